From an optimization exercise on the open Yosys and OpenROAD flow, aimed at small area, a short achievable clock period and few clock cycles per item; shortcuts taken in it are not production practice.
Where RTL was checked, it was by simulation tests only, not by an equivalence proof against the original.
Runs are listed by start time; runs that overlapped did not see each other's results, and the first one shown may already differ from the original design.
Not every run is shown, and edits may drop behaviour that the tests do not exercise.
The RTL of run 2 was laid out without a check of its function.

`run.sh`:
```
#!/bin/bash
# synth_recipe.tcl (not shown) runs the flow's synth.tcl, then flattens the netlist and writes it again
# the make line also repeats each setting of config.mk as NAME=value (left out here)
make -C /OpenROAD-flow-scripts/flow DESIGN_CONFIG=/design/flow/config.mk WORK_HOME=/design/flow/orfs CLKGATE_MAP_FILE= SYNTH_SCRIPT=/design/flow/synth_recipe.tcl finish
```
`config.mk`:
```
export PLATFORM = sky130hd
export DESIGN_NAME = md5_stream_hasher
export DESIGN_NICKNAME = md5_stream_hasher
export VERILOG_FILES = /design/flow/design.v
export SDC_FILE = /design/flow/constraint.sdc
export NUM_CORES = 4
export LEC_CHECK = 0
export ABC_CLOCK_PERIOD_IN_PS = 6000
export CAP_MARGIN = 20
export CORE_MARGIN = 2
export CORE_UTILIZATION = 40
export SETUP_SLACK_MARGIN = 2.5
export SLEW_MARGIN = 20
```
`constraint.sdc`:
```
create_clock -name core_clock -period 9.0 [get_ports {clk}]
set_input_delay 1.8000 -clock core_clock [delete_from_list [all_inputs] [get_ports {clk}]]
set_output_delay 1.8000 -clock core_clock [all_outputs]
set_load 0.01 [all_outputs]
```
`design.v`:
```
package md5_pkg;
    localparam int WORD_W      = 32;
    localparam int BLOCK_WORDS = 16;
    localparam int BUF_ADDR_W  = $clog2(BLOCK_WORDS);
    localparam logic [31:0] IV_A = 32'h6745_2301;
    localparam logic [31:0] IV_B = 32'hefcd_ab89;
    localparam logic [31:0] IV_C = 32'h98ba_dcfe;
    localparam logic [31:0] IV_D = 32'h1032_5476;
    localparam logic [7:0] PAD_BYTE = 8'h80;
    typedef struct packed {
        logic [31:0] a;
        logic [31:0] b;
        logic [31:0] c;
        logic [31:0] d;
    } md5_abcd_t;
    function automatic logic [31:0] md5_k(input logic [5:0] rnd);
        case (rnd)
            6'd0:  md5_k = 32'hd76aa478;
            6'd1:  md5_k = 32'he8c7b756;
            6'd2:  md5_k = 32'h242070db;
            6'd3:  md5_k = 32'hc1bdceee;
            6'd4:  md5_k = 32'hf57c0faf;
            6'd5:  md5_k = 32'h4787c62a;
            6'd6:  md5_k = 32'ha8304613;
            6'd7:  md5_k = 32'hfd469501;
            6'd8:  md5_k = 32'h698098d8;
            6'd9:  md5_k = 32'h8b44f7af;
            6'd10: md5_k = 32'hffff5bb1;
            6'd11: md5_k = 32'h895cd7be;
            6'd12: md5_k = 32'h6b901122;
            6'd13: md5_k = 32'hfd987193;
            6'd14: md5_k = 32'ha679438e;
            6'd15: md5_k = 32'h49b40821;
            6'd16: md5_k = 32'hf61e2562;
            6'd17: md5_k = 32'hc040b340;
            6'd18: md5_k = 32'h265e5a51;
            6'd19: md5_k = 32'he9b6c7aa;
            6'd20: md5_k = 32'hd62f105d;
            6'd21: md5_k = 32'h02441453;
            6'd22: md5_k = 32'hd8a1e681;
            6'd23: md5_k = 32'he7d3fbc8;
            6'd24: md5_k = 32'h21e1cde6;
            6'd25: md5_k = 32'hc33707d6;
            6'd26: md5_k = 32'hf4d50d87;
            6'd27: md5_k = 32'h455a14ed;
            6'd28: md5_k = 32'ha9e3e905;
            6'd29: md5_k = 32'hfcefa3f8;
            6'd30: md5_k = 32'h676f02d9;
            6'd31: md5_k = 32'h8d2a4c8a;
            6'd32: md5_k = 32'hfffa3942;
            6'd33: md5_k = 32'h8771f681;
            6'd34: md5_k = 32'h6d9d6122;
            6'd35: md5_k = 32'hfde5380c;
            6'd36: md5_k = 32'ha4beea44;
            6'd37: md5_k = 32'h4bdecfa9;
            6'd38: md5_k = 32'hf6bb4b60;
            6'd39: md5_k = 32'hbebfbc70;
            6'd40: md5_k = 32'h289b7ec6;
            6'd41: md5_k = 32'heaa127fa;
            6'd42: md5_k = 32'hd4ef3085;
            6'd43: md5_k = 32'h04881d05;
            6'd44: md5_k = 32'hd9d4d039;
            6'd45: md5_k = 32'he6db99e5;
            6'd46: md5_k = 32'h1fa27cf8;
            6'd47: md5_k = 32'hc4ac5665;
            6'd48: md5_k = 32'hf4292244;
            6'd49: md5_k = 32'h432aff97;
            6'd50: md5_k = 32'hab9423a7;
            6'd51: md5_k = 32'hfc93a039;
            6'd52: md5_k = 32'h655b59c3;
            6'd53: md5_k = 32'h8f0ccc92;
            6'd54: md5_k = 32'hffeff47d;
            6'd55: md5_k = 32'h85845dd1;
            6'd56: md5_k = 32'h6fa87e4f;
            6'd57: md5_k = 32'hfe2ce6e0;
            6'd58: md5_k = 32'ha3014314;
            6'd59: md5_k = 32'h4e0811a1;
            6'd60: md5_k = 32'hf7537e82;
            6'd61: md5_k = 32'hbd3af235;
            6'd62: md5_k = 32'h2ad7d2bb;
            6'd63: md5_k = 32'heb86d391;
            default: md5_k = 32'h0;
        endcase
    endfunction
    function automatic logic [4:0] md5_rot(input logic [5:0] rnd);
        case ({rnd[5:4], rnd[1:0]})
            4'd0:  md5_rot = 5'd7;
            4'd1:  md5_rot = 5'd12;
            4'd2:  md5_rot = 5'd17;
            4'd3:  md5_rot = 5'd22;
            4'd4:  md5_rot = 5'd5;
            4'd5:  md5_rot = 5'd9;
            4'd6:  md5_rot = 5'd14;
            4'd7:  md5_rot = 5'd20;
            4'd8:  md5_rot = 5'd4;
            4'd9:  md5_rot = 5'd11;
            4'd10: md5_rot = 5'd16;
            4'd11: md5_rot = 5'd23;
            4'd12: md5_rot = 5'd6;
            4'd13: md5_rot = 5'd10;
            4'd14: md5_rot = 5'd15;
            4'd15: md5_rot = 5'd21;
            default: md5_rot = 5'd0;
        endcase
    endfunction
    function automatic logic [3:0] md5_g(input logic [5:0] rnd);
        logic [3:0] ri;
        ri = rnd[3:0];
        case (rnd[5:4])
            2'd0: md5_g = ri;
            2'd1: md5_g = (ri << 2) + ri + 4'd1;
            2'd2: md5_g = (ri << 1) + ri + 4'd5;
            2'd3: md5_g = (ri << 3) - ri;
            default: md5_g = ri;
        endcase
    endfunction
endpackage
module md5_ram #(
    parameter int WIDTH = 32,
    parameter int DEPTH = 16
) (
    input  logic                     clk,
    input  logic                     we,
    input  logic [$clog2(DEPTH)-1:0] waddr,
    input  logic [WIDTH-1:0]         wdata,
    input  logic [$clog2(DEPTH)-1:0] raddr,
    output logic [WIDTH-1:0]         rdata
);
    logic [WIDTH-1:0] mem [DEPTH];
    logic [WIDTH-1:0] rdata_reg;
    always_ff @(posedge clk)
    begin
        if (we)
        begin
            mem[waddr] <= wdata;
        end
        rdata_reg <= mem[raddr];
    end
    assign rdata = rdata_reg;
endmodule
module md5_round (
    input  logic [5:0]          rnd,
    input  md5_pkg::md5_abcd_t  work,
    input  logic [31:0]         msg_word,
    output md5_pkg::md5_abcd_t  work_next
);
    logic [31:0] f;
    logic [31:0] sum;
    logic [63:0] rot_wide;
    always_comb
    begin
        case (rnd[5:4])
            2'd0: f = (work.b & work.c) | (~work.b & work.d);
            2'd1: f = (work.d & work.b) | (~work.d & work.c);
            2'd2: f = work.b ^ work.c ^ work.d;
            2'd3: f = work.c ^ (work.b | ~work.d);
            default: f = '0;
        endcase
        sum      = work.a + f + md5_pkg::md5_k(rnd) + msg_word;
        rot_wide = {sum, sum} << md5_pkg::md5_rot(rnd);
        work_next.a = work.d;
        work_next.b = work.b + rot_wide[63:32];
        work_next.c = work.b;
        work_next.d = work.c;
    end
endmodule
module md5_stream_hasher (
    input  logic        clk,
    input  logic        rst_n,
    input  logic        in_valid,
    output logic        in_ready,
    input  logic [31:0] in_word,
    input  logic [2:0]  in_byte_count,
    input  logic        in_last,
    output logic        out_valid,
    input  logic        out_ready,
    output logic [31:0] digest_a,
    output logic [31:0] digest_b,
    output logic [31:0] digest_c,
    output logic [31:0] digest_d
);
    localparam logic [2:0] ST_IDLE = 3'd0;
    localparam logic [2:0] ST_PRE  = 3'd1;
    localparam logic [2:0] ST_COMP = 3'd2;
    localparam logic [2:0] ST_FIN  = 3'd3;
    localparam logic [2:0] ST_HEAD = 3'd4;
    localparam logic [2:0] ST_FILL = 3'd5;
    localparam logic [2:0] ST_DONE = 3'd6;
    logic [2:0]            state_reg, state_next;
    logic [5:0]            bib_reg, bib_next;
    logic [60:0]           msg_bytes_reg, msg_bytes_next;
    logic [23:0]           partial_reg, partial_next;
    logic [5:0]            rnd_reg, rnd_next;
    logic [md5_pkg::BUF_ADDR_W-1:0] idx_reg, idx_next;
    logic                  pad_pending_reg, pad_pending_next;
    logic                  pad_mode_reg, pad_mode_next;
    logic                  extra_reg, extra_next;
    md5_pkg::md5_abcd_t             chain_reg, chain_next;
    md5_pkg::md5_abcd_t             work_reg, work_next;
    md5_pkg::md5_abcd_t             round_out;
    logic                  out_valid_reg, out_valid_next;
    md5_pkg::md5_abcd_t             out_reg, out_next;
    logic                  ram_we;
    logic [md5_pkg::BUF_ADDR_W-1:0] ram_waddr;
    logic [md5_pkg::WORD_W-1:0]     ram_wdata;
    logic [md5_pkg::BUF_ADDR_W-1:0] ram_raddr;
    logic [md5_pkg::WORD_W-1:0]     ram_rdata;
    logic                  accept;
    logic [2:0]            cnt;
    logic [31:0]           word_masked;
    logic [55:0]           merged;
    logic [2:0]            fill_sum;
    logic [63:0]           bit_len;
    logic                  out_free;
    md5_ram #(
        .WIDTH (md5_pkg::WORD_W),
        .DEPTH (md5_pkg::BLOCK_WORDS)
    ) u_buf (
        .clk   (clk),
        .we    (ram_we),
        .waddr (ram_waddr),
        .wdata (ram_wdata),
        .raddr (ram_raddr),
        .rdata (ram_rdata)
    );
    md5_round u_round (
        .rnd       (rnd_reg),
        .work      (work_reg),
        .msg_word  (ram_rdata),
        .work_next (round_out)
    );
    assign in_ready = (state_reg == ST_IDLE);
    assign accept       = in_valid && in_ready;
    assign out_free     = !out_valid_reg || out_ready;
    assign bit_len      = {msg_bytes_reg, 3'b000};
    always_comb
    begin
        cnt = (in_byte_count > 3'd4) ? 3'd4 : in_byte_count;
        for (int k = 0; k < 4; k++)
        begin
            word_masked[8*k +: 8] = (3'(k) < cnt) ? in_word[8*k +: 8] : 8'h00;
        end
        merged   = {32'h0, partial_reg} | ({24'h0, word_masked} << {bib_reg[1:0], 3'b000});
        fill_sum = {1'b0, bib_reg[1:0]} + cnt;
    end
    always_comb
    begin
        state_next       = state_reg;
        bib_next         = bib_reg;
        msg_bytes_next   = msg_bytes_reg;
        partial_next     = partial_reg;
        rnd_next         = rnd_reg;
        idx_next         = idx_reg;
        pad_pending_next = pad_pending_reg;
        pad_mode_next    = pad_mode_reg;
        extra_next       = extra_reg;
        chain_next       = chain_reg;
        work_next        = work_reg;
        out_valid_next   = out_valid_reg;
        out_next         = out_reg;
        ram_we           = 1'b0;
        ram_waddr        = bib_reg[5:2];
        ram_wdata        = merged[31:0];
        ram_raddr        = md5_pkg::md5_g(6'd0);
        if (out_ready)
        begin
            out_valid_next = 1'b0;
        end
        case (state_reg)
            ST_IDLE:
            begin
                if (accept)
                begin
                    bib_next       = bib_reg + {3'b000, cnt};
                    msg_bytes_next = msg_bytes_reg + {58'h0, cnt};
                    if (fill_sum[2])
                    begin
                        ram_we       = 1'b1;
                        partial_next = merged[55:32];
                    end
                    else
                    begin
                        partial_next = merged[23:0];
                    end
                    if (fill_sum[2] && (bib_reg[5:2] == 4'd15))
                    begin
                        pad_pending_next = in_last;
                        state_next       = ST_PRE;
                    end
                    else if (in_last)
                    begin
                        state_next = ST_HEAD;
                    end
                end
            end
            ST_PRE:
            begin
                work_next  = chain_reg;
                rnd_next   = 6'd0;
                state_next = ST_COMP;
            end
            ST_COMP:
            begin
                ram_raddr = md5_pkg::md5_g(rnd_reg + 6'd1);
                work_next = round_out;
                rnd_next  = rnd_reg + 6'd1;
                if (rnd_reg == 6'd63)
                begin
                    state_next = ST_FIN;
                end
            end
            ST_FIN:
            begin
                chain_next.a = chain_reg.a + work_reg.a;
                chain_next.b = chain_reg.b + work_reg.b;
                chain_next.c = chain_reg.c + work_reg.c;
                chain_next.d = chain_reg.d + work_reg.d;
                if (pad_mode_reg)
                begin
                    if (extra_reg)
                    begin
                        extra_next = 1'b0;
                        idx_next   = '0;
                        state_next = ST_FILL;
                    end
                    else
                    begin
                        state_next = ST_DONE;
                    end
                end
                else if (pad_pending_reg)
                begin
                    pad_pending_next = 1'b0;
                    state_next       = ST_HEAD;
                end
                else
                begin
                    state_next = ST_IDLE;
                end
            end
            ST_HEAD:
            begin
                ram_we        = 1'b1;
                ram_wdata     = {8'h00, partial_reg}
                              | ({24'h0, md5_pkg::PAD_BYTE} << {bib_reg[1:0], 3'b000});
                pad_mode_next = 1'b1;
                extra_next    = (bib_reg[5:3] == 3'b111);
                idx_next      = bib_reg[5:2] + 4'd1;
                if (bib_reg[5:2] == 4'd15)
                begin
                    state_next = ST_PRE;
                end
                else
                begin
                    state_next = ST_FILL;
                end
            end
            ST_FILL:
            begin
                ram_we    = 1'b1;
                ram_waddr = idx_reg;
                if ((idx_reg >= 4'd14) && !extra_reg)
                begin
                    ram_wdata = idx_reg[0] ? bit_len[63:32] : bit_len[31:0];
                end
                else
                begin
                    ram_wdata = '0;
                end
                idx_next = idx_reg + 4'd1;
                if (idx_reg == 4'd15)
                begin
                    state_next = ST_PRE;
                end
            end
            ST_DONE:
            begin
                if (out_free)
                begin
                    out_next       = chain_reg;
                    out_valid_next = 1'b1;
                    chain_next     = {md5_pkg::IV_A, md5_pkg::IV_B, md5_pkg::IV_C, md5_pkg::IV_D};
                    bib_next       = '0;
                    msg_bytes_next = '0;
                    partial_next   = '0;
                    pad_mode_next  = 1'b0;
                    state_next     = ST_IDLE;
                end
            end
            default:
            begin
                state_next = ST_IDLE;
            end
        endcase
    end
    always_ff @(posedge clk or negedge rst_n)
    begin
        if (!rst_n)
        begin
            state_reg       <= ST_IDLE;
            bib_reg         <= '0;
            msg_bytes_reg   <= '0;
            partial_reg     <= '0;
            rnd_reg         <= '0;
            idx_reg         <= '0;
            pad_pending_reg <= 1'b0;
            pad_mode_reg    <= 1'b0;
            extra_reg       <= 1'b0;
            chain_reg       <= {md5_pkg::IV_A, md5_pkg::IV_B, md5_pkg::IV_C, md5_pkg::IV_D};
            out_valid_reg   <= 1'b0;
        end
        else
        begin
            state_reg       <= state_next;
            bib_reg         <= bib_next;
            msg_bytes_reg   <= msg_bytes_next;
            partial_reg     <= partial_next;
            rnd_reg         <= rnd_next;
            idx_reg         <= idx_next;
            pad_pending_reg <= pad_pending_next;
            pad_mode_reg    <= pad_mode_next;
            extra_reg       <= extra_next;
            chain_reg       <= chain_next;
            out_valid_reg   <= out_valid_next;
        end
    end
    always_ff @(posedge clk)
    begin
        work_reg <= work_next;
        out_reg  <= out_next;
    end
    assign out_valid = out_valid_reg;
    assign digest_a  = out_reg.a;
    assign digest_b  = out_reg.b;
    assign digest_c  = out_reg.c;
    assign digest_d  = out_reg.d;
endmodule
```
==> flow_summary.ini, run 1 <==
[status]
status = finished clean

[timing]
grt_setup_unrepaired = yes
setup_ws_ns = 0.7667
final-hold-violation-count = 0
worst_slew_pin_slew_ns = 1.205
hold_ws_ns = 0.5129
report.final.slew_viol_count = 0
post-route-period-util_pct = 91.48
fmax_ghz = 0.1215
post-route-min-period_ns = 8.233
tns_ns = 0
fin_skew_ns = 0.07391
setup_viol = 0
slew_headroom_pct = 19.02

[finish]
largest_reg_flops = 512
nets = 6810
multi_input_area_um2 = 29860
drive_gt1_share_pct = 16.51
fillers = 13790
largest-register = u_buf.mem
ff_latch_area_um2 = 29700
stdcell_count = 8597
syn_to_final_growth_pct = 20.50

[synth]
synth_compound_area_share_pct = 18.67
yosysTopAreaCell = edfxtp_1
synth_edf_count = 768
syn_nets = 6395
synthesis.instances = 6064
avgSynthCellArea_um2 = 9.907
synthMuxAreaShare_pct = 2.549
synth_top_area_share_pct = 38.39
synthTopCellsByArea = edfxtp_1 38%, dfrtp_1 7.2%, nand2_1 6.1%
synthAdderAreaFrac_pct = 6.936
synth-seq-cells = 1036
yosysMostFrequentCell = nand2_1
synthDistinctLibCells = 99
async_flop_share_pct = 22.78
synthTopCellsByCount = 969 x nand2_1, 768 x edfxtp_1, 480 x a21oi_1
yosysSeqAreaShare_pct = 49.42
synth_area_um2 = 60070
synth_comb_area_leader = compound AO/OA/AOI/OAI gates
synth_xor_area_share_pct = 3.310
synth_flop_cell = edfxtp_1
yosysWarnings = 3
synth_simple_gate_area_share_pct = 15.46

[global_route]
grt_pass1_vias = 46780
antenna_found_initial = 2
overflow = 0
grt_max_degree = 167
grt_pass1_wl_mm = 305.4
grtUsageTotal_pct = 26.51

[detailed_routing]
drtIter0Drc = 4468
via_per_inst = 5.760
routed_wl_mm = 207.7
vias = 49520
ant_nets = 0
drt_first_pass_iters = 6
drc = 0
wl_per_cell_um = 24.16

[worst_setup_path]
worstSetupEndpointType = register
worstSetupPathType = reg2reg
worstSetupStartpointType = register
cpPeakStageDelay_ns = 0.49
critPathMaxFanout = 14
slowest_stage = fa_1
required_ns = 9.47
timing.critical_path.mode_cell = buf_4
crit_arrival_ns = 8.70

[place]
dpl.hpwl_mm = 144.7
port_buffers = 169
dp_cells = 8303
place_congestion = 1.015
place_ws_ns = 0.1523

[die]
die_width_um = 391.5
start_util_pct = 40.20
die_h_um = 391.5
fp.dieArea_um2 = 153300
rows = 142
ios = 170
core_um2 = 149400

[clock_tree]
cts_tree = built
cts.sinks = 1036
numCtsBuffers = 113
cts.path.max_buffers = 3
h-tree-depth = 3
clkLatencyLatePin_ns = 0.77
clk_pin_slew_worst_paths_ns = 0.07
ctsHoldBuffers = 0
cts-root-buf = clkbuf_16

[job]
maxCapViolCount = 0

[worst_hold_path]
hp-class = reg2reg
-- kinds of logic (layout without fill, tap and decap cells) --
logic type	after synthesis	after routing
AO/OA/AOI/OAI	1745	1745
other	0	2
adder cells (fa/ha/maj)	291	291
AND/OR/NAND/NOR	2055	2055
XOR/XNOR	227	227
buffers and inverters	571	1086
multiplexers	139	139
flip-flops	1036	1036
-- timing repair --
action | CTS | global route
resized for setup | 162 | 137
pin swaps | 71 | 61
setup endpoints to repair | 32 | 32
gates cloned | 1 | 0
setup buffers | 44 | 32
hold endpoints to repair | 0 | 0
-- through the flow --
step,area (um^2),util (%)
after floorplan,60390,-
after global placement,66660,44.61
after detailed placement,66670,44.62
after CTS,71550,47.88
after global routing,72380,48.44
final,72390,48.45
-- critical path: cells and delay by family (launching register included) --
kind	cells	cell delay, ns
flip-flops	1	0.42
multiplexers	2	0.31
adder cells (fa/ha/maj)	5	1.87
buffers and inverters	8	1.06
AND/OR/NAND/NOR	8	1.18
AO/OA/AOI/OAI	16	3.15
-- cell usage in the layout, fill, tap and decap left out, types with 65 or more instances in the layout --
master             n
nand2_1          952
nor3_1            92
a21o_1            83
clkdlybuf4s50_1  168
a21oi_1          433
ha_1             195
o21ai_0          309
edfxtp_1         768
a311oi_1          77
nor2_1           352
buf_4            457
a211oi_1         195
and2_1           168
xnor2_1          107
fa_1              65
xor2_1           108
clkbuf_16        115
mux2i_1           94
inv_1            196
nand3_1          109
a31oi_1          120
dfrtp_1          167
-- final timing paths --
| kind | slack, ns | from | endpoint | depth (start not counted) |
|---|---|---|---|---|
| max | 0.77 | rnd_reg[1]$_DFFE_PN0P_ | work_reg[95]$_DFFE_PP_ | 39 |
| min | 0.51 | chain_reg[127]$_DFFE_PN0P_ | out_reg[127]$_DFFE_PP_ | 0 |
| max reg2reg | 0.77 | rnd_reg[1]$_DFFE_PN0P_ | work_reg[95]$_DFFE_PP_ | 39 |
| min reg2reg | 0.51 | chain_reg[127]$_DFFE_PN0P_ | out_reg[127]$_DFFE_PP_ | 0 |
| max in group asynchronous | 6.54 | rst_n | msg_bytes_reg[51]$_DFFE_PN0P_ | 2 |
| min in group asynchronous | 1.01 | rst_n | chain_reg[41]$_DFFE_PN0P_ | 1 |
-- per-layer routing --
metal / wire length (um) / global-route usage, % / vias to the layer above
met2: 97760 / 43.26 / 1588
met4: 9693 / 11.38 / 2
li1: - / - / 23100
met3: 12410 / 3.933 / 397
met5: 12 / 0 / -
met1: 87800 / 35.07 / 24430
-- cell type report --
cell class / instances / share of cell area, %
diodes: 2 / 0.006914
clock buffers: 149 / 4.262
clock inverters: 66 / 1.018
inverters: 209 / 1.115
multi-input cells: 4457 / 41.26
flip-flops and latches: 1036 / 41.03
well taps: 2016 / 3.485
repair buffers: 662 / 7.826
Testbench counts, summed over its fixed seeds: cycles 71,730, bytes 44,906.
Power of run 1 is not shown: default switching activity piles up to over one toggle a cycle in this logic, so the estimate is an artifact.
==> run 2, diff against run 1 <==
==> design.v (replaced) <==
package md5_pkg;
    localparam logic [31:0] IV_A = 32'h6745_2301;
    localparam logic [31:0] IV_B = 32'hefcd_ab89;
    localparam logic [31:0] IV_C = 32'h98ba_dcfe;
    localparam logic [31:0] IV_D = 32'h1032_5476;
    function automatic logic [31:0] md5_k(input logic [5:0] rnd);
        case (rnd)
            6'd0:  md5_k = 32'hd76aa478;
            6'd1:  md5_k = 32'he8c7b756;
            6'd2:  md5_k = 32'h242070db;
            6'd3:  md5_k = 32'hc1bdceee;
            6'd4:  md5_k = 32'hf57c0faf;
            6'd5:  md5_k = 32'h4787c62a;
            6'd6:  md5_k = 32'ha8304613;
            6'd7:  md5_k = 32'hfd469501;
            6'd8:  md5_k = 32'h698098d8;
            6'd9:  md5_k = 32'h8b44f7af;
            6'd10: md5_k = 32'hffff5bb1;
            6'd11: md5_k = 32'h895cd7be;
            6'd12: md5_k = 32'h6b901122;
            6'd13: md5_k = 32'hfd987193;
            6'd14: md5_k = 32'ha679438e;
            6'd15: md5_k = 32'h49b40821;
            6'd16: md5_k = 32'hf61e2562;
            6'd17: md5_k = 32'hc040b340;
            6'd18: md5_k = 32'h265e5a51;
            6'd19: md5_k = 32'he9b6c7aa;
            6'd20: md5_k = 32'hd62f105d;
            6'd21: md5_k = 32'h02441453;
            6'd22: md5_k = 32'hd8a1e681;
            6'd23: md5_k = 32'he7d3fbc8;
            6'd24: md5_k = 32'h21e1cde6;
            6'd25: md5_k = 32'hc33707d6;
            6'd26: md5_k = 32'hf4d50d87;
            6'd27: md5_k = 32'h455a14ed;
            6'd28: md5_k = 32'ha9e3e905;
            6'd29: md5_k = 32'hfcefa3f8;
            6'd30: md5_k = 32'h676f02d9;
            6'd31: md5_k = 32'h8d2a4c8a;
            6'd32: md5_k = 32'hfffa3942;
            6'd33: md5_k = 32'h8771f681;
            6'd34: md5_k = 32'h6d9d6122;
            6'd35: md5_k = 32'hfde5380c;
            6'd36: md5_k = 32'ha4beea44;
            6'd37: md5_k = 32'h4bdecfa9;
            6'd38: md5_k = 32'hf6bb4b60;
            6'd39: md5_k = 32'hbebfbc70;
            6'd40: md5_k = 32'h289b7ec6;
            6'd41: md5_k = 32'heaa127fa;
            6'd42: md5_k = 32'hd4ef3085;
            6'd43: md5_k = 32'h04881d05;
            6'd44: md5_k = 32'hd9d4d039;
            6'd45: md5_k = 32'he6db99e5;
            6'd46: md5_k = 32'h1fa27cf8;
            6'd47: md5_k = 32'hc4ac5665;
            6'd48: md5_k = 32'hf4292244;
            6'd49: md5_k = 32'h432aff97;
            6'd50: md5_k = 32'hab9423a7;
            6'd51: md5_k = 32'hfc93a039;
            6'd52: md5_k = 32'h655b59c3;
            6'd53: md5_k = 32'h8f0ccc92;
            6'd54: md5_k = 32'hffeff47d;
            6'd55: md5_k = 32'h85845dd1;
            6'd56: md5_k = 32'h6fa87e4f;
            6'd57: md5_k = 32'hfe2ce6e0;
            6'd58: md5_k = 32'ha3014314;
            6'd59: md5_k = 32'h4e0811a1;
            6'd60: md5_k = 32'hf7537e82;
            6'd61: md5_k = 32'hbd3af235;
            6'd62: md5_k = 32'h2ad7d2bb;
            6'd63: md5_k = 32'heb86d391;
            default: md5_k = 32'h0;
        endcase
    endfunction
    function automatic logic [3:0] md5_g(input logic [5:0] rnd);
        logic [3:0] ri;
        ri = rnd[3:0];
        case (rnd[5:4])
            2'd0: md5_g = ri;
            2'd1: md5_g = (ri << 2) + ri + 4'd1;
            2'd2: md5_g = (ri << 1) + ri + 4'd5;
            2'd3: md5_g = (ri << 3) - ri;
            default: md5_g = ri;
        endcase
    endfunction
    function automatic logic [2:0] md5_tap(input logic [5:0] rnd);
        case (rnd)
            6'd16: md5_tap = 3'd0;
            6'd17: md5_tap = 3'd2;
            6'd18: md5_tap = 3'd4;
            6'd19: md5_tap = 3'd6;
            6'd20: md5_tap = 3'd0;
            6'd21: md5_tap = 3'd2;
            6'd22: md5_tap = 3'd4;
            6'd23: md5_tap = 3'd6;
            6'd24: md5_tap = 3'd0;
            6'd25: md5_tap = 3'd2;
            6'd26: md5_tap = 3'd4;
            6'd27: md5_tap = 3'd6;
            6'd28: md5_tap = 3'd0;
            6'd29: md5_tap = 3'd2;
            6'd30: md5_tap = 3'd4;
            6'd31: md5_tap = 3'd6;
            6'd32: md5_tap = 3'd2;
            6'd33: md5_tap = 3'd3;
            6'd34: md5_tap = 3'd4;
            6'd35: md5_tap = 3'd5;
            6'd36: md5_tap = 3'd6;
            6'd37: md5_tap = 3'd7;
            6'd38: md5_tap = 3'd0;
            6'd39: md5_tap = 3'd1;
            6'd40: md5_tap = 3'd2;
            6'd41: md5_tap = 3'd3;
            6'd42: md5_tap = 3'd4;
            6'd43: md5_tap = 3'd5;
            6'd44: md5_tap = 3'd6;
            6'd45: md5_tap = 3'd7;
            6'd46: md5_tap = 3'd0;
            6'd47: md5_tap = 3'd1;
            6'd48: md5_tap = 3'd7;
            6'd49: md5_tap = 3'd2;
            6'd50: md5_tap = 3'd5;
            6'd51: md5_tap = 3'd0;
            6'd52: md5_tap = 3'd3;
            6'd53: md5_tap = 3'd6;
            6'd54: md5_tap = 3'd1;
            6'd55: md5_tap = 3'd4;
            6'd56: md5_tap = 3'd7;
            6'd57: md5_tap = 3'd2;
            6'd58: md5_tap = 3'd5;
            6'd59: md5_tap = 3'd0;
            6'd60: md5_tap = 3'd3;
            6'd61: md5_tap = 3'd6;
            6'd62: md5_tap = 3'd1;
            6'd63: md5_tap = 3'd4;
            default: md5_tap = 3'd0;
        endcase
    endfunction
endpackage
module md5_ram (
    input  logic        clk,
    input  logic        we,
    input  logic [31:0] wdata,
    input  logic [7:0]  tap,
    output logic [31:0] newest,
    output logic [31:0] tapped
);
    logic [15:0][31:0] ring;
    always_ff @(posedge clk)
    begin
        ring[14:0] <= ring[15:1];
        ring[15]   <= we ? wdata : ring[0];
    end
    assign newest = ring[15];
    always_comb
    begin
        tapped = '0;
        for (int k = 0; k < 8; k++)
        begin
            tapped = tapped | ({32{tap[k]}} & ring[2*k]);
        end
    end
endmodule
module md5_round (
    input  logic [3:0]  fsel,
    input  logic [15:0] rsel,
    input  logic [31:0] pre,
    input  logic [31:0] b,
    input  logic [31:0] c,
    input  logic [31:0] d,
    output logic [31:0] b_next
);
    logic [31:0] f;
    logic [31:0] sum;
    logic [31:0] rot;
    always_comb
    begin
        f   = ({32{fsel[0]}} & (d ^ (b & (c ^ d))))
            | ({32{fsel[1]}} & (c ^ (d & (b ^ c))))
            | ({32{fsel[2]}} & (b ^ c ^ d))
            | ({32{fsel[3]}} & (c ^ (b | ~d)));
        sum = pre + f;
        rot = ({32{rsel[0]}} & {sum[24:0], sum[31:25]})
            | ({32{rsel[1]}} & {sum[19:0], sum[31:20]})
            | ({32{rsel[2]}} & {sum[14:0], sum[31:15]})
            | ({32{rsel[3]}} & {sum[9:0], sum[31:10]})
            | ({32{rsel[4]}} & {sum[26:0], sum[31:27]})
            | ({32{rsel[5]}} & {sum[22:0], sum[31:23]})
            | ({32{rsel[6]}} & {sum[17:0], sum[31:18]})
            | ({32{rsel[7]}} & {sum[11:0], sum[31:12]})
            | ({32{rsel[8]}} & {sum[27:0], sum[31:28]})
            | ({32{rsel[9]}} & {sum[20:0], sum[31:21]})
            | ({32{rsel[10]}} & {sum[15:0], sum[31:16]})
            | ({32{rsel[11]}} & {sum[8:0], sum[31:9]})
            | ({32{rsel[12]}} & {sum[25:0], sum[31:26]})
            | ({32{rsel[13]}} & {sum[21:0], sum[31:22]})
            | ({32{rsel[14]}} & {sum[16:0], sum[31:17]})
            | ({32{rsel[15]}} & {sum[10:0], sum[31:11]});
        b_next = b + rot;
    end
endmodule
module md5_stream_hasher (
    input  logic        clk,
    input  logic        rst_n,
    input  logic        in_valid,
    output logic        in_ready,
    input  logic [31:0] in_word,
    input  logic [2:0]  in_byte_count,
    input  logic        in_last,
    output logic        out_valid,
    input  logic        out_ready,
    output logic [31:0] digest_a,
    output logic [31:0] digest_b,
    output logic [31:0] digest_c,
    output logic [31:0] digest_d
);
    logic [4:0]  w_reg;         
    logic [3:0]  wait_reg;      
    logic [1:0]  o_reg;         
    logic [23:0] partial_reg;
    logic        mend_reg;      
    logic        pad80_reg;     
    logic        lflag_reg;     
    logic [5:0]  lbib_reg;      
    logic        ifirst_reg;    
    logic [54:0] blk_reg;       
    logic [6:1]  bcy_reg;       
    logic [6:0]  pn_reg;        
    logic        bub_reg;
    logic        r15v_reg;      
    logic [31:0] pre_reg;
    logic [7:0]  tsel_reg;      
    logic        sv_reg;
    logic        sfin_reg;
    logic        sinit_reg;
    logic [3:0]  fsel_reg;
    logic [15:0] rsel_reg;
    logic [3:0]  hupd_reg;      
    logic        rfirst_reg;
    logic        rlast_reg;
    logic [31:0] a_reg, b_reg, c_reg, d_reg;
    logic [31:0] ha_reg, hb_reg, hc_reg, hd_reg;
    logic        out_valid_reg;
    logic        pfin;
    logic        open;
    logic [3:0]  w_eff;
    logic        start;
    logic        slot;
    logic [2:0]  cnt;
    logic [31:0] word_masked;
    logic [55:0] merged;
    logic [2:0]  total;
    logic        accept;
    logic        ins_data;
    logic        ins_pad;
    logic        ins;
    logic [31:0] ins_word;
    logic [31:0] pad_word;
    logic        miss;
    logic        done;
    logic        blk_inc;
    logic [31:0] ring_new;
    logic [31:0] ring_tap;
    assign pfin  = pn_reg[6];
    assign open  = !w_reg[4] || pfin;
    assign w_eff = w_reg[4] ? 4'd0 : w_reg[3:0];
    assign start = (w_eff == 4'd0);
    assign slot  = open && (start || (wait_reg == 4'd0));
    always_comb
    begin
        cnt = in_byte_count[2] ? 3'd4 : in_byte_count;
        for (int k = 0; k < 4; k++)
        begin
            word_masked[8*k +: 8] = (3'(k) < cnt) ? in_word[8*k +: 8] : 8'h00;
        end
        merged = {32'h0, partial_reg} | ({24'h0, word_masked} << {o_reg, 3'b000});
        total  = {1'b0, o_reg} + cnt;
    end
    assign in_ready = !mend_reg && slot;
    assign accept   = in_valid && in_ready;
    assign ins_data = accept && total[2];
    assign ins_pad  = mend_reg && slot;
    assign ins      = ins_data || ins_pad;
    assign miss     = slot && !ins && !start;
    assign done     = ins_pad && lflag_reg && (w_eff == 4'd15);
    assign blk_inc  = ins_data && (w_eff == 4'd15);
    always_comb
    begin
        if (!pad80_reg)
        begin
            pad_word = {8'h00, partial_reg} | (32'h80 << {o_reg, 3'b000});
        end
        else if (w_eff == 4'd14)
        begin
            pad_word = {blk_reg[22:0], lbib_reg, 3'b000};
        end
        else if ((w_eff == 4'd15) && lflag_reg)
        begin
            pad_word = blk_reg[54:23];
        end
        else
        begin
            pad_word = '0;
        end
        ins_word = mend_reg ? pad_word : merged[31:0];
    end
    md5_ram u_ring (
        .clk    (clk),
        .we     (ins),
        .wdata  (ins_word),
        .tap    (tsel_reg),
        .newest (ring_new),
        .tapped (ring_tap)
    );
    logic        r1;
    logic        pgo;
    logic        stall61;
    logic [31:0] a_next, b_next, c_next, d_next;
    logic [31:0] msg;
    logic [31:0] pre_next;
    logic [6:0]  pn_next;
    assign r1      = (pn_reg[6:4] == 3'd0);
    assign pn_next = !pgo ? pn_reg : (pfin ? 7'd0 : (pn_reg + 7'd1));
    always_comb
    begin
        stall61 = 1'b0;
        if (pfin)
        begin
            pgo = 1'b1;
        end
        else if (r1)
        begin
            pgo = r15v_reg;
        end
        else if ((pn_reg[5:0] == 6'd48) && !bub_reg)
        begin
            pgo = 1'b0;
        end
        else if (pn_reg[5:0] == 6'd61)
        begin
            pgo     = (wait_reg == 4'd0) && !out_valid_reg;
            stall61 = (wait_reg == 4'd0) && out_valid_reg;
        end
        else
        begin
            pgo = 1'b1;
        end
        msg      = r1 ? ring_new : ring_tap;
        pre_next = a_next + md5_pkg::md5_k(pn_reg[5:0]) + msg;
    end
    logic [31:0] b_step;
    logic [31:0] src_a, src_b, src_c, src_d;
    logic [31:0] hsel;
    logic [31:0] fsum;
    md5_round u_round (
        .fsel   (fsel_reg),
        .rsel   (rsel_reg),
        .pre    (pre_reg),
        .b      (b_reg),
        .c      (c_reg),
        .d      (d_reg),
        .b_next (b_step)
    );
    always_comb
    begin
        src_a = rfirst_reg ? md5_pkg::IV_A : ha_reg;
        src_b = rfirst_reg ? md5_pkg::IV_B : hb_reg;
        src_c = rfirst_reg ? md5_pkg::IV_C : hc_reg;
        src_d = rfirst_reg ? md5_pkg::IV_D : hd_reg;
        hsel  = ({32{hupd_reg[0]}} & src_a) | ({32{hupd_reg[1]}} & src_d)
              | ({32{hupd_reg[2]}} & src_c) | ({32{hupd_reg[3]}} & src_b);
        fsum  = hsel + b_reg;
        if (sv_reg)
        begin
            a_next = d_reg;
            b_next = b_step;
            c_next = b_reg;
            d_next = c_reg;
        end
        else if (sfin_reg)
        begin
            a_next = rlast_reg ? md5_pkg::IV_A : ha_reg;
            b_next = rlast_reg ? md5_pkg::IV_B : fsum;
            c_next = rlast_reg ? md5_pkg::IV_C : hc_reg;
            d_next = rlast_reg ? md5_pkg::IV_D : hd_reg;
        end
        else
        begin
            a_next = a_reg;
            b_next = b_reg;
            c_next = c_reg;
            d_next = d_reg;
        end
    end
    always_ff @(posedge clk or negedge rst_n)
    begin
        if (!rst_n)
        begin
            w_reg         <= '0;
            wait_reg      <= '0;
            o_reg         <= '0;
            partial_reg   <= '0;
            mend_reg      <= 1'b0;
            pad80_reg     <= 1'b0;
            lflag_reg     <= 1'b0;
            ifirst_reg    <= 1'b1;
            blk_reg       <= '0;
            bcy_reg       <= '0;
            pn_reg        <= '0;
            tsel_reg      <= '0;
            bub_reg       <= 1'b0;
            r15v_reg      <= 1'b0;
            sv_reg        <= 1'b0;
            sfin_reg      <= 1'b1;
            sinit_reg     <= 1'b1;
            hupd_reg      <= '0;
            rlast_reg     <= 1'b1;
            out_valid_reg <= 1'b0;
        end
        else
        begin
            r15v_reg <= ins;
            if (ins)
            begin
                w_reg <= {1'b0, w_eff} + 5'd1;
            end
            else if (pfin && w_reg[4])
            begin
                w_reg <= '0;
            end
            if (miss || stall61)
            begin
                wait_reg <= 4'd15;
            end
            else if (wait_reg != 4'd0)
            begin
                wait_reg <= wait_reg - 4'd1;
            end
            if (accept)
            begin
                o_reg       <= total[1:0];
                partial_reg <= total[2] ? merged[55:32] : merged[23:0];
                if (in_last)
                begin
                    mend_reg <= 1'b1;
                end
            end
            else if (ins_pad && !pad80_reg)
            begin
                o_reg       <= '0;
                partial_reg <= '0;
            end
            if (ins_pad)
            begin
                pad80_reg <= 1'b1;
                if (pad80_reg && (w_eff == 4'd14))
                begin
                    lflag_reg <= 1'b1;
                end
            end
            if (done)
            begin
                mend_reg  <= 1'b0;
                pad80_reg <= 1'b0;
                lflag_reg <= 1'b0;
            end
            if (ins && (w_eff == 4'd15))
            begin
                ifirst_reg <= done;
            end
            if (done)
            begin
                blk_reg <= '0;
                bcy_reg <= '0;
            end
            else
            begin
                blk_reg[7:0] <= blk_reg[7:0] + {7'h0, blk_inc};
                bcy_reg[1]   <= blk_inc && (blk_reg[7:0] == 8'hff);
                for (int k = 1; k < 6; k++)
                begin
                    blk_reg[8*k +: 8] <= blk_reg[8*k +: 8] + {7'h0, bcy_reg[k]};
                    bcy_reg[k+1]      <= bcy_reg[k] && (blk_reg[8*k +: 8] == 8'hff);
                end
                blk_reg[54:48] <= blk_reg[54:48] + {6'h0, bcy_reg[6]};
            end
            pn_reg   <= pn_next;
            tsel_reg <= 8'h01 << md5_pkg::md5_tap(pn_next[5:0]);
            if (pgo)
            begin
                bub_reg <= 1'b0;
            end
            else if (pn_reg[5:0] == 6'd48)
            begin
                bub_reg <= 1'b1;
            end
            sv_reg    <= pgo && !pfin;
            sfin_reg  <= pgo && pfin;
            hupd_reg  <= pgo ? {pfin, (pn_reg == 7'd63), (pn_reg == 7'd62), (pn_reg == 7'd61)} : 4'b0000;
            sinit_reg <= 1'b0;
            if (done)
            begin
                rlast_reg <= 1'b1;
            end
            else if (sfin_reg)
            begin
                rlast_reg <= 1'b0;
            end
            out_valid_reg <= (sfin_reg && rlast_reg && !sinit_reg) || (out_valid_reg && !out_ready);
        end
    end
    always_ff @(posedge clk)
    begin
        if (accept && in_last)
        begin
            lbib_reg <= {w_eff + {3'b000, total[2]}, total[1:0]};
        end
        pre_reg <= pre_next;
        if (pgo)
        begin
            fsel_reg <= 4'b0001 << pn_reg[5:4];
            rsel_reg <= 16'h0001 << {pn_reg[5:4], pn_reg[1:0]};
            if (pn_reg == 7'd0)
            begin
                rfirst_reg <= ifirst_reg;
            end
        end
        a_reg <= a_next;
        b_reg <= b_next;
        c_reg <= c_next;
        d_reg <= d_next;
        if (hupd_reg[0])
        begin
            ha_reg <= fsum;
        end
        if (hupd_reg[1])
        begin
            hd_reg <= fsum;
        end
        if (hupd_reg[2])
        begin
            hc_reg <= fsum;
        end
        if (hupd_reg[3])
        begin
            hb_reg <= fsum;
        end
    end
    assign out_valid = out_valid_reg;
    assign digest_a  = ha_reg;
    assign digest_b  = hb_reg;
    assign digest_c  = hc_reg;
    assign digest_d  = hd_reg;
endmodule
--- a/config.mk
+++ b/config.mk
@@ -11,3 +11,3 @@
 export CORE_UTILIZATION = 40
-export SETUP_SLACK_MARGIN = 2.5
+export SETUP_SLACK_MARGIN = 4.5
 export SLEW_MARGIN = 20
==> run 2 against run 1 <==
Net effect: clock skew increased by 0.0081 ns; routed wire length decreased by 14%; via count decreased by 18%; synthesized cell count decreased by 24%.
==> flow_summary.ini, run 2 <==
[status]
status = finished clean

[worst_setup_path]
r2r_slack_ns = 2.36
cpPeakStageDelay_ns = 0.40
rr_startpoint = fsel_reg[3]$_SDFFCE_PN0N_
slowest_stage = fa_2
r2r-end = b_reg[18]$_DFFE_PP_
worstSetupStartpointType = register
rr_worst_depth = 33
worstSetupPathType = reg2reg
critPathMaxFanout = 15
crit_path_start = fsel_reg[3]$_SDFFCE_PN0N_
worstSetupEndpointType = register
crit_arrival_ns = 7.04
required_ns = 9.39

[finish]
drive_gt1_share_pct = 21.95
final_cell_mix = 576 x dfxtp_1, 381 x nand2_1, 304 x buf_4
final_common_cell = dfxtp_1
fillers = 9884
syn_to_final_growth_pct = 27.92
nets = 5176
largest_reg_flops = 512

[detailed_routing]
via_per_inst = 6.256
wl_per_cell_um = 27.43
drc = 0
ant_nets = 0
drtIter0Drc = 5985
vias = 40750
routed_wl_mm = 178.6
drt_first_pass_iters = 12

[synth]
synthesis.instances = 4594
synth-seq-cells = 953
syn_nets = 4839
synthTopCellsByCount = 576 x dfxtp_1, 402 x nand2_1, 319 x nor2_1
yosysWarnings = 3
yosysMostFrequentCell = dfxtp_1
synthDistinctLibCells = 97
synth_flop_cell = dfxtp_1
yosysTopAreaCell = dfxtp_1
synthTopCellsByArea = dfxtp_1 25%, edfxtp_1 17%, dfrtp_1 6.7%
synth_area_um2 = 45590
synth_edf_count = 251
avgSynthCellArea_um2 = 9.924
synth_top_area_share_pct = 25.29
yosysSeqAreaShare_pct = 48.75
async_flop_share_pct = 13.22

[timing]
post-route-period-util_pct = 73.82
fmax_ghz = 0.1505
setup_viol = 0
worst_slew_pin_slew_ns = 1.187
grt_setup_unrepaired = yes
final-hold-violation-count = 0
slew_headroom_pct = 20.06
fin_skew_ns = 0.08203
post-route-min-period_ns = 6.644
tns_ns = 0
report.final.slew_viol_count = 0

[global_route]
overflow = 0
grt_pass1_wl_mm = 255.4
grt_pass1_vias = 37380
grt_max_degree = 76
antenna_found_initial = 6
grtUsageTotal_pct = 29.05

[die]
die_width_um = 341.6
start_util_pct = 40.42
fp.dieArea_um2 = 116700
ios = 170
rows = 123
core_um2 = 112800
die_h_um = 341.6

[worst_hold_path]
hold_end = u_ring.ring[328]$_DFF_P_
min-delay-start = u_ring.ring[360]$_DFF_P_
worst_hold_path.num_cells = 0
hp-class = reg2reg

[clock_tree]
cts.sinks = 953
cts.path.max_buffers = 3
clk_pin_slew_worst_paths_ns = 0.06
cts_tree = built
cts-root-buf = clkbuf_16
h-tree-depth = 3
clkLatencyLatePin_ns = 0.71
numCtsBuffers = 94

[job]
maxCapViolCount = 0

[place]
port_buffers = 169
dpl.hpwl_mm = 118.3
place_congestion = 0.9857
-- run 2: cell types whose count changed after synthesis, moves of 76 or more --
cell,delta
edfxtp_1,-517
nor2_1,-76
inv_1,-80
o21ai_0,-107
dfxtp_1,+544
mux2i_1,-80
a21oi_1,-260
nand2_1,-567
and2_1,-143
a22oi_1,+199
a211oi_1,-167
-- run 2: kinds of logic (layout without fill, tap and decap cells) --
group           after synthesis  count (layout)  synth area share [%]
buf+inv                     464             879                 3.905
compound gates             1425            1425                 21.97
flops                       953             953                 48.75
fa+ha+maj                   205             205                 6.268
other cells                   1               2              0.008225
mux                          78              78                 2.047
xor+xnor                    225             225                 4.353
simple gates               1243            1246                 12.70
-- run 2: what timing repair did --
action                     4_1_cts  5_1_grt
setup endpoints to repair      131       82
setup buffers                  169      122
hold buffers                     0        0
cloned                           7        8
pin swaps                      128      208
gates resized for setup        450      243
-- run 2: cell type report --
cell class	instances	area [um^2]	area share, %
tap	1500	1877	3.218
antenna	1	2.502	0.004291
timing repair inverter	1	8.758	0.01502
clock buffer	138	2853	4.892
clock inverter	39	501.7	0.8603
timing repair buffer	568	5438	9.324
multi-input combinational	3180	24800	42.52
inverter	133	585.6	1.004
sequential	953	22260	38.16
-- run 2: layer usage --
metal	up-vias	wire, um	global-route usage, %
li1	17810	-	-
met1	20100	76450	42.69
met2	2399	74470	41.68
met3	434	20280	6.739
met4	6	7380	9.820
met5	-	40	0
-- run 2: through the flow --
stage	cell area, um^2	hold WS (ns)	setup slack [ns]	util [%]	std cells
6_report	58320	0.2731	2.356	51.70	6513
5_1_grt	58320	0.2690	2.163	51.70	6512
4_1_cts	55930	0.2717	2.452	49.58	6382
3_5_place_dp	49090	0.3121	1.418	43.52	6029
3_3_place_gp	49090	0.3097	1.510	43.52	6029
2_1_floorplan	46150	0.3096	2.865	-	4594
-- run 2: critical path: cells and delay by family, from the launching register on --
family | cells | cell delay (ns)
and+or+nand+nor | 7 | 1.03
DFF | 1 | 0.35
AOI/OAI and AO/OA | 15 | 2.70
xor gates and xnor gates | 2 | 0.29
buffers and inverters | 5 | 0.74
adders and majority gates | 4 | 1.25
-- run 2: worst max-delay path by stage --
stage	end	slack [ns]	depth (start not counted)
floorplan	b_reg[30]$_DFFE_PP_	2.86	29
global placement	b_reg[30]$_DFFE_PP_	1.51	26
detailed placement	b_reg[30]$_DFFE_PP_	1.42	27
CTS	b_reg[30]$_DFFE_PP_	2.45	31
global route	b_reg[27]$_DFFE_PP_	2.16	28
finish	b_reg[18]$_DFFE_PP_	2.36	33
Power of run 2 is left out for the same reason.
==> run 3, diff against run 2 <==
--- a/design.v
+++ b/design.v
@@ -143,3 +143,3 @@
     input  logic [31:0] wdata,
-    input  logic [7:0]  tap,
+    input  logic [2:0]  tap,
     output logic [31:0] newest,
@@ -154,14 +154,7 @@
     assign newest = ring[15];
-    always_comb
-    begin
-        tapped = '0;
-        for (int k = 0; k < 8; k++)
-        begin
-            tapped = tapped | ({32{tap[k]}} & ring[2*k]);
-        end
-    end
+    assign tapped = ring[{tap, 1'b0}];
 endmodule
 module md5_round (
-    input  logic [3:0]  fsel,
-    input  logic [15:0] rsel,
+    input  logic [1:0]  fsel,
+    input  logic [3:0]  rsel,
     input  logic [31:0] pre,
@@ -177,23 +170,27 @@
     begin
-        f   = ({32{fsel[0]}} & (d ^ (b & (c ^ d))))
-            | ({32{fsel[1]}} & (c ^ (d & (b ^ c))))
-            | ({32{fsel[2]}} & (b ^ c ^ d))
-            | ({32{fsel[3]}} & (c ^ (b | ~d)));
+        case (fsel)
+            2'd0: f = d ^ (b & (c ^ d));
+            2'd1: f = c ^ (d & (b ^ c));
+            2'd2: f = b ^ c ^ d;
+            default: f = c ^ (b | ~d);
+        endcase
         sum = pre + f;
-        rot = ({32{rsel[0]}} & {sum[24:0], sum[31:25]})
-            | ({32{rsel[1]}} & {sum[19:0], sum[31:20]})
-            | ({32{rsel[2]}} & {sum[14:0], sum[31:15]})
-            | ({32{rsel[3]}} & {sum[9:0], sum[31:10]})
-            | ({32{rsel[4]}} & {sum[26:0], sum[31:27]})
-            | ({32{rsel[5]}} & {sum[22:0], sum[31:23]})
-            | ({32{rsel[6]}} & {sum[17:0], sum[31:18]})
-            | ({32{rsel[7]}} & {sum[11:0], sum[31:12]})
-            | ({32{rsel[8]}} & {sum[27:0], sum[31:28]})
-            | ({32{rsel[9]}} & {sum[20:0], sum[31:21]})
-            | ({32{rsel[10]}} & {sum[15:0], sum[31:16]})
-            | ({32{rsel[11]}} & {sum[8:0], sum[31:9]})
-            | ({32{rsel[12]}} & {sum[25:0], sum[31:26]})
-            | ({32{rsel[13]}} & {sum[21:0], sum[31:22]})
-            | ({32{rsel[14]}} & {sum[16:0], sum[31:17]})
-            | ({32{rsel[15]}} & {sum[10:0], sum[31:11]});
+        case (rsel)
+            4'd0:  rot = {sum[24:0], sum[31:25]};
+            4'd1:  rot = {sum[19:0], sum[31:20]};
+            4'd2:  rot = {sum[14:0], sum[31:15]};
+            4'd3:  rot = {sum[9:0],  sum[31:10]};
+            4'd4:  rot = {sum[26:0], sum[31:27]};
+            4'd5:  rot = {sum[22:0], sum[31:23]};
+            4'd6:  rot = {sum[17:0], sum[31:18]};
+            4'd7:  rot = {sum[11:0], sum[31:12]};
+            4'd8:  rot = {sum[27:0], sum[31:28]};
+            4'd9:  rot = {sum[20:0], sum[31:21]};
+            4'd10: rot = {sum[15:0], sum[31:16]};
+            4'd11: rot = {sum[8:0],  sum[31:9]};
+            4'd12: rot = {sum[25:0], sum[31:26]};
+            4'd13: rot = {sum[21:0], sum[31:22]};
+            4'd14: rot = {sum[16:0], sum[31:17]};
+            default: rot = {sum[10:0], sum[31:11]};
+        endcase
         b_next = b + rot;
@@ -231,3 +228,2 @@
     logic [31:0] pre_reg;
-    logic [7:0]  tsel_reg;      
     logic        sv_reg;
@@ -235,4 +231,4 @@
     logic        sinit_reg;
-    logic [3:0]  fsel_reg;
-    logic [15:0] rsel_reg;
+    logic [1:0]  fsel_reg;
+    logic [3:0]  rsel_reg;
     logic [3:0]  hupd_reg;      
@@ -310,3 +306,3 @@
         .wdata  (ins_word),
-        .tap    (tsel_reg),
+        .tap    (md5_pkg::md5_tap(pn_reg[5:0])),
         .newest (ring_new),
@@ -320,5 +316,3 @@
     logic [31:0] pre_next;
-    logic [6:0]  pn_next;
-    assign r1      = (pn_reg[6:4] == 3'd0);
-    assign pn_next = !pgo ? pn_reg : (pfin ? 7'd0 : (pn_reg + 7'd1));
+    assign r1 = (pn_reg[6:4] == 3'd0);
     always_comb
@@ -409,3 +403,2 @@
             pn_reg        <= '0;
-            tsel_reg      <= '0;
             bub_reg       <= 1'b0;
@@ -486,6 +479,5 @@
             end
-            pn_reg   <= pn_next;
-            tsel_reg <= 8'h01 << md5_pkg::md5_tap(pn_next[5:0]);
             if (pgo)
             begin
+                pn_reg <= pfin ? 7'd0 : (pn_reg + 7'd1);
                 bub_reg <= 1'b0;
@@ -520,4 +512,4 @@
         begin
-            fsel_reg <= 4'b0001 << pn_reg[5:4];
-            rsel_reg <= 16'h0001 << {pn_reg[5:4], pn_reg[1:0]};
+            fsel_reg <= pn_reg[5:4];
+            rsel_reg <= {pn_reg[5:4], pn_reg[1:0]};
             if (pn_reg == 7'd0)
--- a/config.mk
+++ b/config.mk
@@ -11,3 +11,3 @@
 export CORE_UTILIZATION = 40
-export SETUP_SLACK_MARGIN = 4.5
+export SETUP_SLACK_MARGIN = 2.5
 export SLEW_MARGIN = 20
==> run 3 against run 2 <==
Net effect: first-iteration DRC count down 13%; sequential share of layout area increased by 0.40 points; maximum frequency is 6.7% lower; design area fell by 4.1%; count of clock-buffer cells in the layout fell by 9; worst hold slack improved by 0.035 ns; non-clock buffer count down 151; still clean; core utilization decreased by 3.4 points; synthesized cell count rose by 9.7%; critical path depth fell by 2; worst setup slack got worse by 0.48 ns.
==> flow_summary.ini, run 3 <==
[worst_setup_path]
worstSetupStartpointType = register
worstSetupEndpointType = register
crit_arrival_ns = 7.59
timing.critical_path.mode_cell = a21o_1
slowest_stage = a2111oi_1
required_ns = 9.47
cpPeakStageDelay_ns = 0.49
critPathMaxFanout = 12
worstSetupPathType = reg2reg

[detailed_routing]
routed_wl_mm = 178.3
wl_per_cell_um = 26.15
vias = 41680
drc = 0
ant_nets = 0
drtIter0Drc = 5236
drt_first_pass_iters = 9
via_per_inst = 6.113

[clock_tree]
ctsHoldBuffers = 0
clk_pin_slew_worst_paths_ns = 0.06
numCtsBuffers = 92
cts-root-buf = clkbuf_16
clkLatencyLatePin_ns = 0.71
cts.path.max_buffers = 3
cts.sinks = 929
h-tree-depth = 3
cts_tree = built

[synth]
synth_edf_count = 235
synth_area_um2 = 46440
synthesis.instances = 5041
synthTopCellsByCount = 629 x nand2_1, 576 x dfxtp_1, 429 x nor2_1
yosysWarnings = 3
yosysTopAreaCell = dfxtp_1
synth-seq-cells = 929
synth_flop_cell = dfxtp_1
yosysSeqAreaShare_pct = 46.39
synthDistinctLibCells = 100
async_flop_share_pct = 12.70
synthTopCellsByArea = dfxtp_1 25%, edfxtp_1 15%, dfrtp_1 6.1%
syn_nets = 5302
synth_top_area_share_pct = 24.83
yosysMostFrequentCell = nand2_1
avgSynthCellArea_um2 = 9.213

[place]
dp_cells = 6517
place_congestion = 1.006
port_buffers = 169
dpl.hpwl_mm = 124.7

[die]
rows = 125
ios = 170
fp.dieArea_um2 = 118900
die_h_um = 344.8
core_um2 = 115700
die_width_um = 344.8
start_util_pct = 40.13

[finish]
drive_gt1_share_pct = 13.49
final_common_cell = nand2_1
largest_reg_flops = 512
final_cell_mix = 624 x nand2_1, 576 x dfxtp_1, 415 x nor2_1
nets = 5475
stdcell_count = 6818
syn_to_final_growth_pct = 20.39

[global_route]
grt_pass1_wl_mm = 262.7
antenna_found_initial = 6
grt_pass1_vias = 39430
grtUsageTotal_pct = 29.25
overflow = 0
grt_max_degree = 97

[timing]
fin_skew_ns = 0.04245
worst_slew_pin_slew_ns = 1.225
grt_setup_unrepaired = yes
tns_ns = 0
slew_headroom_pct = 18.25
fmax_ghz = 0.1404
post-route-min-period_ns = 7.121
hold_ws_ns = 0.3083
post-route-period-util_pct = 79.12
final-hold-violation-count = 0
report.final.slew_viol_count = 0
setup_viol = 0

[job]
maxCapViolCount = 0

[worst_hold_path]
hp-class = reg2reg

[status]
status = finished clean
run 3: cell types whose count changed after synthesis, moves of 24 or more:
cell	previous run	this run
o21ai_0	254	321
o221ai_1	15	58
a311oi_1	6	42
nand4_1	85	26
nand3_1	116	204
nor2b_1	42	76
clkbuf_1	292	268
a222oi_1	59	20
a22oi_1	248	88
nor2_1	319	429
a21oi_1	220	361
o211ai_1	11	43
nand2_1	402	629
buf_1	22	53
run 3: critical path, delay by kind of cell (launching register included):
family	cells	cell delay [ns]
buf+inv	5	0.80
simple gates	3	0.39
fa+ha+maj	2	0.84
xor+xnor	3	0.44
flops	1	0.44
compound gates	18	3.97
run 3: timing repair:
action	4_1_cts	5_1_grt
gates resized for setup	247	86
gates cloned	6	1
setup buffers	108	12
pin swaps	122	44
setup endpoints to repair	40	32
run 3: per-stage QoR:
| stage | instance area (um^2) | setup slack [ns] | utilization, % |
|---|---|---|---|
| global placement | 50000 | 1.040 | 43.20 |
| floorplan | 46720 | 2.118 | - |
| CTS | 55420 | 1.977 | 47.89 |
| global route | 55910 | 1.615 | 48.31 |
| detailed placement | 50010 | 0.9751 | 43.21 |
| finish | 55920 | 1.879 | 48.31 |
run 3: area by class of cell:
class	count	area (um^2)
diodes	2	5.005
clock buffers	129	2633
clock inverters	43	513.0
fillers	10890	59820
inverters	132	506.7
multi-input cells	3642	24910
flip-flops and latches	929	21560
well taps	1524	1907
repair buffers	417	3881
run 3: kinds of logic (layout without fill, tap and decap cells):
kind of cell | Yosys count | count (layout) | synth area share [%]
other cells | 1 | 3 | 0.008074
simple gates | 1610 | 1610 | 15.41
fa+ha+maj | 221 | 221 | 6.600
buf+inv | 472 | 721 | 3.898
compound gates | 1530 | 1532 | 22.03
mux | 50 | 50 | 1.347
xor+xnor | 228 | 228 | 4.316
flops | 929 | 929 | 46.39
run 3: final timing paths:
kind	endpoint	cells after the start	start	slack, ns
max	b_reg[28]$_DFFE_PP_	31	fsel_reg[0]$_DFFE_PN_	1.88
min	u_ring.ring[328]$_DFF_P_	0	u_ring.ring[360]$_DFF_P_	0.31
max reg2reg	b_reg[28]$_DFFE_PP_	31	fsel_reg[0]$_DFFE_PN_	1.88
min reg2reg	u_ring.ring[328]$_DFF_P_	0	u_ring.ring[360]$_DFF_P_	0.31
max in group asynchronous	pn_reg[3]$_DFFE_PN0N_	2	rst_n	6.32
min in group asynchronous	partial_reg[3]$_DFFE_PN0P_	1	rst_n	1.19
run 3: routing by layer:
layer  vias to the layer above  share of wire (%)  track usage (%)
li1                      18760                  -                -
met2                      2125                 42            42.84
met3                       430                9.4            5.915
met1                     20350                 43            41.44
met4                        10                5.2            13.37
met5                         -              0.040                0
Testbench counts for the RTL of run 3, summed over its fixed seeds: cycles 65,000, bytes 44,906.
Power of run 3 is not shown: the default activity estimate is doubtful for this run.
==> run 4, diff against run 3 <==
--- a/design.v
+++ b/design.v
@@ -74,2 +74,32 @@
     endfunction
+    function automatic logic [4:0] md5_rot(input logic [5:0] rnd);
+        case ({rnd[5:4], rnd[1:0]})
+            4'd0: md5_rot = 5'd7;
+            4'd1: md5_rot = 5'd12;
+            4'd2: md5_rot = 5'd17;
+            4'd3: md5_rot = 5'd22;
+            4'd4: md5_rot = 5'd5;
+            4'd5: md5_rot = 5'd9;
+            4'd6: md5_rot = 5'd14;
+            4'd7: md5_rot = 5'd20;
+            4'd8: md5_rot = 5'd4;
+            4'd9: md5_rot = 5'd11;
+            4'd10: md5_rot = 5'd16;
+            4'd11: md5_rot = 5'd23;
+            4'd12: md5_rot = 5'd6;
+            4'd13: md5_rot = 5'd10;
+            4'd14: md5_rot = 5'd15;
+            default: md5_rot = 5'd21;
+        endcase
+    endfunction
+    function automatic logic [63:0] md5_fx(input logic [1:0] rnd,
+                                           input logic [31:0] c,
+                                           input logic [31:0] d);
+        case (rnd)
+            2'd0:    md5_fx = {c, d};
+            2'd1:    md5_fx = {c | d, c & ~d};
+            2'd2:    md5_fx = {~(c ^ d), c ^ d};
+            default: md5_fx = {~c, ~(c ^ d)};
+        endcase
+    endfunction
     function automatic logic [3:0] md5_g(input logic [5:0] rnd);
@@ -139,10 +169,14 @@
 endpackage
-module md5_ram (
-    input  logic        clk,
-    input  logic        we,
-    input  logic [31:0] wdata,
-    input  logic [2:0]  tap,
-    output logic [31:0] newest,
-    output logic [31:0] tapped
+module md5_ram #(
+    parameter int NINS = 4
+) (
+    input  logic                    clk,
+    input  logic [NINS-1:0]         wpos,
+    input  logic [31:0]             wdata,
+    input  logic [$clog2(NINS)-1:0] late,
+    input  logic [7:0]              tap,
+    output logic [31:0]             newest,
+    output logic [31:0]             tapped
 );
+    localparam int STEP = 16 / NINS;
     logic [15:0][31:0] ring;
@@ -151,14 +185,32 @@
         ring[14:0] <= ring[15:1];
-        ring[15]   <= we ? wdata : ring[0];
+        ring[15]   <= wpos[0] ? wdata : ring[0];
+        for (int k = 1; k < NINS; k++)
+        begin
+            if (wpos[k])
+            begin
+                ring[15 - STEP*k] <= wdata;
+            end
+        end
+    end
+    always_comb
+    begin
+        newest = '0;
+        for (int k = 0; k < NINS; k++)
+        begin
+            newest = newest | ({32{32'(late) == k}} & ring[15 - STEP*k]);
+        end
+        tapped = '0;
+        for (int k = 0; k < 8; k++)
+        begin
+            tapped = tapped | ({32{tap[k]}} & ring[2*k]);
+        end
     end
-    assign newest = ring[15];
-    assign tapped = ring[{tap, 1'b0}];
 endmodule
 module md5_round (
-    input  logic [1:0]  fsel,
-    input  logic [3:0]  rsel,
+    input  logic [3:0]  rsel1,
+    input  logic [4:0]  rsel2,
     input  logic [31:0] pre,
     input  logic [31:0] b,
-    input  logic [31:0] c,
-    input  logic [31:0] d,
+    input  logic [31:0] x1,
+    input  logic [31:0] x0,
     output logic [31:0] b_next
@@ -167,2 +219,3 @@
     logic [31:0] sum;
+    logic [31:0] rot1;
     logic [31:0] rot;
@@ -170,27 +223,13 @@
     begin
-        case (fsel)
-            2'd0: f = d ^ (b & (c ^ d));
-            2'd1: f = c ^ (d & (b ^ c));
-            2'd2: f = b ^ c ^ d;
-            default: f = c ^ (b | ~d);
-        endcase
-        sum = pre + f;
-        case (rsel)
-            4'd0:  rot = {sum[24:0], sum[31:25]};
-            4'd1:  rot = {sum[19:0], sum[31:20]};
-            4'd2:  rot = {sum[14:0], sum[31:15]};
-            4'd3:  rot = {sum[9:0],  sum[31:10]};
-            4'd4:  rot = {sum[26:0], sum[31:27]};
-            4'd5:  rot = {sum[22:0], sum[31:23]};
-            4'd6:  rot = {sum[17:0], sum[31:18]};
-            4'd7:  rot = {sum[11:0], sum[31:12]};
-            4'd8:  rot = {sum[27:0], sum[31:28]};
-            4'd9:  rot = {sum[20:0], sum[31:21]};
-            4'd10: rot = {sum[15:0], sum[31:16]};
-            4'd11: rot = {sum[8:0],  sum[31:9]};
-            4'd12: rot = {sum[25:0], sum[31:26]};
-            4'd13: rot = {sum[21:0], sum[31:22]};
-            4'd14: rot = {sum[16:0], sum[31:17]};
-            default: rot = {sum[10:0], sum[31:11]};
-        endcase
+        f    = (b & x1) | (~b & x0);
+        sum  = pre + f;
+        rot1 = ({32{rsel1[0]}} & sum)
+            | ({32{rsel1[1]}} & {sum[30:0], sum[31:31]})
+            | ({32{rsel1[2]}} & {sum[29:0], sum[31:30]})
+            | ({32{rsel1[3]}} & {sum[28:0], sum[31:29]});
+        rot  = ({32{rsel2[0]}} & {rot1[27:0], rot1[31:28]})
+            | ({32{rsel2[1]}} & {rot1[23:0], rot1[31:24]})
+            | ({32{rsel2[2]}} & {rot1[19:0], rot1[31:20]})
+            | ({32{rsel2[3]}} & {rot1[15:0], rot1[31:16]})
+            | ({32{rsel2[4]}} & {rot1[11:0], rot1[31:12]});
         b_next = b + rot;
@@ -213,6 +252,9 @@
 );
+    localparam int NINS   = 4;
+    localparam int LATE_W = $clog2(NINS);
     logic [4:0]  w_reg;         
     logic [3:0]  wait_reg;      
+    logic [LATE_W-1:0] late_reg;  
     logic [1:0]  o_reg;         
-    logic [23:0] partial_reg;
+    logic [23:0] partial_reg;   
     logic        mend_reg;      
@@ -228,2 +270,3 @@
     logic [31:0] pre_reg;
+    logic [7:0]  tsel_reg;      
     logic        sv_reg;
@@ -231,4 +274,6 @@
     logic        sinit_reg;
-    logic [1:0]  fsel_reg;
-    logic [3:0]  rsel_reg;
+    logic [31:0] x1_reg;        
+    logic [31:0] x0_reg;        
+    logic [3:0]  rsel1_reg;
+    logic [4:0]  rsel2_reg;
     logic [3:0]  hupd_reg;      
@@ -245,4 +290,4 @@
     logic [2:0]  cnt;
-    logic [31:0] word_masked;
-    logic [55:0] merged;
+    logic [31:0] rot_in;
+    logic [31:0] data_word;
     logic [2:0]  total;
@@ -257,3 +302,3 @@
     logic        blk_inc;
-    logic [31:0] ring_new;
+    logic [31:0] ring_new;     
     logic [31:0] ring_tap;
@@ -267,7 +312,21 @@
         cnt = in_byte_count[2] ? 3'd4 : in_byte_count;
+        case (o_reg)
+            2'd0:    rot_in = in_word;
+            2'd1:    rot_in = {in_word[23:0], in_word[31:24]};
+            2'd2:    rot_in = {in_word[15:0], in_word[31:16]};
+            default: rot_in = {in_word[7:0],  in_word[31:8]};
+        endcase
         for (int k = 0; k < 4; k++)
         begin
-            word_masked[8*k +: 8] = (3'(k) < cnt) ? in_word[8*k +: 8] : 8'h00;
+            if (k < 3 && 2'(k) < o_reg)
+            begin
+                data_word[8*k +: 8] = partial_reg[8*k +: 8];
+                pad_word[8*k +: 8]  = partial_reg[8*k +: 8];
+            end
+            else
+            begin
+                data_word[8*k +: 8] = rot_in[8*k +: 8];
+                pad_word[8*k +: 8]  = (2'(k) == o_reg) ? 8'h80 : 8'h00;
+            end
         end
-        merged = {32'h0, partial_reg} | ({24'h0, word_masked} << {o_reg, 3'b000});
         total  = {1'b0, o_reg} + cnt;
@@ -284,5 +343,9 @@
     begin
-        if (!pad80_reg)
+        if (!mend_reg)
+        begin
+            ins_word = data_word;
+        end
+        else if (!pad80_reg)
         begin
-            pad_word = {8'h00, partial_reg} | (32'h80 << {o_reg, 3'b000});
+            ins_word = pad_word;
         end
@@ -290,3 +353,3 @@
         begin
-            pad_word = {blk_reg[22:0], lbib_reg, 3'b000};
+            ins_word = {blk_reg[22:0], lbib_reg, 3'b000};
         end
@@ -294,3 +357,3 @@
         begin
-            pad_word = blk_reg[54:23];
+            ins_word = blk_reg[54:23];
         end
@@ -298,11 +361,17 @@
         begin
-            pad_word = '0;
+            ins_word = '0;
         end
-        ins_word = mend_reg ? pad_word : merged[31:0];
     end
-    md5_ram u_ring (
+    logic [LATE_W-1:0] wlate;
+    logic [NINS-1:0]   wpos;
+    assign wlate = start ? '0 : late_reg;
+    assign wpos  = ins ? (NINS'(1) << wlate) : '0;
+    md5_ram #(
+        .NINS   (NINS)
+    ) u_ring (
         .clk    (clk),
-        .we     (ins),
+        .wpos   (wpos),
         .wdata  (ins_word),
-        .tap    (md5_pkg::md5_tap(pn_reg[5:0])),
+        .late   (late_reg),
+        .tap    (tsel_reg),
         .newest (ring_new),
@@ -316,3 +385,13 @@
     logic [31:0] pre_next;
-    assign r1 = (pn_reg[6:4] == 3'd0);
+    logic [6:0]  pn_next;
+    logic [4:0]  rot_amt;
+    logic [2:0]  tap_base;
+    logic [2:0]  tap_late;
+    logic [2:0]  tap_next;
+    assign r1      = (pn_reg[6:4] == 3'd0);
+    assign rot_amt = md5_pkg::md5_rot(pn_reg[5:0]);
+    assign tap_base = md5_pkg::md5_tap(pn_next[5:0]);
+    assign tap_late = 3'(late_reg) * 3'(8 / NINS);
+    assign tap_next = tap_base - tap_late;
+    assign pn_next = !pgo ? pn_reg : (pfin ? 7'd0 : (pn_reg + 7'd1));
     always_comb
@@ -345,3 +424,2 @@
     logic [31:0] b_step;
-    logic [31:0] src_a, src_b, src_c, src_d;
     logic [31:0] hsel;
@@ -349,8 +427,8 @@
     md5_round u_round (
-        .fsel   (fsel_reg),
-        .rsel   (rsel_reg),
+        .rsel1  (rsel1_reg),
+        .rsel2  (rsel2_reg),
         .pre    (pre_reg),
         .b      (b_reg),
-        .c      (c_reg),
-        .d      (d_reg),
+        .x1     (x1_reg),
+        .x0     (x0_reg),
         .b_next (b_step)
@@ -359,9 +437,13 @@
     begin
-        src_a = rfirst_reg ? md5_pkg::IV_A : ha_reg;
-        src_b = rfirst_reg ? md5_pkg::IV_B : hb_reg;
-        src_c = rfirst_reg ? md5_pkg::IV_C : hc_reg;
-        src_d = rfirst_reg ? md5_pkg::IV_D : hd_reg;
-        hsel  = ({32{hupd_reg[0]}} & src_a) | ({32{hupd_reg[1]}} & src_d)
-              | ({32{hupd_reg[2]}} & src_c) | ({32{hupd_reg[3]}} & src_b);
-        fsum  = hsel + b_reg;
+        if (rfirst_reg)
+        begin
+            hsel = ({32{hupd_reg[0]}} & md5_pkg::IV_A) | ({32{hupd_reg[1]}} & md5_pkg::IV_D)
+                 | ({32{hupd_reg[2]}} & md5_pkg::IV_C) | ({32{hupd_reg[3]}} & md5_pkg::IV_B);
+        end
+        else
+        begin
+            hsel = ({32{hupd_reg[0]}} & ha_reg) | ({32{hupd_reg[1]}} & hd_reg)
+                 | ({32{hupd_reg[2]}} & hc_reg) | ({32{hupd_reg[3]}} & hb_reg);
+        end
+        fsum = hsel + b_reg;
         if (sv_reg)
@@ -394,4 +476,4 @@
             wait_reg      <= '0;
+            late_reg      <= '0;
             o_reg         <= '0;
-            partial_reg   <= '0;
             mend_reg      <= 1'b0;
@@ -400,5 +482,4 @@
             ifirst_reg    <= 1'b1;
-            blk_reg       <= '0;
-            bcy_reg       <= '0;
             pn_reg        <= '0;
+            tsel_reg      <= '0;
             bub_reg       <= 1'b0;
@@ -415,2 +496,10 @@
             r15v_reg <= ins;
+            if (ins && start)
+            begin
+                late_reg <= '0;
+            end
+            else if (miss)
+            begin
+                late_reg <= late_reg + 1'b1;
+            end
             if (ins)
@@ -423,3 +512,3 @@
             end
-            if (miss || stall61)
+            if (stall61)
             begin
@@ -427,2 +516,6 @@
             end
+            else if (miss)
+            begin
+                wait_reg <= 4'(16 / NINS - 1);
+            end
             else if (wait_reg != 4'd0)
@@ -434,3 +527,2 @@
                 o_reg       <= total[1:0];
-                partial_reg <= total[2] ? merged[55:32] : merged[23:0];
                 if (in_last)
@@ -443,3 +535,2 @@
                 o_reg       <= '0;
-                partial_reg <= '0;
             end
@@ -463,21 +554,6 @@
             end
-            if (done)
-            begin
-                blk_reg <= '0;
-                bcy_reg <= '0;
-            end
-            else
-            begin
-                blk_reg[7:0] <= blk_reg[7:0] + {7'h0, blk_inc};
-                bcy_reg[1]   <= blk_inc && (blk_reg[7:0] == 8'hff);
-                for (int k = 1; k < 6; k++)
-                begin
-                    blk_reg[8*k +: 8] <= blk_reg[8*k +: 8] + {7'h0, bcy_reg[k]};
-                    bcy_reg[k+1]      <= bcy_reg[k] && (blk_reg[8*k +: 8] == 8'hff);
-                end
-                blk_reg[54:48] <= blk_reg[54:48] + {6'h0, bcy_reg[6]};
-            end
+            pn_reg   <= pn_next;
+            tsel_reg <= 8'h01 << tap_next;
             if (pgo)
             begin
-                pn_reg <= pfin ? 7'd0 : (pn_reg + 7'd1);
                 bub_reg <= 1'b0;
@@ -505,2 +581,21 @@
     begin
+        if (done || sinit_reg)
+        begin
+            blk_reg <= '0;
+            bcy_reg <= '0;
+        end
+        else
+        begin
+            blk_reg[7:0] <= blk_reg[7:0] + {7'h0, blk_inc};
+            bcy_reg[1]   <= blk_inc && (blk_reg[7:0] == 8'hff);
+            for (int k = 1; k < 6; k++)
+            begin
+                blk_reg[8*k +: 8] <= blk_reg[8*k +: 8] + {7'h0, bcy_reg[k]};
+                bcy_reg[k+1]      <= bcy_reg[k] && (blk_reg[8*k +: 8] == 8'hff);
+            end
+            blk_reg[54:48] <= blk_reg[54:48] + {6'h0, bcy_reg[6]};
+        end
+    end
+    always_ff @(posedge clk)
+    begin
         if (accept && in_last)
@@ -509,7 +604,15 @@
         end
+        for (int k = 0; k < 3; k++)
+        begin
+            if (accept && (total[2] || (2'(k) >= o_reg)))
+            begin
+                partial_reg[8*k +: 8] <= rot_in[8*k +: 8];
+            end
+        end
         pre_reg <= pre_next;
+        {x1_reg, x0_reg} <= md5_pkg::md5_fx(pn_reg[5:4], c_next, d_next);
         if (pgo)
         begin
-            fsel_reg <= pn_reg[5:4];
-            rsel_reg <= {pn_reg[5:4], pn_reg[1:0]};
+            rsel1_reg <= 4'b0001 << rot_amt[1:0];
+            rsel2_reg <= 5'b00001 << (rot_amt[4:2] - 3'd1);
             if (pn_reg == 7'd0)
--- a/config.mk
+++ b/config.mk
@@ -10,4 +10,4 @@
 export CORE_MARGIN = 2
-export CORE_UTILIZATION = 40
-export SETUP_SLACK_MARGIN = 2.5
+export CORE_UTILIZATION = 50
+export SETUP_SLACK_MARGIN = 4.5
 export SLEW_MARGIN = 20
==> run 4 against run 3 <==
Net effect: still clean on timing, DRC and antenna; design area up 3.6%; sequential share of layout area up 0.20 points; worst hold slack better by 0.011 ns; sequential cell count up 79; first-iteration DRC count down 9.5%; via count down 2.6%; synthesized cell count down 2.2%; maximum frequency up 4.8%; routed wire length down 2.0%; die area down 19%; largest cell class unchanged; highest routed layer unchanged.
==> flow_summary.ini, run 4 <==
[status]
status = finished clean

[synth]
synthTopCellsByArea = dfxtp_1 33%, edfxtp_1 13%, ha_1 6.2%
synth_top_area_share_pct = 32.63
synth-seq-cells = 1008
synth_edf_count = 200
synth_flop_cell = dfxtp_1
yosysMostFrequentCell = dfxtp_1
yosysWarnings = 5
syn_nets = 5237
async_flop_share_pct = 4.266
synthesis.instances = 4928
synthDistinctLibCells = 89
yosysTopAreaCell = dfxtp_1
synth_area_um2 = 46930
avgSynthCellArea_um2 = 9.524
synthTopCellsByCount = 765 x dfxtp_1, 455 x nand2_1, 390 x o21ai_0
yosysSeqAreaShare_pct = 47.73

[timing]
fin_skew_ns = 0.05877
hold_ws_ns = 0.3196
report.final.slew_viol_count = 0
post-route-period-util_pct = 75.46
grt_setup_unrepaired = yes
final-hold-violation-count = 0
setup_viol = 0
tns_ns = 0
worst_slew_pin_slew_ns = 1.197
slew_headroom_pct = 19.37
fmax_ghz = 0.1472
post-route-min-period_ns = 6.792

[detailed_routing]
drt_first_pass_iters = 11
drc = 0
routed_wl_mm = 174.8
ant_nets = 0
vias = 40580
via_per_inst = 6.203
drtIter0Drc = 4738
wl_per_cell_um = 26.72

[clock_tree]
cts.sinks = 1008
cts.path.max_buffers = 3
cts_tree = built
ctsHoldBuffers = 0
cts-root-buf = clkbuf_16
numCtsBuffers = 103
clk_pin_slew_worst_paths_ns = 0.06
h-tree-depth = 3
clkLatencyLatePin_ns = 0.71

[worst_setup_path]
slowest_stage = a221o_1
worstSetupEndpointType = register
worst-path-buf-inv = 2
critPathMaxFanout = 4
cpPeakStageDelay_ns = 0.42
crit_family = compound AO/OA/AOI/OAI gates
worstSetupPathType = reg2reg
timing.critical_path.mode_cell = a21oi_2
worstSetupStartpointType = register
required_ns = 9.57
crit_arrival_ns = 7.36

[global_route]
grt_max_degree = 83
antenna_found_initial = 3
overflow = 0
grtUsageTotal_pct = 34.99
grt_pass1_wl_mm = 249.4
grt_pass1_vias = 37950

[job]
maxCapViolCount = 0

[finish]
final_cell_mix = 765 x dfxtp_1, 438 x nand2_1, 336 x o21ai_0, 336 x a21oi_1, 321 x nor2_1
fin_area_um2 = 57930
final_common_cell = dfxtp_1
drive_gt1_share_pct = 16.68
nets = 5508
syn_to_final_growth_pct = 23.44
largest_reg_flops = 512

[die]
ios = 170
core_um2 = 93190
fp.dieArea_um2 = 96330
die_h_um = 310.4
rows = 112
start_util_pct = 50.36
die_width_um = 310.4

[place]
dpl_cell_area_um2 = 49910
place_congestion = 1.023
port_buffers = 169
dpl.hpwl_mm = 117.6

[worst_hold_path]
hp-class = reg2reg
## run 4: cell count changes after synthesis, moves of 75 or more
cell and change:
a22oi_1 +138, dfrtp_1 -75, dfxtp_1 +189, nand2_1 -174, nand3_1 -101, nor2_1 -89
## run 4: layout make-up
type                    count  area (um^2)
fillers                  7905        35260
clock buffers             138         2975
well taps                1254         1569
diodes                      1        2.502
multi-input cells        3426        24770
inverters                 187        742.0
repair buffers            473         4842
flip-flops and latches   1008        22460
clock inverters            55        576.8
## run 4: worst paths after layout
check / startpoint / to / slack [ns] / depth (start not counted)
max: b_reg[0]$_DFFE_PP_ / b_reg[31]$_DFFE_PP_ / 2.21 / 26
min: u_ring.ring[436]$_DFF_P_ / u_ring.ring[404]$_DFF_P_ / 0.32 / 0
max reg2reg: b_reg[0]$_DFFE_PP_ / b_reg[31]$_DFFE_PP_ / 2.21 / 26
min reg2reg: u_ring.ring[436]$_DFF_P_ / u_ring.ring[404]$_DFF_P_ / 0.32 / 0
max in group asynchronous: rst_n / pn_reg[3]$_DFFE_PN0N_ / 7.26 / 2
min in group asynchronous: rst_n / o_reg[0]$_DFFE_PN0P_ / 1.18 / 2
## run 4: routing by layer
layer | track usage [%] | vias up | routed length [um]
li1 | - | 18540 | -
met1 | 42.48 | 19710 | 67570
met2 | 57.53 | 1807 | 81250
met3 | 7.540 | 518 | 13700
met4 | 19.98 | 2 | 12300
met5 | 0 | - | 12
## run 4: timing repair
| action | in CTS | in global routing |
|---|---|---|
| setup buffers | 158 | 54 |
| endpoints found under the setup margin | 275 | 204 |
| gates resized for setup | 400 | 132 |
| cloned | 7 | 4 |
| pin swaps | 147 | 114 |
## run 4: cell families after synthesis
kind of cell	count (synthesis)	synth area share [%]
compound gates	1591	22.02
xor+xnor	206	3.876
fa+ha+maj	269	7.747
buf+inv	495	3.980
flops	1008	47.73
mux	102	2.493
other cells	1	0.007990
simple gates	1256	12.14
## run 4: through the flow
| stage | util, % | worst slack [ns] | std cells |
|---|---|---|---|
| floorplan | - | 2.892 | 4928 |
| global placement | 53.55 | 1.804 | 6122 |
| detailed placement | 53.56 | 1.760 | 6124 |
| CTS | 60.90 | 2.402 | 6482 |
| global route | 62.16 | 1.998 | 6541 |
| finish | 62.17 | 2.208 | 6542 |
## run 4: worst register-to-register path, stage by stage, from the launching register on
cell       delay [ns]
edfxtp_1         0.40
mux2_4           0.37
ha_4             0.18
fa_2             0.33
a21o_1           0.23
a221oi_4         0.38
nand4b_1         0.25
a31oi_4          0.17
o211a_1          0.30
or3_4            0.35
and2_4           0.18
buf_4            0.12
a221o_1          0.35
a221o_1          0.42
ha_1             0.32
a21oi_2          0.22
nor2_2           0.09
nor4b_4          0.30
o211ai_1         0.13
buf_4            0.17
a221oi_4         0.30
o22a_1           0.22
a21oi_2          0.09
a41o_1           0.27
a21oi_2          0.14
xor3_1           0.24
a2bb2oi_2        0.14
Testbench counts for the RTL of run 4, summed over its fixed seeds: cycles 59,120, bytes 44,906.
Power of run 4 is not shown: the default activity estimate is doubtful for this run.
==> run 5, diff against run 4 <==
--- a/config.mk
+++ b/config.mk
@@ -7,2 +7,3 @@
 export LEC_CHECK = 0
+export ABC_AREA = 1
 export ABC_CLOCK_PERIOD_IN_PS = 6000
==> run 5 against run 4 <==
Net effect: sequential share of layout area is 0.58 points lower; count of clock-buffer cells in the layout increased by 13; still clean on timing, DRC and antenna; cell count increased by 13%; register-to-register slack improved by 1.6 ns; first-iteration DRC count rose by 16%; via count up 8.1%; routed wire length rose by 9.0%; critical path depth grew 5; global-route usage up 2.5 points; die area rose by 2.4%; largest cell class unchanged; core utilization decreased by 0.43 points.
==> flow_summary.ini, run 5 <==
[detailed_routing]
vias = 43880
drt_first_pass_iters = 9
via_per_inst = 5.922
wl_per_cell_um = 25.71
ant_nets = 0
drtIter0Drc = 5485
drc = 0
routed_wl_mm = 190.5

[synth]
synth_comb_area_leader = simple AND/OR/NAND/NOR gates
synth_edf_count = 200
yosysMostFrequentCell = nand2_1
yosysSeqAreaShare_pct = 46.62
synth_compound_area_share_pct = 17.62
synth_top_area_share_pct = 31.87
synth_simple_gate_area_share_pct = 18.13
yosysWarnings = 5
avgSynthCellArea_um2 = 8.372
synthTopCellsByArea = dfxtp_1 32%, edfxtp_1 12%, nand2_1 11%
synth_flop_cell = dfxtp_1
synth_xor_area_share_pct = 2.060
async_flop_share_pct = 4.266
yosysTopAreaCell = dfxtp_1
synth_area_um2 = 48050
synthMuxAreaShare_pct = 0.7030
synthesis.instances = 5740
syn_nets = 6049
synthDistinctLibCells = 74
synth-seq-cells = 1008
synthAdderAreaFrac_pct = 7.566
synthTopCellsByCount = 1357 x nand2_1, 765 x dfxtp_1, 650 x inv_1

[job]
maxCapViolCount = 0

[timing]
post-route-period-util_pct = 57.23
post-route-min-period_ns = 5.151
grt_setup_unrepaired = yes
setup_viol = 0
final-hold-violation-count = 0
report.final.slew_viol_count = 0
slew_headroom_pct = 23.61
worst_slew_pin_slew_ns = 1.146
tns_ns = 0
fin_skew_ns = 0.03679
fmax_ghz = 0.1941

[clock_tree]
cts.path.max_buffers = 3
clkLatencyLatePin_ns = 0.72
cts_tree = built
ctsHoldBuffers = 0
numCtsBuffers = 103
h-tree-depth = 3
cts.sinks = 1008
clk_pin_slew_worst_paths_ns = 0.06
cts-root-buf = clkbuf_16

[worst_setup_path]
crit_arrival_ns = 5.60
rr_worst_depth = 31
worstSetupStartpointType = register
required_ns = 9.45
cpPeakStageDelay_ns = 0.46
worstSetupPathType = reg2reg
worst-path-buf-inv = 4
slowest_stage = edfxtp_1
rr_startpoint = b_reg[0]$_DFFE_PP_
critPathMaxFanout = 4
crit_family = simple AND/OR/NAND/NOR gates
r2r-end = b_reg[27]$_DFFE_PP_
worstSetupEndpointType = register
r2r_slack_ns = 3.85

[global_route]
grt_pass1_vias = 41320
grtUsageTotal_pct = 37.44
grt_max_degree = 62
antenna_found_initial = 2
overflow = 0
grt_pass1_wl_mm = 273.9

[finish]
multi_input_area_um2 = 24570
largest_reg_flops = 512
final_common_cell = nand2_1
final_cell_mix = 1288 x nand2_1, 765 x dfxtp_1, 617 x inv_1
drive_gt1_share_pct = 15.26
fin_area_um2 = 58740
fillers = 8389
ff_latch_area_um2 = 22430
nets = 6363
syn_to_final_growth_pct = 22.24

[die]
rows = 113
die_width_um = 314.0
fp.dieArea_um2 = 98610
ios = 170
core_um2 = 95150
die_h_um = 314.0
start_util_pct = 50.50

[place]
dpl.hpwl_mm = 134.0
dpl_cell_area_um2 = 51030
port_buffers = 169
place_congestion = 1.046

[worst_hold_path]
hp-class = reg2reg
min-delay-start = u_ring.ring[427]$_DFF_P_
hold_end = u_ring.ring[395]$_DFF_P_
worst_hold_path.num_cells = 0

[status]
status = finished clean
## run 5: final cells by class
cell class	count	area share (%)
Antenna cell	3	0.01278
Clock buffer	151	5.057
Clock inverter	42	0.8243
Inverter	672	4.426
Multi-Input combinational cell	3821	41.82
Sequential cell	1008	38.18
Tap cell	1265	2.694
Timing Repair Buffer	447	6.971
Timing Repair inverter	1	0.01278
## run 5: how the worst max path moves through the flow
stage	slack [ns]	endpoint	cells after the start	from
final	3.85	b_reg[27]$_DFFE_PP_	31	b_reg[0]$_DFFE_PP_
after global placement	3.12	b_reg[24]$_DFFE_PP_	30	b_reg[0]$_DFFE_PP_
after detailed placement	3.02	b_reg[24]$_DFFE_PP_	29	b_reg[22]$_DFFE_PP_
after global routing	3.56	b_reg[24]$_DFFE_PP_	29	b_reg[0]$_DFFE_PP_
after floorplan	4.38	b_reg[21]$_DFFE_PP_	32	b_reg[0]$_DFFE_PP_
after CTS	3.91	b_reg[24]$_DFFE_PP_	33	b_reg[0]$_DFFE_PP_
## run 5: stage by stage
stage	hold slack, ns	cells	worst slack, ns	util (%)
after floorplan	0.3096	5740	4.377	-
after global routing	0.3205	7407	3.557	61.73
after global placement	0.3096	7003	3.125	53.62
final	0.3077	7410	3.849	61.74
after detailed placement	0.3121	7004	3.016	53.63
after CTS	0.3121	7332	3.908	60.11
## run 5: logic make-up after synthesis
kind of cell,count (synthesis)
xor+xnor,113
mux,30
simple gates,2113
flops,1008
fa+ha+maj,269
other cells,1
compound gates,1294
buf+inv,912
## run 5: worst register-to-register path, delay by kind of cell (launching register included)
| family | cells | cell delay [ns] |
|---|---|---|
| muxes | 1 | 0.38 |
| DFF | 1 | 0.46 |
| buffers and inverters | 4 | 0.43 |
| and+or+nand+nor | 14 | 1.37 |
| xor gates and xnor gates | 1 | 0.17 |
| AOI/OAI and AO/OA | 8 | 1.19 |
| adders and majority gates | 3 | 0.88 |
## run 5: timing repair
action                     4_1_cts  5_1_grt
gates resized for setup        371      251
setup buffers                  133       72
setup endpoints to repair      189      174
pin swaps                       96       96
gates cloned                     2        2
## run 5: layer usage
| metal | vias up | routed length [um] | part of all wire (%) | GRT usage, % |
|---|---|---|---|---|
| met5 | - | 74 | 0.039 | 0 |
| met4 | 2 | 15110 | 7.9 | 25.38 |
| met3 | 574 | 15200 | 8.0 | 5.955 |
| met1 | 20890 | 73350 | 38 | 46.66 |
| li1 | 20170 | - | - | - |
| met2 | 2253 | 86800 | 46 | 59.95 |
Power of run 5 is not shown: the default activity estimate is doubtful for this run.
==> run 6, diff against run 5 <==
--- a/config.mk
+++ b/config.mk
@@ -14 +14,2 @@
 export SLEW_MARGIN = 20
+export TNS_END_PERCENT = 10
==> run 6 against run 5 <==
Net effect: highest routed layer is now met4; worst hold slack gained 0.0027 ns; still clean; die area stayed put; area after synthesis stayed put; non-clock buffer count down 89; design area down 2.4%; sequential cell count unchanged; core utilization decreased by 1.5 points; worst setup slack got worse by 0.0013 ns; critical path depth is 2 higher.
==> flow_summary.ini, run 6 <==
[synth]
async_flop_share_pct = 4.266
synthTopCellsByArea = dfxtp_1 32%, edfxtp_1 12%, nand2_1 11%
synth_flop_cell = dfxtp_1
synthDistinctLibCells = 74
syn_nets = 6049
synth_top_area_share_pct = 31.87
synth-seq-cells = 1008
yosysTopAreaCell = dfxtp_1
synth_area_um2 = 48050
synthTopCellsByCount = 1357 x nand2_1, 765 x dfxtp_1, 650 x inv_1
avgSynthCellArea_um2 = 8.372
yosysWarnings = 5
yosysSeqAreaShare_pct = 46.62
synthesis.instances = 5740
synth_edf_count = 200
yosysMostFrequentCell = nand2_1

[finish]
n_antenna_cell = 0
nets = 6273
drive_gt1_share_pct = 12.59
multi_input_area_um2 = 23900
largest_reg_flops = 512
final_common_cell = nand2_1
syn_to_final_growth_pct = 19.26
final_cell_mix = 1300 x nand2_1, 765 x dfxtp_1, 631 x inv_1
fillers = 8510
ff_latch_area_um2 = 22420

[global_route]
overflow = 0
antenna_found_initial = 1
grt_pass1_vias = 40610
grt_pass1_wl_mm = 269.5
grtUsageTotal_pct = 36.88
grt_max_degree = 62

[timing]
grt_setup_unrepaired = yes
post-route-min-period_ns = 5.152
post-route-period-util_pct = 57.25
hold_ws_ns = 0.3104
final-hold-violation-count = 0
tns_ns = 0
fmax_ghz = 0.1941
setup_viol = 0
slew_headroom_pct = 23.64
report.final.slew_viol_count = 0
fin_skew_ns = 0.03632
worst_slew_pin_slew_ns = 1.141

[worst_setup_path]
crit_family = simple AND/OR/NAND/NOR gates
crit_arrival_ns = 5.62
critPathCapture = b_reg[26]$_DFFE_PP_
rr_startpoint = b_reg[16]$_DFFE_PP_
required_ns = 9.47
r2r-end = b_reg[26]$_DFFE_PP_
rr_worst_depth = 33
r2r_slack_ns = 3.85
crit_path_start = b_reg[16]$_DFFE_PP_
worstSetupEndpointType = register
worstSetupStartpointType = register
critPathMaxFanout = 4
timing.critical_path.mode_cell = nand2_2
worstSetupPathType = reg2reg
worst-path-buf-inv = 2
cpPeakStageDelay_ns = 0.51
cp.depth = 33
slowest_stage = edfxtp_1

[clock_tree]
clk_pin_slew_worst_paths_ns = 0.07
h-tree-depth = 3
cts-root-buf = clkbuf_16
cts.path.max_buffers = 3
clkLatencyLatePin_ns = 0.71
cts_tree = built
numCtsBuffers = 103
ctsHoldBuffers = 0
cts.sinks = 1008

[detailed_routing]
ant_nets = 0
drt_first_pass_iters = 8
wl_per_cell_um = 25.47
routed_wl_mm = 186.3
drtIter0Drc = 4879
drc = 0
via_per_inst = 5.943
vias = 43480

[die]
die_width_um = 314.0
rows = 113
start_util_pct = 50.50
core_um2 = 95150
die_h_um = 314.0
ios = 170
fp.dieArea_um2 = 98610

[place]
place_congestion = 1.100
port_buffers = 169
dpl.hpwl_mm = 131.0

[status]
status = finished clean

[job]
maxCapViolCount = 0

[worst_hold_path]
min-delay-start = u_ring.ring[429]$_DFF_P_
hp-class = reg2reg
## run 6: cell counts after synthesis
Identical to the previous run, type by type.
## run 6: how the worst min path moves through the flow
| stage | depth (start not counted) | slack, ns | endpoint |
|---|---|---|---|
| 3_3_place_gp | 0 | 0.31 | u_ring.ring[415]$_DFF_P_ |
| 4_1_cts | 0 | 0.31 | u_ring.ring[25]$_DFF_P_ |
| 3_5_place_dp | 0 | 0.31 | u_ring.ring[280]$_DFF_P_ |
| 5_1_grt | 0 | 0.32 | u_ring.ring[25]$_DFF_P_ |
| 6_report | 0 | 0.31 | u_ring.ring[397]$_DFF_P_ |
| 2_1_floorplan | 0 | 0.31 | u_ring.ring[0]$_DFF_P_ |
## run 6: cells by family (layout without fill, tap and decap cells)
group | after synthesis | after routing | share of synthesized area [%]
simple gates | 2113 | 2114 | 18.13
compound gates | 1294 | 1294 | 17.62
flops | 1008 | 1008 | 46.62
buf+inv | 912 | 1222 | 7.296
fa+ha+maj | 269 | 269 | 7.566
xor+xnor | 113 | 113 | 2.060
mux | 30 | 30 | 0.7030
other cells | 1 | 1 | 0.007804
## run 6: what timing repair did
action | 4_1_cts | 5_1_grt
setup buffers | 91 | 32
pin swaps | 56 | 82
resized for setup | 233 | 179
setup endpoints to repair | 178 | 186
gates cloned | 1 | 0
## run 6: per-stage QoR
stage	util (%)	cell area (um^2)	setup WS [ns]	instances
2_1_floorplan	-	48160	4.377	5740
3_3_place_gp	53.60	51000	3.246	7000
3_5_place_dp	53.60	51010	3.181	7000
4_1_cts	59.22	56350	3.928	7284
5_1_grt	60.23	57310	3.624	7316
6_report	60.23	57310	3.848	7316
## run 6: metal layers
| metal | track usage, % | vias to the layer above | share of wire, % |
|---|---|---|---|
| met5 | 0 | - | 0 |
| met1 | 46.26 | 20750 | 39 |
| met3 | 5.942 | 571 | 7.9 |
| met2 | 59.20 | 2184 | 45 |
| li1 | - | 19970 | - |
| met4 | 23.89 | 0 | 7.9 |
## run 6: cell type report
cell class,instances,share of cell area (%)
Clock inverter,48,0.9759
Multi-Input combinational cell,3821,41.70
Inverter,672,4.456
Sequential cell,1008,39.13
Tap cell,1265,2.762
Timing Repair Buffer,358,5.702
Clock buffer,144,5.281
Power of run 6 is not shown: the default activity estimate is doubtful for this run.
==> run 7, diff against run 6 <==
--- a/config.mk
+++ b/config.mk
@@ -12,3 +12,3 @@
 export CORE_UTILIZATION = 50
-export SETUP_SLACK_MARGIN = 4.5
+export SETUP_SLACK_MARGIN = 4
 export SLEW_MARGIN = 20
==> run 7 against run 6 <==
Net effect: worst setup slack improved by 0.024 ns; via count shrank 0.71%; non-clock buffer count decreased by 11; sequential share of layout area increased by 0.34 points; highest routed layer is now met5.
==> flow_summary.ini, run 7 <==
[detailed_routing]
drc = 0
ant_nets = 0
routed_wl_mm = 187.0
drt_first_pass_iters = 8
drtIter0Drc = 4838
vias = 43170
wl_per_cell_um = 25.61
via_per_inst = 5.912

[synth]
yosysWarnings = 5
synthTopCellsByArea = dfxtp_1 32%, edfxtp_1 12%, nand2_1 11%
avgSynthCellArea_um2 = 8.372
synth_flop_cell = dfxtp_1
synthesis.instances = 5740
yosysSeqAreaShare_pct = 46.62
yosysTopAreaCell = dfxtp_1
synth_area_um2 = 48050
synth_edf_count = 200
yosysMostFrequentCell = nand2_1
synth-seq-cells = 1008
synthTopCellsByCount = 1357 x nand2_1, 765 x dfxtp_1, 650 x inv_1
synth_top_area_share_pct = 31.87
async_flop_share_pct = 4.266
synthDistinctLibCells = 74
syn_nets = 6049

[timing]
post-route-period-util_pct = 56.98
final-hold-violation-count = 0
tns_ns = 0
setup_viol = 0
fin_skew_ns = 0.08041
fmax_ghz = 0.1950
worst_slew_pin_slew_ns = 1.140
grt_setup_unrepaired = yes
report.final.slew_viol_count = 0
post-route-min-period_ns = 5.129
hold_ws_ns = 0.3125
slew_headroom_pct = 23.20

[finish]
final_common_cell = nand2_1
syn_to_final_growth_pct = 18.22
multi_input_area_um2 = 23690
final_cell_mix = 1297 x nand2_1, 765 x dfxtp_1, 637 x inv_1
nets = 6261
largest_reg_flops = 512
ff_latch_area_um2 = 22420
drive_gt1_share_pct = 11.66
fillers = 8573

[global_route]
overflow = 0
antenna_found_initial = 2
grt_pass1_wl_mm = 271.2
grtUsageTotal_pct = 37.03
grt_pass1_vias = 40710
grt_max_degree = 75

[clock_tree]
cts.sinks = 1008
h-tree-depth = 3
cts.path.max_buffers = 3
ctsHoldBuffers = 0
clk_pin_slew_worst_paths_ns = 0.07
cts-root-buf = clkbuf_16
numCtsBuffers = 101
clkLatencyLatePin_ns = 0.72
cts_tree = built

[worst_setup_path]
worstSetupStartpointType = register
rr_worst_depth = 31
timing.critical_path.mode_cell = nand2_1
worstSetupEndpointType = register
worst-path-buf-inv = 3
required_ns = 9.45
crit_family = simple AND/OR/NAND/NOR gates
cp.depth = 31
crit_arrival_ns = 5.57
cpPeakStageDelay_ns = 0.43
slowest_stage = edfxtp_1
worstSetupPathType = reg2reg
critPathMaxFanout = 5

[die]
ios = 170
fp.dieArea_um2 = 98610
core_um2 = 95150
die_h_um = 314.0
start_util_pct = 50.50
rows = 113
die_width_um = 314.0

[place]
dpl.hpwl_mm = 132.4
place_congestion = 1.078
port_buffers = 169

[status]
status = finished clean

[worst_hold_path]
hp-class = reg2reg
worst_hold_path.num_cells = 0

[job]
maxCapViolCount = 0
[run 7: area by class of cell]
cell class | instances | area share, %
sequential | 1008 | 39.46
antenna | 1 | 0.004405
tap | 1265 | 2.786
timing repair buffer | 347 | 5.554
multi-input combinational | 3822 | 41.70
clock inverter | 44 | 0.9052
clock buffer | 143 | 5.103
inverter | 672 | 4.480
[run 7: cell families (layout without fill, tap and decap cells)]
kind of cell / Yosys count / in the layout / synth area share, %
AND/OR/NAND/NOR: 2113 / 2115 / 18.13
AO/OA/AOI/OAI: 1294 / 1294 / 17.62
flip-flops: 1008 / 1008 / 46.62
buffers and inverters: 912 / 1206 / 7.296
adder cells (fa/ha/maj): 269 / 269 / 7.566
XOR/XNOR: 113 / 113 / 2.060
multiplexers: 30 / 30 / 0.7030
other: 1 / 2 / 0.007804
[run 7: worst paths after layout]
check	endpoint	startpoint	slack [ns]
setup / recovery	b_reg[24]$_DFFE_PP_	b_reg[9]$_DFFE_PP_	3.87
hold / removal	u_ring.ring[267]$_DFF_P_	u_ring.ring[299]$_DFF_P_	0.31
setup reg to reg	b_reg[24]$_DFFE_PP_	b_reg[9]$_DFFE_PP_	3.87
hold reg to reg	u_ring.ring[267]$_DFF_P_	u_ring.ring[299]$_DFF_P_	0.31
max in group asynchronous	hupd_reg[0]$_DFF_PN0_	rst_n	7.45
min in group asynchronous	o_reg[0]$_DFFE_PN0P_	rst_n	1.06
[run 7: timing repair]
item	4_1_cts	5_1_grt
gates cloned	2	0
endpoints found under the setup margin	61	75
pin swaps	47	63
setup buffers	63	47
gates resized for setup	226	132
[run 7: metal layers]
layer	part of all wire, %	GRT usage [%]
met1	40	46.69
met2	45	58.53
met3	7.7	6.285
met4	7.9	24.73
met5	0.0070	0
[run 7: stage by stage]
step                      instances  util, %  worst slack [ns]  area, um^2
after floorplan                5740        -             4.072       48050
after CTS                      7254    58.73             3.924       55880
after global routing           7301    59.70             3.667       56810
final                          7302    59.71             3.871       56810
after detailed placement       7002    53.54             2.664       50950
after global placement         7002    53.54             2.707       50950
Power of run 7 is not shown: the default activity estimate is doubtful for this run.
==> run 8, diff against run 7 <==
--- a/design.v
+++ b/design.v
@@ -451,3 +451,2 @@
             a_next = d_reg;
-            b_next = b_step;
             c_next = b_reg;
@@ -458,3 +457,2 @@
             a_next = rlast_reg ? md5_pkg::IV_A : ha_reg;
-            b_next = rlast_reg ? md5_pkg::IV_B : fsum;
             c_next = rlast_reg ? md5_pkg::IV_C : hc_reg;
@@ -465,3 +463,2 @@
             a_next = a_reg;
-            b_next = b_reg;
             c_next = c_reg;
@@ -469,2 +466,5 @@
         end
+        b_next = ({32{sv_reg}} & b_step)
+               | ({32{sfin_reg}} & (rlast_reg ? md5_pkg::IV_B : fsum))
+               | ({32{!sv_reg && !sfin_reg}} & b_reg);
     end
--- a/config.mk
+++ b/config.mk
@@ -12,3 +12,3 @@
 export CORE_UTILIZATION = 50
-export SETUP_SLACK_MARGIN = 4
+export SETUP_SLACK_MARGIN = 5
 export SLEW_MARGIN = 20
==> run 8 against run 7 <==
Net effect: critical path depth fell by 12; global-route usage rose by 1.2 points; area after synthesis rose by 0.12%; sequential share of layout area fell by 1.4 points; design area rose by 2.9%; critical endpoint is now pre_reg[31]$_DFF_P_; non-clock buffer count rose by 55; worst hold slack got worse by 0.019 ns; sequential cell count did not move; cell count rose by 3.0%; register-to-register slack improved by 0.34 ns; largest cell class unchanged.
==> flow_summary.ini, run 8 <==
[worst_setup_path]
cp.depth = 19
crit_chain = inv_1 > ha_1 > buf_4 > nand2_1 > nand4_1 > o21ai_0 > inv_1 > fa_1 > ha_1 > a21o_1 > a31oi_1 > o21bai_1 > a21oi_2 > o21ai_2 > a21oi_1 > inv_1 > nand3_1 > nand3_1 > xnor2_1
worst-path-buf-inv = 4
rr_startpoint = late_reg[0]$_DFFE_PN0P_
critPathMaxFanout = 12
worstSetupStartpointType = register
crit_path_start = late_reg[0]$_DFFE_PN0P_
slowest_stage = o21ai_0
required_ns = 9.62
worstSetupEndpointType = register
timing.critical_path.mode_cell = inv_1
r2r-end = pre_reg[31]$_DFF_P_
r2r_slack_ns = 4.21
critPathCapture = pre_reg[31]$_DFF_P_
rr_worst_depth = 19
worstSetupPathType = reg2reg
crit_family = compound AO/OA/AOI/OAI gates
crit_arrival_ns = 5.41
cpPeakStageDelay_ns = 0.68

[global_route]
grt_pass1_vias = 42860
grt_max_degree = 65
grt-busiest-layer = met2
grt_use_met2_pct = 58.77
overflow = 0
grt_pass1_wl_mm = 281.8
antenna_found_initial = 5
grt_util_met3_pct = 7.971
use_met1_pct = 51.09
grtUsageTotal_pct = 38.25

[synth]
synthDistinctLibCells = 68
yosysSeqAreaShare_pct = 45.90
synth_edf_count = 168
async_flop_share_pct = 4.266
synth_flop_cell = dfxtp_1
yosysMostFrequentCell = nand2_1
yosysWarnings = 5
synth-seq-cells = 1008
synth_area_um2 = 48110
synthTopCellsByCount = 1454 x nand2_1, 797 x dfxtp_1, 635 x inv_1
yosysTopAreaCell = dfxtp_1
avgSynthCellArea_um2 = 8.142
syn_nets = 6221
synthTopCellsByArea = dfxtp_1 33%, nand2_1 11%, edfxtp_1 10%
synthesis.instances = 5909
synth_top_area_share_pct = 33.16

[detailed_routing]
drtIter0Drc = 5379
vias = 45430
ant_nets = 0
drt_first_pass_iters = 8
routed_wl_mm = 195.0
drc = 0
via_per_inst = 6.039
wl_per_cell_um = 25.92

[timing]
worst_slew_pin_slew_ns = 1.276
post-route-period-util_pct = 53.25
final-hold-violation-count = 0
post-route-min-period_ns = 4.793
fin_skew_ns = 0.06186
grt_setup_unrepaired = yes
fmax_ghz = 0.2087
tns_ns = 0
slew_headroom_pct = 14.04
report.final.slew_viol_count = 0
setup_viol = 0

[finish]
nets = 6479
syn_to_final_growth_pct = 21.48
largest_reg_flops = 512
n_antenna_cell = 0
final_common_cell = nand2_1
drive_gt1_share_pct = 14.83
final_cell_mix = 1352 x nand2_1, 767 x dfxtp_1, 608 x inv_1

[job]
maxCapViolCount = 0

[worst_hold_path]
hp-class = reg2reg

[die]
start_util_pct = 50.56
die_width_um = 314.2
ios = 170
die_h_um = 314.2
fp.dieArea_um2 = 98720
core_um2 = 95150
rows = 113

[clock_tree]
cts.path.max_buffers = 3
cts_tree = built
h-tree-depth = 3
cts-root-buf = clkbuf_16
numCtsBuffers = 103
clk_pin_slew_worst_paths_ns = 0.06
clkLatencyLatePin_ns = 0.74
cts.sinks = 1008

[status]
status = finished clean

[place]
port_buffers = 169
dpl.hpwl_mm = 142.3
place_congestion = 1.051
==> run 8: metal layers <==
| metal | up-vias | routed length (um) | part of all wire (%) |
|---|---|---|---|
| li1 | 20610 | - | - |
| met1 | 21780 | 79950 | 41 |
| met2 | 2495 | 84970 | 44 |
| met3 | 536 | 18530 | 9.5 |
| met4 | 4 | 11530 | 5.9 |
| met5 | - | 26 | 0.013 |
==> run 8: worst min path at each step <==
stage,start,end,slack (ns),cells past startpoint
2_1_floorplan,u_ring.ring[32]$_DFF_P_,u_ring.ring[0]$_DFF_P_,0.31,0
3_3_place_gp,u_ring.ring[178]$_DFF_P_,u_ring.ring[146]$_DFF_P_,0.31,0
3_5_place_dp,u_ring.ring[187]$_DFF_P_,u_ring.ring[155]$_DFF_P_,0.31,0
4_1_cts,u_ring.ring[177]$_DFF_P_,u_ring.ring[145]$_DFF_P_,0.29,0
5_1_grt,u_ring.ring[305]$_DFF_P_,u_ring.ring[273]$_DFF_P_,0.31,0
6_report,u_ring.ring[177]$_DFF_P_,u_ring.ring[145]$_DFF_P_,0.29,0
==> run 8: logic make-up after synthesis <==
kind of cell             share of synthesized area [%]
AND/OR/NAND/NOR                                  19.97
other                                         0.007794
multiplexers                                    0.1873
XOR/XNOR                                         1.966
flip-flops                                       45.90
buffers and inverters                            7.162
adder cells (fa/ha/maj)                          7.635
AO/OA/AOI/OAI                                    17.18
==> run 8: stage by stage <==
stage | hold WS, ns | setup WS [ns] | instance area (um^2) | util (%) | instances
after CTS | 0.2912 | 4.276 | 57310 | 60.23 | 7469
after global routing | 0.3052 | 4.048 | 58450 | 61.42 | 7522
final | 0.2931 | 4.207 | 58450 | 61.42 | 7522
after detailed placement | 0.3121 | 3.220 | 51320 | 53.93 | 7167
after floorplan | 0.3096 | 4.938 | 48440 | - | 5909
after global placement | 0.3097 | 3.284 | 51320 | 53.93 | 7167
==> run 8: timing repair <==
action	4_1_cts	5_1_grt
setup buffers	105	52
hold buffers	0	0
setup endpoints to repair	283	293
cloned	2	1
pin swaps	102	99
gates resized for setup	398	178
==> run 8: final cells by class <==
| class | count | area (um^2) |
|---|---|---|
| clock buffers | 141 | 2933 |
| clock inverters | 54 | 631.9 |
| fillers | 8418 | 36710 |
| inverters | 657 | 2502 |
| multi-input cells | 3995 | 24880 |
| flip-flops and latches | 1008 | 22220 |
| well taps | 1265 | 1583 |
| repair buffers | 402 | 3694 |
Testbench counts for the RTL of run 8, summed over its fixed seeds: cycles 59,120, bytes 44,906.
Power of run 8 is not shown: the default activity estimate is doubtful for this run.
==> run 9, diff against run 8 <==
--- a/design.v
+++ b/design.v
@@ -217,3 +217,22 @@
 );
+    function automatic logic [31:0] carries(input logic [31:0] g_in, input logic [31:0] p_in);
+        logic [31:0] g, p, gn, pn;
+        g = g_in;
+        p = p_in;
+        for (int s = 1; s < 32; s = s * 2)
+        begin
+            gn = g;
+            pn = p;
+            for (int i = s; i < 32; i++)
+            begin
+                gn[i] = g[i] | (p[i] & g[i-s]);
+                pn[i] = p[i] & p[i-s];
+            end
+            g = gn;
+            p = pn;
+        end
+        carries = g;
+    endfunction
     logic [31:0] f;
+    logic [31:0] g1, p1, g2, p2, c1, c2;
     logic [31:0] sum;
@@ -224,3 +243,11 @@
         f    = (b & x1) | (~b & x0);
-        sum  = pre + f;
+        g1   = pre & f;
+        p1   = pre ^ f;
+        for (int i = 0; i < 2; i++)
+        begin
+            g1[i] = b[i] ? (pre[i] & x1[i]) : (pre[i] & x0[i]);
+            p1[i] = b[i] ? (pre[i] ^ x1[i]) : (pre[i] ^ x0[i]);
+        end
+        c1   = carries(g1, p1);
+        sum  = p1 ^ {c1[30:0], 1'b0};
         rot1 = ({32{rsel1[0]}} & sum)
@@ -234,3 +261,16 @@
             | ({32{rsel2[4]}} & {rot1[11:0], rot1[31:12]});
-        b_next = b + rot;
+        g2   = b & rot;
+        p2   = b ^ rot;
+        for (int i = 0; i < 2; i++)
+        begin
+            g2[i] = 1'b0;
+            p2[i] = 1'b0;
+            for (int k = 0; k < 5; k++)
+            begin
+                g2[i] = g2[i] | (rsel2[k] & b[i] & rot1[(i + 28 - 4 * k) % 32]);
+                p2[i] = p2[i] | (rsel2[k] & (b[i] ^ rot1[(i + 28 - 4 * k) % 32]));
+            end
+        end
+        c2   = carries(g2, p2);
+        b_next = p2 ^ {c2[30:0], 1'b0};
     end
==> run 9 against run 8 <==
Net effect: synthesized cell count grew 0.73%; area after synthesis grew 1.1%; die area up 1.0%; register-to-register slack gained 0.16 ns; design area up 4.0%; sequential share of layout area shrank 1.5 points; maximum frequency grew 3.4%; highest routed layer unchanged.
==> flow_summary.ini, run 9 <==
[status]
status = finished clean

[synth]
async_flop_share_pct = 4.266
avgSynthCellArea_um2 = 8.169
yosysTopAreaCell = dfxtp_1
synthTopCellsByCount = 1375 x nand2_1, 797 x dfxtp_1, 634 x inv_1
synthTopCellsByArea = dfxtp_1 33%, nand2_1 11%, edfxtp_1 10%
yosysWarnings = 5
synth_area_um2 = 48620
synth_flop_cell = dfxtp_1
synth_edf_count = 168
synthDistinctLibCells = 74
syn_nets = 6263
yosysMostFrequentCell = nand2_1
yosysSeqAreaShare_pct = 45.41
synth_top_area_share_pct = 32.82
synthesis.instances = 5952
synth-seq-cells = 1008

[detailed_routing]
drc = 0
via_per_inst = 5.980
routed_wl_mm = 200.6
ant_nets = 0
wl_per_cell_um = 26.18
vias = 45810
drtIter0Drc = 5095
drt_first_pass_iters = 7

[die]
die_h_um = 315.8
ios = 170
fp.dieArea_um2 = 99750
rows = 114
core_um2 = 96570
start_util_pct = 50.35
die_width_um = 315.8

[global_route]
overflow = 0
grt_util_met3_pct = 6.585
use_met1_pct = 48.10
grt_max_degree = 65
grt_pass1_vias = 43560
grt-busiest-layer = met2
grtUsageTotal_pct = 38.90
antenna_found_initial = 3
grt_pass1_wl_mm = 286.7
grt_use_met2_pct = 61.65

[worst_setup_path]
required_ns = 9.55
critPathMaxFanout = 5
worstSetupPathType = reg2reg
worstSetupStartpointType = register
worstSetupEndpointType = register
crit_arrival_ns = 5.19

[timing]
hold_ws_ns = 0.3140
post-route-period-util_pct = 51.49
grt_setup_unrepaired = yes
slew_headroom_pct = 24.65
fmax_ghz = 0.2158
tns_ns = 0
post-route-min-period_ns = 4.634
report.final.slew_viol_count = 0
final-hold-violation-count = 0
worst_slew_pin_slew_ns = 1.126
fin_skew_ns = 0.06748
setup_ws_ns = 4.366
setup_viol = 0

[finish]
nets = 6610
largest_reg_flops = 512
fillers = 8402
syn_to_final_growth_pct = 25.05
drive_gt1_share_pct = 18.87
final_cell_mix = 1261 x nand2_1, 768 x dfxtp_1, 595 x inv_1
n_antenna_cell = 0
final_common_cell = nand2_1

[clock_tree]
cts.path.max_buffers = 3
h-tree-depth = 3
clkLatencyLatePin_ns = 0.72
cts-root-buf = clkbuf_16
cts.sinks = 1008
clk_pin_slew_worst_paths_ns = 0.07
cts_tree = built
numCtsBuffers = 102

[place]
port_buffers = 169
place_congestion = 1.065
dpl.hpwl_mm = 138.8
place_ws_ns = 3.013

[job]
maxCapViolCount = 0

[worst_hold_path]
hp-class = reg2reg
## run 9: stage by stage
stage | cells | instance area [um^2] | utilization (%)
floorplan | 5952 | 48930 | -
global placement | 7208 | 51730 | 53.57
detailed placement | 7210 | 51740 | 53.58
CTS | 7590 | 59430 | 61.54
global route | 7661 | 60800 | 62.97
finish | 7661 | 60800 | 62.97
## run 9: final timing paths
| check | cells after the start | slack, ns | startpoint | end |
|---|---|---|---|---|
| hold reg to reg | 0 | 0.31 | u_ring.ring[59]$_DFF_P_ | u_ring.ring[27]$_DFF_P_ |
| max in group asynchronous | 2 | 7.30 | rst_n | pn_reg[1]$_DFF_PN0_ |
| hold / removal | 0 | 0.31 | u_ring.ring[59]$_DFF_P_ | u_ring.ring[27]$_DFF_P_ |
| setup / recovery | 25 | 4.37 | b_reg[22]$_DFF_P_ | b_reg[26]$_DFF_P_ |
| setup reg to reg | 25 | 4.37 | b_reg[22]$_DFF_P_ | b_reg[26]$_DFF_P_ |
| min in group asynchronous | 2 | 1.18 | rst_n | out_valid_reg$_DFF_PN0_ |
## run 9: layout make-up
| cell class | count | area, um^2 | area share [%] |
|---|---|---|---|
| Timing Repair Buffer | 500 | 4885 | 8.034 |
| Inverter | 688 | 2685 | 4.416 |
| Clock buffer | 146 | 2983 | 4.906 |
| Multi-Input combinational cell | 3999 | 25920 | 42.63 |
| Clock inverter | 44 | 513.0 | 0.8437 |
| Sequential cell | 1008 | 22220 | 36.55 |
| Tap cell | 1276 | 1597 | 2.626 |
## run 9: cells by family after synthesis
group | Yosys count | synth area share, %
buffers and inverters | 945 | 7.365
other | 1 | 0.007713
AO/OA/AOI/OAI | 1336 | 17.57
AND/OR/NAND/NOR | 2267 | 19.81
multiplexers | 10 | 0.2316
XOR/XNOR | 114 | 2.084
flip-flops | 1008 | 45.41
adder cells (fa/ha/maj) | 271 | 7.514
## run 9: worst max-delay path, cell delays in order, from the launching register on
cell and delay, ns:
dfxtp_4 0.41, mux2_4 0.39, ha_4 0.35, nand2_4 0.08
nor2_4 0.13, nand2_4 0.08, nor3_4 0.21, nand2_4 0.10
nand2_4 0.08, nand4_1 0.08, nand2_1 0.09, a21oi_2 0.06
xor2_2 0.18, a221o_2 0.48, nand2_1 0.09, o211ai_1 0.18
ha_1 0.44, nand2_2 0.11, nor2_2 0.25, a21oi_2 0.11
o21bai_2 0.19, nand2_1 0.12, nand2_1 0.07, nand2_1 0.05
nand3_1 0.07, nand2_1 0.05
## run 9: per-layer routing
| layer | wire [um] | vias up | part of all wire (%) |
|---|---|---|---|
| met4 | 17200 | 4 | 8.6 |
| met2 | 90290 | 2266 | 45 |
| met5 | 27 | - | 0.013 |
| met3 | 15030 | 702 | 7.5 |
| li1 | - | 20950 | - |
| met1 | 78040 | 21890 | 39 |
## run 9: what timing repair did
action	in CTS	in global routing
gates cloned	12	2
endpoints found under the hold margin	0	0
endpoints found under the setup margin	299	260
setup buffers	178	69
pin swaps	158	149
gates resized for setup	587	188
hold buffers	0	0
Testbench counts for the RTL of run 9, summed over its fixed seeds: cycles 59,120, bytes 44,906.
Power of run 9 is not shown: the default activity estimate is doubtful for this run.

-- static timing again, ports no longer ideal --
How much do the figures lean on ideal ports? The routed layouts below were timed once more, with nothing changed but the port constraints.
Step 1: set_driving_cell puts a clkbuf_16 on clk and a buf_2 on each other input, an assumption about the parent block.
Step 2, shift: input delay + t, output delay - t, t = (earliest + latest rising clock arrival at the registers) / 2. This alone moves slack from input paths to output paths.
Three values: ideal, step 1, step 2; two values: the first two.
run | t, ns | setup WS [ns] | worst hold slack (ns) | slew at the worst register clock pin (ns)
run 1 | 0.816 | 0.767 / 0.767 / 0.767 | 0.513 / 0.513 / 0.513 | 0.07 / 0.07
run 2 | 0.750 | 2.356 / 2.356 / 2.356 | 0.273 / 0.273 / 0.273 | 0.07 / 0.07
run 3 | 0.756 | 1.879 / 1.879 / 1.879 | 0.308 / 0.308 / 0.308 | 0.07 / 0.07
run 4 | 0.746 | 2.208 / 2.208 / 2.208 | 0.320 / 0.320 / 0.320 | 0.07 / 0.07
run 5 | 0.774 | 3.849 / 3.849 / 3.849 | 0.308 / 0.308 / 0.308 | 0.07 / 0.07
run 6 | 0.768 | 3.848 / 3.848 / 3.317 | 0.310 / 0.310 / 0.310 | 0.07 / 0.07
run 7 | 0.756 | 3.871 / 3.871 / 3.414 | 0.313 / 0.313 / 0.313 | 0.07 / 0.07
run 8 | 0.782 | 4.207 / 4.207 / 3.637 | 0.293 / 0.293 / 0.293 | 0.07 / 0.07
run 9 | 0.758 | 4.366 / 4.366 / 4.113 | 0.314 / 0.314 / 0.314 | 0.07 / 0.07
After both steps every run listed still meets setup and hold. For run 8, which loses most, drivers alone change the setup slack by 0.000 ns; drivers and shift together by -0.570 ns.
